Source: an optimization exercise on an open RTL-to-GDS flow (aim: small area). Production flows keep margins and buffers that such runs may drop. Only simulation tests tie the RTL to the original design; equivalence was not proved. The runs stand in the order in which they began. Some may have run side by side, so a run need not build on the results above it, and the first need not be the original design. Some runs may be left out. An edit can pass the tests and still lose a function that they never use. Power is estimated from default activity; no workload was simulated.

[flow/design.v]
package mem_pkg;
    typedef logic [31:0] addr_t;
    typedef logic [63:0]                beat_t;
    typedef logic [32*8-1:0]   line_t;
    typedef logic [$clog2(4)-1:0] beat_cnt_t;
    typedef enum logic [1:0] {
        FETCH_IDLE,
        FETCH_REQUEST,      
        FETCH_COLLECT       
    } fetch_state_e;
endpackage
package fetch_pkg;
    typedef logic [31:0] inst_t;
    typedef logic [63:0] order_t;
    typedef logic [$clog2(8)-1:0] word_idx_t;
endpackage
`timescale 1ns/1ps
module fetch_top
(
    input   logic           clk,
    input   logic           rst,
    output  mem_pkg::addr_t          bmem_addr_o,
    output  logic           bmem_read_o,
    input   logic           bmem_ready_i,
    input   mem_pkg::addr_t          bmem_raddr_i,
    input   mem_pkg::beat_t          bmem_rdata_i,
    input   logic           bmem_rvalid_i,
    input   logic           redirect_i,
    input   mem_pkg::addr_t          redirect_pc_i,
    input   fetch_pkg::order_t         redirect_order_i,
    input   logic           inst_ren_i,
    output  logic           inst_valid_o,
    output  mem_pkg::addr_t          inst_pc_o,
    output  fetch_pkg::inst_t          inst_o,
    output  fetch_pkg::order_t         inst_order_o
);
    localparam logic [31:0] RST_PC = 32'hAAAAA000;
    logic [31:0]    hpc;         
    logic [63:0]    hord;        
    logic [3:0]     tpc;         
    logic           buf_valid;   
    logic [3:0]     hidx;
    logic           q_valid;
    logic           q_full;
    logic           advance;
    logic           do_deq;
    logic [31:5]    fline;       
    assign hidx    = hpc[5:2];
    assign q_valid = (tpc != hidx);
    assign q_full  = (tpc[2:0] == hidx[2:0]) && (tpc[3] != hidx[3]);
    assign advance = buf_valid && !q_full;
    assign do_deq  = inst_ren_i && q_valid;
    assign fline[31:6] = hpc[31:6] + {25'd0, hpc[5] & ~tpc[3]};
    assign fline[5]    = tpc[3];
    mem_pkg::fetch_state_e  state;
    logic [31:5]    addr_q;
    logic [1:0]     beat_cnt;
    logic           discard;
    logic           line_valid;
    logic           beat_match;
    logic           collect;
    logic           burst_done;
    assign bmem_read_o = (state == mem_pkg::FETCH_REQUEST);
    assign bmem_addr_o = {addr_q, 5'd0};
    assign collect    = (state == mem_pkg::FETCH_COLLECT);
    assign beat_match = bmem_rvalid_i && (bmem_raddr_i[31:5] == addr_q);
    assign burst_done = collect && beat_match && (beat_cnt == 2'd3);
    always_ff @(posedge clk) begin
        if (rst) begin
            state      <= mem_pkg::FETCH_IDLE;
            discard    <= 1'b0;
            line_valid <= 1'b0;
        end else begin
            line_valid <= 1'b0;
            unique case (state)
                mem_pkg::FETCH_IDLE: begin
                    if (!buf_valid && !line_valid && !redirect_i) begin
                        state <= mem_pkg::FETCH_REQUEST;
                    end
                end
                mem_pkg::FETCH_REQUEST: begin
                    if (bmem_ready_i) begin
                        state   <= mem_pkg::FETCH_COLLECT;
                        discard <= redirect_i;
                    end else if (redirect_i) begin
                        state <= mem_pkg::FETCH_IDLE;
                    end
                end
                mem_pkg::FETCH_COLLECT: begin
                    if (redirect_i) begin
                        discard <= 1'b1;
                    end
                    if (burst_done) begin
                        state      <= mem_pkg::FETCH_IDLE;
                        line_valid <= !discard && !redirect_i;
                    end
                end
                default: state <= mem_pkg::FETCH_IDLE;
            endcase
        end
    end
    always_ff @(posedge clk) begin
        if (bmem_read_o) begin
            beat_cnt <= 2'd0;
        end else if (collect && beat_match) begin
            beat_cnt <= beat_cnt + 2'd1;
        end
    end
    always_ff @(posedge clk) begin
        if (state == mem_pkg::FETCH_IDLE) begin
            addr_q <= fline;
        end
    end
    fetch_pkg::inst_t   store [16];
    always_ff @(posedge clk) begin
        if (collect && beat_match) begin
            store[{addr_q[5], beat_cnt, 1'b0}] <= bmem_rdata_i[31:0];
            store[{addr_q[5], beat_cnt, 1'b1}] <= bmem_rdata_i[63:32];
        end
    end
    assign inst_valid_o = q_valid;
    assign inst_pc_o    = hpc;
    assign inst_order_o = hord;
    assign inst_o       = store[hidx];
    always_ff @(posedge clk) begin
        if (rst) begin
            hpc  <= RST_PC;
            hord <= '0;
            tpc  <= RST_PC[5:2];
        end else if (redirect_i) begin
            hpc  <= redirect_pc_i;
            hord <= redirect_order_i;
            tpc  <= redirect_pc_i[5:2];
        end else begin
            if (do_deq) begin
                hpc  <= hpc + 32'd4;
                hord <= hord + 64'd1;
            end
            if (advance) begin
                tpc <= tpc + 4'd1;
            end
        end
    end
    always_ff @(posedge clk) begin
        if (rst || redirect_i) begin
            buf_valid <= 1'b0;
        end else if (line_valid) begin
            buf_valid <= 1'b1;
        end else if (advance && tpc[2:0] == 3'd7) begin
            buf_valid <= 1'b0;           
        end
    end
endmodule
[flow/run.sh]
#!/bin/bash
# synth_recipe.tcl (not shown) runs the flow's synth.tcl, then flattens the netlist and writes it again
# the make line also repeats each setting of config.mk as NAME=value (left out here)
make -C /OpenROAD-flow-scripts/flow DESIGN_CONFIG=/design/flow/config.mk WORK_HOME=/design/flow/orfs CLKGATE_MAP_FILE= SYNTH_SCRIPT=/design/flow/synth_recipe.tcl finish
[flow/config.mk]
export PLATFORM = sky130hd
export DESIGN_NAME = fetch_top
export DESIGN_NICKNAME = fetch_top
export VERILOG_FILES = /design/flow/design.v
export SDC_FILE = /design/flow/constraint.sdc
export NUM_CORES = 4
export LEC_CHECK = 0
export CAP_MARGIN = 20
export CORE_MARGIN = 2
export CORE_UTILIZATION = 40
export SLEW_MARGIN = 20
[flow/constraint.sdc]
create_clock -name core_clock -period 5.0 [get_ports {clk}]
set_input_delay 1.0000 -clock core_clock [delete_from_list [all_inputs] [get_ports {clk}]]
set_output_delay 1.0000 -clock core_clock [all_outputs]
set_load 0.01 [all_outputs]
==> summary.md, run 1 <==
| Metric | Value |
|---|---|
| Post-route ant nets | 0 |
| Synth area leaders | edfxtp_1 (60%), mux4_2 (13%), dfxtp_1 (8.3%) |
| Critical path capture point type | primary output |
| Cell area after synthesis | 0.0268 sq mm |
| CP Capture Point | inst_o[20] |
| Worst VDD drop | 0.271 mV |
| Startpoint types | flip-flop |
| Num CTS Buffers | 71 |
| Area delta synth->final | 26.2% |
| Final WL | 67.7 mm |
| Worst-Margin Slew | 1.01 ns |
| Non-Filler Instances | 2,867 |
| Status | complete, no violations |
| Vias in the first global route | 16,600 |
| TritonCTS clock tree | built |
| Slew Limit Fails | 0 |
| Synth async-reset ratio | 0% |
| Area leader, netlist | edfxtp_1 |
| Hold Buf Count CTS | 0 |
| Placed cells | 2,738 |
| Total Die Area | 0.0692 sq mm |
| First-pass GRT wire length | 103 mm |
| Hold Path Depth | 2 |
| Final worst setup slack | 0.891 ns |
| Avg Vias per Cell | 5.41 |
| RR Startpoint | addr_q[5] |
| Post-synth top cells | edfxtp_1 (539), mux4_2 (160), dfxtp_1 (111), nor2_1 (96), nand2_1 (73) |
| Initial antenna violation count | 9 |
| Maximum clock insertion buffer count | 3 |
| Worst hold path type | reg -> reg |
| Fin nets | 2,156 |
| Yosys warns | 1 |
| FF-to-FF End | store[2][16] |
| Leakage power | 0.0108 uW |
| GRT overflow | 0 |
| CP Cell Sequence | buf_12, mux4_2, mux4_2, clkdlybuf4s50_1 |
| RSZ-0062 raised after global routing | no |
| Crit path time final | 4.11 ns |
| Period utilisation layout | 82.2% |
| # diodes | 0 |
| Total Routing Usage GR | 19.6% |
| Slew HR | 32.4% |
| Final setup viols | 0 |
| Dpl cell area | 0.0315 sq mm |
| Highest Clock Rate | 243 MHz |
| WL/cell | 23.6 um |
| Register area share after synthesis | 68.6% |
| Setup Fix Bufs, Post-CTS | 0 |
| #FFs+latches synth | 650 |
| Hpwl dp | 43.2 mm |
| # resized after CTS | 0 |
| Max-cap violation count | 0 |
| I/O Buffers | 349 |
| Initial cell density of the core | 40.6% |
| Chip Height | 263 um |
| Pin count of the biggest net entering global routing | 98 |
| Post-route core utilization | 51.3% |
| # H-tree levels | 3 |
| Syn avg cell area | 16.9 sq um |
| Finished Cell Area | 0.0339 sq mm |
| Die width | 263 um |
| Clock latency on the worst-skew pair | 0.61 ns |
| EDFF count, synth | 539 |
| DR iter-0 viols | 1,017 |
| R2R cell count | 8 |
| Distinct cell type count of the synthesized netlist | 63 |
| Cell repeated most along the worst path | mux4_2 |
| Most common cell in the netlist | edfxtp_1 |
| Critical path class | reg -> out |
| Placement Rows | 94 |
| Yosys top cell area share | 60.3% |
| PwrDens | 377 mW/mm^2 |
| Slack of the worst reg-to-reg path | 1.59 ns |
| Worst Path Arrival | 3.11 ns |
| Placer Congestion | 0.892 |
| Pre-antenna DRT Iters | 5 |
| Root buffer cell | clkbuf_16 |
| Setup Skew | 0.0197 ns |
| Hold WS | 0.483 ns |
| Max stage delay on crit path | 0.60 ns |
| Max stage delay cell, worst path | mux4_2 |
| Clk pin slew, worst setup/hold paths | 0.06 ns |
| Routed via count | 15,500 |
| Core Area | 0.0661 sq mm |
| Top_reg_cell synth | edfxtp_1 |
| CP Max Fanout | 68 |
| Fin. Hold Viols | 0 |
| Required time worst endpoint | 4.00 ns |
| Drt drc | 0 |
| Pre-CTS WS | 0.827 ns |
| Io pins | 360 |
| Post-Syn Instances | 1,584 |
| Share of cells above drive strength 1 | 16.5% |
| CTS Sinks | 650 |
## where the power goes
group,switching [uW],internal [uW]
Clock,2130,3190
Combinational,577,718
Sequential,171,5980
Total,2880,9890
## layout make-up
| type | instances | area [sq um] |
|---|---|---|
| Fill cell | 5440 | 32200 |
| Sequential cell | 650 | 18400 |
| Inverter | 16 | 62.6 |
| Tap cell | 864 | 1080 |
| Timing Repair Buffer | 380 | 3850 |
| Multi-Input combinational cell | 828 | 8080 |
| Clock inverter | 40 | 483 |
| Clock buffer | 89 | 1910 |
## worst min path at each step
stage,to,slack (ns),from
floorplan,discard,0.45,discard
global placement,discard,0.47,discard
detailed placement,discard,0.47,discard
CTS,discard,0.49,discard
global route,discard,0.52,discard
finish,discard,0.48,discard
## flip-flops by register name (all words and copies together), names as in the netlist, named ones only
signal and flops:
addr_q 27, beat_cnt 2, buf_valid 1, discard 1, hord 64, hpc 32
line_valid 1, state 2, store 512, tpc 4
## per-layer routing
layer	vias up	GRT usage (%)	wire length, um
met1	7874	24.4	27300
met2	487	33.6	34200
met3	114	5.69	4780
met4	16	4.86	1330
li1	7010	-	-
met5	-	0	113
## logic make-up after synthesis
logic type      after synthesis  synth area share, %
fa+ha+maj                    11                0.513
compound gates              121                 3.13
xor+xnor                    141                 4.63
flops                       650                 68.6
other cells                   1               0.0140
simple gates                374                 7.43
buf+inv                     110                 1.68
mux                         176                 14.0
## worst max-delay path, delay by kind of cell, from the launching register on
family	cells	cell delay, ns
buffers and inverters	2	0.88
muxes	2	1.11
DFF	1	0.37
## metrics by stage
| stage | total power (uW) | setup TNS [ns] |
|---|---|---|
| 4_1_cts | 12900 | 0 |
| 3_5_place_dp | 7580 | 0 |
| 2_1_floorplan | 6870 | -49.71 |
| 6_report | 12800 | 0 |
| 3_3_place_gp | 7570 | 0 |
| 5_1_grt | 13200 | 0 |
## cells in the final DEF (no fill, tap or decap), drive strengths merged, types with 2 or more instances in the layout
master         count
buf               33
inv               19
clkbuf            89
o21ai             20
a21oi             27
mux2i             16
o21a               9
ha                11
nor4b              3
a21boi             2
xor2              71
nand4             46
edfxtp           539
o31a               4
clkinv            27
and4               9
dfxtp            111
nand2             73
o41a               2
nor2              97
mux4             160
nand3             39
and2               3
xnor2             70
or2                2
a311oi             3
nand2b             2
nor3b              6
conb               5
clkdlybuf4s50    347
a211oi            44
nor3              32
nor4              34
bufinv             9
and3              17
or3                5
==> run 2: changes to the inputs <==
--- a/flow/config.mk
+++ b/flow/config.mk
@@ -5,7 +5,9 @@
 export SDC_FILE = /design/flow/constraint.sdc
 export NUM_CORES = 4
 export LEC_CHECK = 0
-export CAP_MARGIN = 20
+export ABC_AREA = 1
+export CAP_MARGIN = 0
 export CORE_MARGIN = 2
 export CORE_UTILIZATION = 40
-export SLEW_MARGIN = 20
+export CTS_BUF_LIST = sky130_fd_sc_hd__clkbuf_4
+export SLEW_MARGIN = 0
==> run 2 against run 1 <==
Net effect: still clean; via count is 44% higher; final area increased by 7.3%; synthesized cell count up 76%; utilization down 1.6 points; clock skew up 0.058 ns; sequential power up 0.8%; critical path type unchanged.
==> summary.md, run 2 <==
| Metric | Value |
|---|---|
| Status | complete, no violations (unchanged) |
| Placed cells | 3,996 (was 2,738) |
| Drt drc | 0 (unchanged) |
| Post-synthesis simple-gate area fraction | 12.8% (was 7.43%) |
| Commonest cells after routing, fill and taps aside | edfxtp_1 (539), nand2_1 (439), clkdlybuf4s50_1 (347), inv_1 (282), clkbuf_4 (241) (was edfxtp_1 (539), clkdlybuf4s50_1 (347), mux4_2 (160), dfxtp_1 (107), nor2_1 (94)) |
| Placer Congestion | 0.899 (was 0.892) |
| Total Power | 12,500 uW (was 12,800 uW) |
| Avg Vias per Cell | 5.19 (was 5.41) |
| Post-synthesis mux area share | 4.32% (was 14.0%) |
| Chip Height | 276 um (was 263 um) |
| Compound-gate portion of the synthesized area | 11.5% (was 3.13%) |
| Fillers | 6,686 (was 5,440) |
| Total Routing Usage GR | 22.0% (was 19.6%) |
| Worst-Margin Slew | 1.07 ns (was 1.01 ns) |
| Fin nets | 3,418 (was 2,156) |
| Worst VDD drop | 0.173 mV (was 0.271 mV) |
| Top_reg_cell synth | edfxtp_1 (unchanged) |
| FF-to-FF End | store[13][23] (was store[2][16]) |
| Slack of the worst reg-to-reg path | 1.93 ns (was 1.59 ns) |
| Post-route ant nets | 0 (unchanged) |
| Post-synth top cells | edfxtp_1 (539), nand2_1 (439), inv_1 (284), nor2_1 (191), a21oi_1 (190) (was edfxtp_1 (539), mux4_2 (160), dfxtp_1 (111), nor2_1 (96), nand2_1 (73)) |
| # resized after CTS | 0 (unchanged) |
| Clock latency on the worst-skew pair | 0.98 ns (was 0.61 ns) |
| CTS Sinks | 650 (unchanged) |
| Pre-CTS WS | 0.935 ns (was 0.827 ns) |
| Max reg flops | 512 (unchanged) |
| Crit path time final | 4.50 ns (was 4.11 ns) |
| Reg power frac | 49.7% (was 48.2%) |
| Main combinational cell family by area after synthesis | simple AND/OR/NAND/NOR gates (was multiplexers) |
| Leakage power | 0.0129 uW (was 0.0108 uW) |
| Syn avg cell area | 10.6 sq um (was 16.9 sq um) |
| Adder-cell share of the synthesized area | 0.464% (was 0.513%) |
| Worst Path Arrival | 3.50 ns (was 3.11 ns) |
| Slew HR | 28.5% (was 32.4%) |
| Final setup viols | 0 (unchanged) |
| Max-cap violation count | 0 (unchanged) |
| Hold Path Depth | 2 (unchanged) |
| Num CTS Buffers | 170 (was 71) |
| Io pins | 360 (unchanged) |
| Yosys top cell area share | 54.6% (was 60.3%) |
| Hold EP | hord[10] (was discard) |
| Die width | 276 um (was 263 um) |
| Synth async-reset ratio | 0% (unchanged) |
| GRT overflow | 0 (unchanged) |
| Routed via count | 22,300 (was 15,500) |
| Fin. Hold Viols | 0 (unchanged) |
| Post-Syn Instances | 2,792 (was 1,584) |
| Non-Filler Instances | 4,299 (was 2,867) |
| Highest Clock Rate | 222 MHz (was 243 MHz) |
| Maximum clock insertion buffer count | 3 (unchanged) |
| Initial antenna violation count | 20 (was 9) |
| Setup Fix Bufs, Post-CTS | 0 (unchanged) |
| Period utilisation layout | 89.9% (was 82.2%) |
| Min-Delay Startpoint | rst (was discard) |
| Pre-antenna DRT Iters | 6 (was 5) |
| Final WL | 85.2 mm (was 67.7 mm) |
| Vias in the first global route | 22,300 (was 16,600) |
| Cell area after synthesis | 0.0297 sq mm (was 0.0268 sq mm) |
| Xor and xnor area share after synthesis | 2.66% (was 4.63%) |
| Placement Rows | 99 (was 94) |
| Hold Buf Count CTS | 0 (unchanged) |
| Setup Skew | 0.0779 ns (was 0.0197 ns) |
| Critical path class | reg -> out (unchanged) |
| EDFF count, synth | 539 (unchanged) |
| DR iter-0 viols | 1,504 (was 1,017) |
| Required time worst endpoint | 4.00 ns (about the same) |
| Distinct cell type count of the synthesized netlist | 54 (was 63) |
| Share of cells above drive strength 1 | 11.5% (was 16.5%) |
| Area delta synth->final | 22.6% (was 26.2%) |
| Total Die Area | 0.0763 sq mm (was 0.0692 sq mm) |
| RSZ-0062 raised after global routing | no (unchanged) |
| Comb pwr share | 14.3% (was 10.1%) |
| #FFs+latches synth | 650 (unchanged) |
| Initial cell density of the core | 40.5% (was 40.6%) |
| Core Area | 0.0732 sq mm (was 0.0661 sq mm) |
| Multi-input logic area | 0.00950 sq mm (was 0.00808 sq mm) |
| Synth area leaders | edfxtp_1 (55%), dfxtp_1 (7.5%), nand2_1 (5.6%) (was edfxtp_1 (60%), mux4_2 (13%), dfxtp_1 (8.3%)) |
| Startpoint types | flip-flop (unchanged) |
| RR Startpoint | state[0] (was addr_q[5]) |
| Pin count of the biggest net entering global routing | 129 (was 98) |
| Clk pin slew, worst setup/hold paths | 0.06 ns (about the same) |
| R2R cell count | 9 (was 8) |
| TritonCTS clock tree | built (unchanged) |
| Worst hold path type | in -> reg (was reg -> reg) |
| Clk network pwr share | 36.0% (was 41.7%) |
| WL/cell | 19.8 um (was 23.6 um) |
| P_int | 9100 uW (was 9890 uW) |
| I/O Buffers | 349 (unchanged) |
| Yosys warns | 1 (unchanged) |
| Switch share | 27.0% (was 22.5%) |
| # H-tree levels | 4 (was 3) |
| Register area share after synthesis | 62.1% (was 68.6%) |
| First-pass GRT wire length | 129 mm (was 103 mm) |
| Root buffer cell | clkbuf_4 (was clkbuf_16) |
| Final worst setup slack | 0.504 ns (was 0.891 ns) |
| Area leader, netlist | edfxtp_1 (unchanged) |
| Final setup TNS | 0 ns (unchanged) |
| Most common cell in the netlist | edfxtp_1 (unchanged) |
| Commonest non-fill, non-tap cell in the layout | edfxtp_1 (unchanged) |
| PwrDens | 343 mW/mm^2 (was 377 mW/mm^2) |
| Reg area | 0.0184 sq mm (about the same) |
| Hold WS | 0.386 ns (was 0.483 ns) |
| CP Max Fanout | 58 (was 68) |
| Critical path capture point type | primary output (unchanged) |
| Slew Limit Fails | 0 (unchanged) |
| Switching power | 3370 uW (was 2880 uW) |
| Hpwl dp | 55.3 mm (was 43.2 mm) |
## run 2: layout make-up
type | count | area share (%)
tap | 959 | 3.30
inverter | 309 | 3.20
multi-input combinational | 1695 | 26.1
timing repair buffer | 383 | 10.8
antenna | 12 | 0.0826
sequential | 650 | 50.7
clock inverter | 50 | 0.839
clock buffer | 241 | 4.98
## run 2: metrics by stage
step	utilization, %	instance area (sq um)
floorplan	-	29700
global placement	46.7	34200
detailed placement	46.7	34200
CTS	49.6	36300
global route	49.7	36400
finish	49.7	36400
## run 2: critical path, stage by stage, from the launching register on
cell	delay (ns)
dfxtp_4	0.36
inv_4	0.51
buf_4	0.56
o21ai_0	0.19
o211ai_1	0.24
nand2_1	0.11
clkdlybuf4s50_1	0.49
## run 2: power groups by stage
stage	registers, uW	logic (uW)	clock network (uW)
finish	6200	1780	4480
global route	6210	1950	4950
CTS	6200	1800	4640
detailed placement	6320	1790	0
global placement	6320	1770	0
floorplan	6250	938	0
## run 2: kinds of logic (layout without fill, tap and decap cells)
logic type / count (synthesis) / count (layout)
and+or+nand+nor: 870 / 870
DFF: 650 / 650
AOI/OAI and AO/OA: 591 / 591
buffers and inverters: 451 / 983
muxes: 128 / 128
xor gates and xnor gates: 90 / 90
adders and majority gates: 11 / 11
other: 1 / 17
## run 2: per-layer routing
layer  vias up  routed length, um  share of wire (%)  global-route usage [%]
li1      10700                  -                  -                       -
met1     10600              34900                 41                    26.8
met2       740              40900                 48                    36.0
met3       204               5760                6.8                    5.80
met4        20               3530                4.1                    11.0
met5         -                128               0.15                       0
## run 2: worst max path at each step
stage               slack, ns       endpoint  depth (start not counted)              from
finish                   0.50     inst_o[31]                          6         flip-flop
global route             0.28      inst_o[5]                          6         flip-flop
CTS                      0.34     inst_o[31]                          6         flip-flop
detailed placement       0.93  store[12][24]                         10  bmem_raddr_i[12]
global placement         0.96  store[13][24]                         10  bmem_raddr_i[24]
floorplan             -0.0008   store[10][0]                          8  bmem_raddr_i[21]
==> run 3: changes to the inputs <==
--- a/flow/design.v
+++ b/flow/design.v
@@ -63,7 +63,7 @@
     assign bmem_read_o = (state == mem_pkg::FETCH_REQUEST);
     assign bmem_addr_o = {addr_q, 5'd0};
     assign collect    = (state == mem_pkg::FETCH_COLLECT);
-    assign beat_match = bmem_rvalid_i && (bmem_raddr_i[31:5] == addr_q);
+    assign beat_match = bmem_rvalid_i && (bmem_raddr_i == {addr_q, 5'd0});
     assign burst_done = collect && beat_match && (beat_cnt == 2'd3);
     always_ff @(posedge clk) begin
         if (rst) begin
==> flow/config.mk (replaced) <==
export PLATFORM = sky130hd
export DESIGN_NAME = fetch_top
export DESIGN_NICKNAME = fetch_top
export VERILOG_FILES = /design/flow/design.v
export SDC_FILE = /design/flow/constraint.sdc
export NUM_CORES = 4
export LEC_CHECK = 0
export CAP_MARGIN = 20
export CORE_MARGIN = 2
export CORE_UTILIZATION = 40
export SLEW_MARGIN = 20
==> run 3 against run 2 <==
Net effect: still clean; sequential cell count stayed put; combinational power decreased by 19%; clock skew fell by 0.053 ns; register-to-register slack better by 0.04 ns; critical endpoint is now inst_o[12]; largest cell class unchanged; highest routed layer unchanged.
==> summary.md, run 3 <==
| Metric | Value |
|---|---|
| Worst VDD drop | 0.220 mV (was 0.173 mV) |
| Max reg flops | 512 (unchanged) |
| Setup Fix Bufs, Post-CTS | 0 (unchanged) |
| Required time worst endpoint | 4.00 ns (about the same) |
| # resized after CTS | 0 (unchanged) |
| Initial antenna violation count | 11 (was 20) |
| Initial cell density of the core | 40.4% (was 40.5%) |
| Share of cells above drive strength 1 | 15.9% (was 11.5%) |
| Top_reg_cell synth | edfxtp_1 (unchanged) |
| TritonCTS clock tree | built (unchanged) |
| Post-route core utilization | 51.3% (was 49.7%) |
| CP Max Fanout | 27 (was 58) |
| CP Cell Sequence | buf_4, mux4_2, mux4_2, clkdlybuf4s50_1 (was inv_4, buf_4, o21ai_0, o211ai_1, nand2_1, clkdlybuf4s50_1) |
| Synth async-reset ratio | 0% (unchanged) |
| Distinct cell type count of the synthesized netlist | 47 (was 54) |
| Pre-CTS WS | 1.13 ns (was 0.935 ns) |
| Post-Syn Instances | 1,570 (was 2,792) |
| I/O Buffers | 354 (was 349) |
| Drt drc | 0 (unchanged) |
| WP depth | 4 (was 6) |
| Clk pin slew, worst setup/hold paths | 0.06 ns (about the same) |
| RSZ-0062 raised after global routing | no (unchanged) |
| Leakage power | 0.0108 uW (was 0.0129 uW) |
| WL/cell | 23.0 um (was 19.8 um) |
| Max-cap violation count | 0 (unchanged) |
| Crit path time final | 4.39 ns (was 4.50 ns) |
| Register area share after synthesis | 69.1% (was 62.1%) |
| Hold Path Depth | 1 (was 2) |
| Num CTS Buffers | 72 (was 170) |
| Core Area | 0.0659 sq mm (was 0.0732 sq mm) |
| Startpoint types | flip-flop (unchanged) |
| Chip Height | 262 um (was 276 um) |
| Total Die Area | 0.0687 sq mm (was 0.0763 sq mm) |
| Root buffer cell | clkbuf_16 (was clkbuf_4) |
| Syn avg cell area | 17.0 sq um (was 10.6 sq um) |
| Worst hold path type | reg -> reg (was in -> reg) |
| Yosys top cell area share | 60.8% (was 54.6%) |
| Worst Path Arrival | 3.39 ns (was 3.50 ns) |
| R2R cell count | 8 (was 9) |
| Fillers | 5,405 (was 6,686) |
| Placer Congestion | 0.851 (was 0.899) |
| Final setup viols | 0 (unchanged) |
| #FFs+latches synth | 650 (unchanged) |
| Vias in the first global route | 16,200 (was 22,300) |
| Post-synth top cells | edfxtp_1 (539), mux4_2 (160), dfxtp_1 (111), nor2_1 (97), xnor2_1 (79) (was edfxtp_1 (539), nand2_1 (439), inv_1 (284), nor2_1 (191), a21oi_1 (190)) |
| Pre-antenna DRT Iters | 5 (was 6) |
| PwrDens | 386 mW/mm^2 (was 343 mW/mm^2) |
| Die width | 262 um (was 276 um) |
| Area leader, netlist | edfxtp_1 (unchanged) |
| Avg Vias per Cell | 5.36 (was 5.19) |
| CTS Sinks | 650 (unchanged) |
| Setup Skew | 0.0246 ns (was 0.0779 ns) |
| Slew HR | 33.7% (was 28.5%) |
| Family with the most delay on the worst path | multiplexers (was buffers and inverters) |
| Critical path capture point type | primary output (unchanged) |
| Post-route ant nets | 0 (unchanged) |
| Hold Buf Count CTS | 0 (unchanged) |
| Highest Clock Rate | 228 MHz (was 222 MHz) |
| Max stage delay cell, worst path | dfxtp_4 (was buf_4) |
| Hold WS | 0.450 ns (was 0.386 ns) |
| GRT overflow | 0 (unchanged) |
| Critical path class | reg -> out (unchanged) |
| Fin nets | 2,153 (was 3,418) |
| Hpwl dp | 42.1 mm (was 55.3 mm) |
| Io pins | 360 (unchanged) |
| Total Routing Usage GR | 19.4% (was 22.0%) |
| EDFF count, synth | 539 (unchanged) |
| Number of buffers and inverters on the critical path | 2 (was 3) |
| Status | complete, no violations (unchanged) |
| Routed via count | 15,400 (was 22,300) |
| Most common cell in the netlist | edfxtp_1 (unchanged) |
| Worst-Margin Slew | 0.994 ns (was 1.07 ns) |
| Final WL | 66.0 mm (was 85.2 mm) |
| # H-tree levels | 3 (was 4) |
| Slew Limit Fails | 0 (unchanged) |
| Total Power | 13,100 uW (was 12,500 uW) |
| Slack of the worst reg-to-reg path | 1.97 ns (was 1.93 ns) |
| Cell repeated most along the worst path | mux4_2 |
| Max stage delay on crit path | 0.74 ns (was 0.56 ns) |
| Final worst setup slack | 0.614 ns (was 0.504 ns) |
| Commonest cells after routing, fill and taps aside | edfxtp_1 (539), clkdlybuf4s50_1 (353), mux4_2 (160), dfxtp_1 (107), nor2_1 (97) (was edfxtp_1 (539), nand2_1 (439), clkdlybuf4s50_1 (347), inv_1 (282), clkbuf_4 (241)) |
| RR Startpoint | addr_q[5] (was state[0]) |
| Synth area leaders | edfxtp_1 (61%), mux4_2 (14%), dfxtp_1 (8.3%) (was edfxtp_1 (55%), dfxtp_1 (7.5%), nand2_1 (5.6%)) |
| Clock latency on the worst-skew pair | 0.61 ns (was 0.98 ns) |
| Pin count of the biggest net entering global routing | 88 (was 129) |
| Cell area after synthesis | 0.0266 sq mm (was 0.0297 sq mm) |
| Fin. Hold Viols | 0 (unchanged) |
| DR iter-0 viols | 1,101 (was 1,504) |
| First-pass GRT wire length | 101 mm (was 129 mm) |
| Yosys warns | 1 (unchanged) |
| Maximum clock insertion buffer count | 3 (unchanged) |
| Commonest non-fill, non-tap cell in the layout | edfxtp_1 (unchanged) |
| Min-Delay Startpoint | discard (was rst) |
| Placement Rows | 94 (was 99) |
| Period utilisation layout | 87.7% (was 89.9%) |
| Area delta synth->final | 26.9% (was 22.6%) |
-- run 3: changes by cell type in the layout (fill, tap and decap cells not counted), sizes merged, moves of 49 or more --
cell / before / now
a21oi: 190 / 28
clkbuf: 241 / 82
inv: 313 / 18
mux2i: 128 / 23
mux4: 0 / 160
nand2: 450 / 66
nand3: 127 / 42
nor2: 206 / 97
o211ai: 139 / 2
o21ai: 212 / 21
xnor2: 30 / 79
-- run 3: worst register-to-register path, cell delays in order (launching register included) --
cell and delay [ns]:
edfxtp_1 0.70, xnor2_1 0.18, nand4_1 0.11, nor4_1 0.32
nand4_1 0.19, buf_4 0.26, nor2_1 0.13, and3b_4 0.41
buf_12 0.31
-- run 3: per-stage QoR --
stage | setup TNS, ns | cell area (sq um) | cells
final | 0 | 33800 | 2873
after global routing | 0 | 33800 | 2871
after CTS | 0 | 33800 | 2867
after detailed placement | 0 | 31400 | 2734
after global placement | 0 | 31400 | 2734
after floorplan | -357.50 | 26700 | 1574
-- run 3: kinds of logic (layout without fill, tap and decap cells) --
| group | count (synthesis) | count (layout) | share of synthesized area, % |
|---|---|---|---|
| other cells | 1 | 11 | 0.0141 |
| xor+xnor | 140 | 140 | 4.60 |
| mux | 183 | 183 | 14.4 |
| flops | 650 | 650 | 69.1 |
| buf+inv | 104 | 533 | 1.56 |
| simple gates | 368 | 368 | 6.98 |
| fa+ha+maj | 11 | 11 | 0.517 |
| compound gates | 113 | 113 | 2.84 |
-- run 3: final timing paths --
kind	end
worst min register to register	line_valid
worst min-delay path	line_valid
worst max register to register	store[10][23]
worst max-delay path	inst_o[12]
-- run 3: metal layers --
| layer | vias up | GRT usage, % | wire length, um |
|---|---|---|---|
| met5 | - | 0 | 59 |
| met1 | 7840 | 24.9 | 26400 |
| li1 | 6999 | - | - |
| met3 | 84 | 4.93 | 4350 |
| met4 | 10 | 5.34 | 1280 |
| met2 | 456 | 32.9 | 33900 |
-- run 3: final cells by class --
| cell class | count | area, sq um | area share (%) |
|---|---|---|---|
| timing repair buffer | 386 | 3880 | 11.5 |
| tap | 864 | 1080 | 3.20 |
| clock inverter | 51 | 566 | 1.67 |
| antenna | 6 | 15.0 | 0.0444 |
| sequential | 650 | 18400 | 54.5 |
| clock buffer | 82 | 1860 | 5.50 |
| multi-input combinational | 820 | 7940 | 23.5 |
| inverter | 14 | 55.1 | 0.163 |
-- run 3: power breakdown --
group	leakage, uW	switching [uW]	internal [uW]	total (uW)
Sequential	0.00579	229	6030	6260
Combinational	0.00381	641	808	1450
Clock	0.00117	2180	3170	5350
Total	0.0108	3050	10000	13100
==> run 4: changes to the inputs <==
--- a/flow/design.v
+++ b/flow/design.v
@@ -121,7 +121,16 @@
     assign inst_valid_o = q_valid;
     assign inst_pc_o    = hpc;
     assign inst_order_o = hord;
-    assign inst_o       = store[hidx];
+    logic [15:0]    hsel;
+    always_comb begin
+        for (int i = 0; i < 16; i++) begin
+            hsel[i] = (hidx == 4'(i));
+        end
+        inst_o = '0;
+        for (int i = 0; i < 16; i++) begin
+            inst_o = inst_o | (store[i] & {32{hsel[i]}});
+        end
+    end
     always_ff @(posedge clk) begin
         if (rst) begin
             hpc  <= RST_PC;
==> flow/flow/run.sh (new file) <==
#!/bin/bash
# The standard layout (standard.sh), with two changes:
#  - the port buffers use the smallest buffer cell instead of the one
#    buffer_ports picks by itself (every port still gets its buffer);
#  - clock tree synthesis uses smaller clock buffers in smaller clusters and
#    no dummy loads.
set -e
export BUFFER_PORTS_ARGS="-buffer_cell sky130_fd_sc_hd__buf_1"
export CTS_ARGS="-sink_clustering_enable -repair_clock_nets -dont_use_dummy_load -buf_list sky130_fd_sc_hd__clkbuf_8 -sink_clustering_size 15 -sink_clustering_max_diameter 50"
bash standard.sh > standard.log 2>&1
==> flow/standard.sh (new file) <==
#!/bin/bash
# synth_recipe.tcl (not shown) runs the flow's synth.tcl, then flattens the netlist and writes it again
# the make line also repeats each setting of config.mk as NAME=value (left out here)
make -C /OpenROAD-flow-scripts/flow DESIGN_CONFIG=/design/flow/config.mk WORK_HOME=/design/flow/orfs CLKGATE_MAP_FILE= SYNTH_SCRIPT=/design/flow/synth_recipe.tcl "${@:-finish}"
--- a/flow/config.mk
+++ b/flow/config.mk
@@ -7,5 +7,6 @@
 export LEC_CHECK = 0
 export CAP_MARGIN = 20
 export CORE_MARGIN = 2
-export CORE_UTILIZATION = 40
+export CORE_UTILIZATION = 65
+export PLACE_DENSITY = 0.75
 export SLEW_MARGIN = 20
removed: flow/run.sh
==> run 4 against run 3 <==
Net effect: largest cell class unchanged; non-clock buffer count is 28 higher; sequential share of layout area grew 8.5 points; still clean; wire length up 11%; critical path type unchanged; worst setup slack got worse by 0.27 ns; hold slack lost 0.029 ns.
==> summary.md, run 4 <==
| Metric | Value |
|---|---|
| Status | complete, no violations (unchanged) |
| Yosys top cell area share | 62.0% (was 60.8%) |
| Avg Vias per Cell | 6.69 (was 5.36) |
| Pin count of the biggest net entering global routing | 76 (was 88) |
| Global route hottest layer | met2 (unchanged) |
| Routed via count | 18,200 (was 15,400) |
| Total Power | 9890 uW (was 13,100 uW) |
| Max reg flops | 512 (unchanged) |
| Reg area | 0.0183 sq mm (was 0.0184 sq mm) |
| Worst-Margin Slew | 0.951 ns (was 0.994 ns) |
| Top_reg_cell synth | edfxtp_1 (unchanged) |
| Die width | 204 um (was 262 um) |
| Setup Fix Bufs, Post-CTS | 0 (unchanged) |
| Startpoint types | flip-flop (unchanged) |
| Period utilisation layout | 93.1% (was 87.7%) |
| Clk pin slew, worst setup/hold paths | 0.09 ns (was 0.06 ns) |
| Hpwl dp | 46.1 mm (was 42.1 mm) |
| Worst VDD drop | 0.325 mV (was 0.220 mV) |
| Dpl cell area | 0.0284 sq mm (was 0.0314 sq mm) |
| Cell area after synthesis | 0.0261 sq mm (was 0.0266 sq mm) |
| Final worst setup slack | 0.344 ns (was 0.614 ns) |
| PwrDens | 340 mW/mm^2 (was 386 mW/mm^2) |
| # resized after CTS | 0 (unchanged) |
| EDFF count, synth | 539 (unchanged) |
| Register area share after synthesis | 70.2% (was 69.1%) |
| Non-Filler Instances | 2,726 (was 2,873) |
| Pre-CTS WS | 1.16 ns (was 1.13 ns) |
| Pre-antenna DRT Iters | 6 (was 5) |
| Multi-input logic area | 0.00736 sq mm (was 0.00794 sq mm) |
| # H-tree levels | 2 (was 3) |
| Syn avg cell area | 14.2 sq um (was 17.0 sq um) |
| Synth area leaders | edfxtp_1 (62%), dfxtp_1 (8.2%), a22oi_1 (2.6%) (was edfxtp_1 (61%), mux4_2 (14%), dfxtp_1 (8.3%)) |
| Critical path class | reg -> out (unchanged) |
| Drt drc | 0 (unchanged) |
| Post-Syn Instances | 1,844 (was 1,570) |
| I/O Buffers | 354 (unchanged) |
| Maximum clock insertion buffer count | 3 (unchanged) |
| Slack of the worst reg-to-reg path | 1.40 ns (was 1.97 ns) |
| Synth async-reset ratio | 0% (unchanged) |
| First-pass GRT wire length | 108 mm (was 101 mm) |
| Crit path time final | 4.66 ns (was 4.39 ns) |
| TritonCTS clock tree | built (unchanged) |
| Hold Buf Count CTS | 0 (unchanged) |
| DR iter-0 viols | 2,169 (was 1,101) |
| Yosys warns | 1 (unchanged) |
| Area delta synth->final | 11.5% (was 26.9%) |
| Vias in the first global route | 17,700 (was 16,200) |
| CP Max Fanout | 13 (was 27) |
| Met2 Usage GRT | 57.0% (was 32.9%) |
| Met1 global-route usage | 46.5% (was 24.9%) |
| Fin nets | 2,411 (was 2,153) |
| WL/cell | 26.9 um (was 23.0 um) |
| Placement Rows | 73 (was 94) |
| Share of cells above drive strength 1 | 6.83% (was 15.9%) |
| GRT overflow | 0 (unchanged) |
| Post-route core utilization | 73.4% (was 51.3%) |
| Num CTS Buffers | 54 (was 72) |
| Area leader, netlist | edfxtp_1 (unchanged) |
| Total Routing Usage GR | 35.0% (was 19.4%) |
| Clock latency on the worst-skew pair | 0.68 ns (was 0.61 ns) |
| Commonest non-fill, non-tap cell in the layout | edfxtp_1 (unchanged) |
| M3 GR Usage | 7.08% (was 4.93%) |
| Initial cell density of the core | 65.8% (was 40.4%) |
| Fillers | 2,630 (was 5,405) |
| Core Area | 0.0396 sq mm (was 0.0659 sq mm) |
| Leakage power | 0.00912 uW (was 0.0108 uW) |
| Worst hold path type | reg -> reg (unchanged) |
| Setup Skew | 0.0432 ns (was 0.0246 ns) |
| Placer Congestion | 0.930 (was 0.851) |
| Highest Clock Rate | 215 MHz (was 228 MHz) |
| Fin. Hold Viols | 0 (unchanged) |
| CTS Sinks | 646 (was 650) |
| Root buffer cell | clkbuf_8 (was clkbuf_16) |
| Slew Limit Fails | 0 (unchanged) |
| Final WL | 73.3 mm (was 66.0 mm) |
| RSZ-0062 raised after global routing | no (unchanged) |
| Commonest cells after routing, fill and taps aside | edfxtp_1 (539), buf_1 (352), nand2_1 (120), dfxtp_1 (105), nor2_1 (101) (was edfxtp_1 (539), clkdlybuf4s50_1 (353), mux4_2 (160), dfxtp_1 (107), nor2_1 (97)) |
| Required time worst endpoint | 4.00 ns (about the same) |
| Total Die Area | 0.0418 sq mm (was 0.0687 sq mm) |
| Distinct cell type count of the synthesized netlist | 66 (was 47) |
| Worst Path Arrival | 3.66 ns (was 3.39 ns) |
| Chip Height | 204 um (was 262 um) |
| Max-cap violation count | 0 (unchanged) |
| Initial antenna violation count | 6 (was 11) |
| Min-Delay Startpoint | discard (unchanged) |
| Io pins | 360 (unchanged) |
| Placed cells | 2,668 (was 2,734) |
| RR Startpoint | hpc[4] (was addr_q[5]) |
| Post-synth top cells | edfxtp_1 (539), nand2_1 (120), dfxtp_1 (107), nor2_1 (102), clkbuf_1 (100) (was edfxtp_1 (539), mux4_2 (160), dfxtp_1 (111), nor2_1 (97), xnor2_1 (79)) |
| Finished Cell Area | 0.0291 sq mm (was 0.0338 sq mm) |
| Critical path capture point type | primary output (unchanged) |
| Final setup viols | 0 (unchanged) |
| Slew HR | 36.3% (was 33.7%) |
| Most common cell in the netlist | edfxtp_1 (unchanged) |
| #FFs+latches synth | 646 (was 650) |
| Origin of the worst setup path | hpc[2] |
| Post-route ant nets | 0 (unchanged) |
## run 4: cell count changes after synthesis, moves of 37 or more
cell and delta:
mux4_2 -156, a22o_1 +56, a22oi_1 +91, nand2_1 +54, clkbuf_1 +37, nand4_1 +38, a221oi_1 +42
## run 4: worst paths after layout
| check | end | depth (start not counted) |
|---|---|---|
| worst min register to register | line_valid | 1 |
| worst min-delay path | line_valid | 1 |
| worst max-delay path | inst_o[21] | 8 |
| worst max register to register | hpc[29] | 7 |
## run 4: stage by stage
step	setup TNS, ns	hold WS (ns)
floorplan	-211.56	0.399
global placement	0	0.423
detailed placement	0	0.440
CTS	0	0.414
global route	0	0.452
finish	0	0.421
## run 4: worst max-delay path, stage by stage, from the launching register on
cell and delay (ns):
dfxtp_1 0.55, inv_1 0.12, ha_1 0.48, and3_1 0.57, buf_4 0.32, a22o_1 0.24, a221oi_1 0.22, o2111ai_1 0.28
buf_1 0.21
## run 4: final cells by class
class | instances | share of cell area [%]
flip-flops and latches | 646 | 63.0
multi-input cells | 1062 | 25.3
repair buffers | 414 | 6.64
clock buffers | 54 | 2.55
well taps | 525 | 2.26
inverters | 21 | 0.279
diodes | 4 | 0.0344
## run 4: cell families after synthesis
family,after synthesis,share of synthesized area (%)
AOI/OAI and AO/OA,356,10.6
xor gates and xnor gates,130,4.36
adders and majority gates,14,0.671
buffers and inverters,140,2.11
DFF,646,70.2
muxes,46,2.00
other,1,0.0144
and+or+nand+nor,511,10.0
## run 4: where the power goes
group | switching (uW) | internal (uW)
Sequential | 167 | 5990
Clock | 1600 | 961
Combinational | 763 | 410
Total | 2530 | 7360
## run 4: layer usage
metal / vias up / share of wire [%]
li1: 7915 / -
met1: 8948 / 37
met2: 1174 / 48
met3: 183 / 11
met4: 4 / 4.0
met5: - / 0.031
==> run 5: changes to the inputs <==
==> flow/flow/run.sh (replaced) <==
#!/bin/bash
# The standard layout (standard.sh), with three changes:
#  - synthesis maps the logic with an area-oriented ABC script
#    (flow/abc_area.script) in place of ORFS's abc_speed.script; the rest of
#    the synthesis script is ORFS's own, unchanged, so the registers are
#    the standard synthesis's;
#  - the port buffers use the smallest buffer cell instead of the one
#    buffer_ports picks by itself (every port still gets its buffer);
#  - clock tree synthesis uses smaller clock buffers in smaller clusters and
#    no dummy loads.
set -euo pipefail
W="$PWD"
rm -rf "$W/scripts_abc"
cp -r "$FLOW_HOME/scripts" "$W/scripts_abc"
cp "$W/flow/abc_area.script" "$W/scripts_abc/abc_speed.script"
export BUFFER_PORTS_ARGS="-buffer_cell sky130_fd_sc_hd__buf_1"
export CTS_ARGS="-sink_clustering_enable -repair_clock_nets -dont_use_dummy_load -buf_list sky130_fd_sc_hd__clkbuf_8 -sink_clustering_size 15 -sink_clustering_max_diameter 50"
bash standard.sh SCRIPTS_DIR="$W/scripts_abc" synth > synth.log 2>&1
bash standard.sh > standard.log 2>&1
==> flow/flow/abc_area.script (new file) <==
&get -n
&st
&syn2
&dch
&nf -R 1000
&st
&syn2
&dch
&nf -R 1000
&st
&syn2
&dch
&nf -R 1000
&st
&dch
&nf -R 1000
&put
==> run 5 against run 4 <==
Net effect: wire length is 9.6% lower; synthesized area is 5.6% lower; utilization is 0.73 points higher; sequential share of layout area is 2.9 points higher; critical path type unchanged; non-clock buffer count is 22 lower; sequential cell count stayed put; critical path depth stayed put.
==> summary.md, run 5 <==
| Metric | Value |
|---|---|
| First-pass GRT wire length | 97.2 mm (was 108 mm) |
| #FFs+latches synth | 646 (unchanged) |
| Post-route core utilization | 74.2% (was 73.4%) |
| Fin nets | 2,314 (was 2,411) |
| Xor and xnor area share after synthesis | 1.24% (was 4.36%) |
| Worst-Margin Slew | 1.21 ns (was 0.951 ns) |
| Multi-input logic area | 0.00628 sq mm (was 0.00736 sq mm) |
| Critical path class | reg -> out (unchanged) |
| Switch share | 23.9% (was 25.6%) |
| Adder-cell share of the synthesized area | 0.711% (was 0.671%) |
| Yosys warns | 1 (unchanged) |
| Synth area leaders | edfxtp_1 (66%), dfxtp_1 (8.7%), a222oi_1 (3.6%) (was edfxtp_1 (62%), dfxtp_1 (8.2%), a22oi_1 (2.6%)) |
| Met1 wire length | 25.6 mm (was 27.2 mm) |
| Num CTS Buffers | 54 (unchanged) |
| Placement Rows | 71 (was 73) |
| Reg area | 0.0183 sq mm (about the same) |
| Commonest non-fill, non-tap cell in the layout | edfxtp_1 (unchanged) |
| Hold Path Depth | 1 (unchanged) |
| RSZ-0062 raised after global routing | no (unchanged) |
| EDFF count, synth | 539 (unchanged) |
| # H-tree levels | 2 (unchanged) |
| Dpl cell area | 0.0271 sq mm (was 0.0284 sq mm) |
| Setup Skew | 0.0638 ns (was 0.0432 ns) |
| R2R cell count | 12 (was 7) |
| Leakage power | 0.00869 uW (was 0.00912 uW) |
| Area leader, netlist | edfxtp_1 (unchanged) |
| Die width | 199 um (was 204 um) |
| # resized after CTS | 0 (unchanged) |
| Post-synthesis simple-gate area fraction | 9.32% (was 10.0%) |
| Synth async-reset ratio | 0% (unchanged) |
| Max-cap violation count | 0 (unchanged) |
| Hold Buf Count CTS | 0 (unchanged) |
| Io pins | 360 (unchanged) |
| Comb pwr share | 9.3% (was 11.9%) |
| Placer Congestion | 0.958 (was 0.930) |
| Top_reg_cell synth | edfxtp_1 (unchanged) |
| Switching power | 2270 uW (was 2530 uW) |
| Clk network pwr share | 26.5% (was 25.9%) |
| Commonest cells after routing, fill and taps aside | edfxtp_1 (539), buf_1 (354), nand2_1 (154), dfxtp_1 (107), a222oi_1 (88) (was edfxtp_1 (539), buf_1 (352), nand2_1 (120), dfxtp_1 (105), nor2_1 (101)) |
| Fin. Hold Viols | 0 (unchanged) |
| Final setup viols | 0 (unchanged) |
| Compound-gate portion of the synthesized area | 13.7% (was 10.6%) |
| CP Max Fanout | 18 (was 13) |
| Post-synth top cells | edfxtp_1 (539), nand2_1 (155), dfxtp_1 (107), a222oi_1 (88), nor2_1 (84) (was edfxtp_1 (539), nand2_1 (120), dfxtp_1 (107), nor2_1 (102), clkbuf_1 (100)) |
| Worst hold path type | reg -> reg (unchanged) |
| PwrDens | 342 mW/mm^2 (was 340 mW/mm^2) |
| CTS Sinks | 646 (unchanged) |
| Reg power frac | 64.2% (was 62.3%) |
| Distinct cell type count of the synthesized netlist | 51 (was 66) |
| Vias in the first global route | 16,500 (was 17,700) |
| Post-synthesis mux area share | 0.0812% (was 2.00%) |
| TritonCTS clock tree | built (unchanged) |
| Cell area after synthesis | 0.0246 sq mm (was 0.0261 sq mm) |
| DR iter-0 viols | 2,098 (was 2,169) |
| Status | complete, no violations (unchanged) |
| Share of cells above drive strength 1 | 5.10% (was 6.83%) |
| Highest Clock Rate | 220 MHz (was 215 MHz) |
| Maximum clock insertion buffer count | 3 (unchanged) |
| Period utilisation layout | 90.9% (was 93.1%) |
| Fillers | 2,513 (was 2,630) |
| Crit path time final | 4.54 ns (was 4.66 ns) |
| Post-route ant nets | 0 (unchanged) |
| Avg Vias per Cell | 6.63 (was 6.69) |
| DR top layer | met5 (unchanged) |
| Hold WS | 0.437 ns (was 0.421 ns) |
| Most common cell in the netlist | edfxtp_1 (unchanged) |
| Pre-CTS WS | 0.890 ns (was 1.16 ns) |
| Main combinational cell family by area after synthesis | compound AO/OA/AOI/OAI gates (unchanged) |
| WL/cell | 25.4 um (was 26.9 um) |
| Worst VDD drop | 0.311 mV (was 0.325 mV) |
| Setup Fix Bufs, Post-CTS | 0 (unchanged) |
| Drt drc | 0 (unchanged) |
| Required time worst endpoint | 4.00 ns (about the same) |
| Startpoint types | flip-flop (unchanged) |
| Initial cell density of the core | 65.8% (about the same) |
| Post-Syn Instances | 1,655 (was 1,844) |
| Finished Cell Area | 0.0278 sq mm (was 0.0291 sq mm) |
| GRT overflow | 0 (unchanged) |
| Total Die Area | 0.0395 sq mm (was 0.0418 sq mm) |
| Clk pin slew, worst setup/hold paths | 0.08 ns (was 0.09 ns) |
| Chip Height | 199 um (was 204 um) |
| Slew HR | 19.1% (was 36.3%) |
| Final WL | 66.3 mm (was 73.3 mm) |
| Met2 Wirelength | 31.3 mm (was 35.2 mm) |
| Clock latency on the worst-skew pair | 0.67 ns (was 0.68 ns) |
| P_int | 7220 uW (was 7360 uW) |
| Initial antenna violation count | 3 (was 6) |
| Pin count of the biggest net entering global routing | 65 (was 76) |
| Syn avg cell area | 14.9 sq um (was 14.2 sq um) |
| Max reg flops | 512 (unchanged) |
| Area delta synth->final | 12.8% (was 11.5%) |
| Pre-antenna DRT Iters | 6 (unchanged) |
| Routed via count | 17,300 (was 18,200) |
| Slew Limit Fails | 0 (unchanged) |
| Root buffer cell | clkbuf_8 (unchanged) |
| Register area share after synthesis | 74.4% (was 70.2%) |
| Final worst setup slack | 0.457 ns (was 0.344 ns) |
| Critical path capture point type | primary output (unchanged) |
| I/O Buffers | 354 (unchanged) |
| Routed met3 length | 7.12 mm (was 7.94 mm) |
| Yosys top cell area share | 65.7% (was 62.0%) |
| Worst Path Arrival | 3.54 ns (was 3.66 ns) |
| Hpwl dp | 40.3 mm (was 46.1 mm) |
| Core Area | 0.0375 sq mm (was 0.0396 sq mm) |
| Total Routing Usage GR | 33.2% (was 35.0%) |
## run 5: changes by cell type in the layout (fill, tap and decap cells not counted), sizes merged, moves of 22 or more
cell	change
xor2	-37
nand2	+35
mux2i	-30
nor3	-23
a21oi	+40
xnor2	-58
o21ai	+46
a22oi	-46
a222oi	+62
clkinv	+28
and3	+27
a31oi	+22
nand4	-42
## run 5: worst max-delay path, cell delays in order (launching register included)
cell	delay [ns]
dfxtp_1	0.56
nor2b_1	0.27
and2_1	0.83
buf_4	0.47
a22o_1	0.20
a221oi_1	0.04
and3_1	0.24
nand4_1	0.13
buf_1	0.17
## run 5: logic make-up (layout without fill, tap and decap cells)
logic type | Yosys count | after routing
multiplexers | 2 | 2
XOR/XNOR | 35 | 35
buffers and inverters | 34 | 475
AND/OR/NAND/NOR | 465 | 465
flip-flops | 646 | 646
other | 1 | 7
AO/OA/AOI/OAI | 458 | 458
adder cells (fa/ha/maj) | 14 | 14
## run 5: per-stage QoR
step	total power (uW)	instances	TNS, ns
detailed placement	7090	2557	0
floorplan	6640	1659	-462.60
CTS	9510	2611	0
finish	9500	2613	0
global route	9800	2612	0
global placement	7070	2557	0
## run 5: cell type report
type | instances | share of cell area [%]
inverter | 29 | 0.391
antenna | 2 | 0.0180
sequential | 646 | 65.9
clock buffer | 54 | 2.67
tap | 511 | 2.30
multi-input combinational | 979 | 22.6
timing repair buffer | 392 | 6.12
## run 5: path summary, 6_finish.rpt
path                               start         end  slack [ns]
worst max-delay path              hpc[4]  inst_o[21]        0.46
worst min register to register   discard  line_valid        0.44
worst max register to register  hord[17]    hord[54]        1.39
worst min-delay path             discard  line_valid        0.44
## run 5: per-layer routing
layer  vias up  GRT usage (%)
li1       7668              -
met1      8490           46.4
met2      1027           52.1
met3       146           6.43
met4         4           13.8
met5         -              0
## run 5: power by group through the flow
stage / clock network [uW] / logic (uW) / registers, uW
detailed placement: 0 / 878 / 6210
CTS: 2540 / 881 / 6090
global route: 2720 / 966 / 6110
floorplan: 0 / 411 / 6230
finish: 2520 / 885 / 6090
global placement: 0 / 863 / 6200
==> run 6: changes to the inputs <==
--- a/flow/design.v
+++ b/flow/design.v
@@ -112,10 +112,20 @@
         end
     end
     fetch_pkg::inst_t   store [16];
+    logic [1:0]     keep;        
+    logic [7:0]     wen;         
+    always_comb begin
+        for (int h = 0; h < 2; h++) begin
+            keep[h] = !(bmem_read_o && bmem_ready_i && addr_q[5] == 1'(h));
+        end
+        for (int g = 0; g < 8; g++) begin
+            wen[g] = collect && beat_match && ({addr_q[5], beat_cnt} == 3'(g));
+        end
+    end
     always_ff @(posedge clk) begin
-        if (collect && beat_match) begin
-            store[{addr_q[5], beat_cnt, 1'b0}] <= bmem_rdata_i[31:0];
-            store[{addr_q[5], beat_cnt, 1'b1}] <= bmem_rdata_i[63:32];
+        for (int w = 0; w < 16; w++) begin
+            store[w] <= (store[w] & {32{keep[w/8]}}) |
+                        ((w % 2 == 0 ? bmem_rdata_i[31:0] : bmem_rdata_i[63:32]) & {32{wen[w/2]}});
         end
     end
     assign inst_valid_o = q_valid;
==> run 6 against run 5 <==
Net effect: clock power grew 2%; worst setup slack got worse by 0.056 ns; largest power group unchanged; non-clock buffer count decreased by 4; critical path depth is the same; critical endpoint is now inst_o[17]; final cell count increased by 19%; largest cell class unchanged.
==> summary.md, run 6 <==
| Metric | Value |
|---|---|
| Area leader, netlist | dfxtp_1 (was edfxtp_1) |
| Clk pin slew, worst setup/hold paths | 0.08 ns (about the same) |
| Fin. Hold Viols | 0 (unchanged) |
| Cell area after synthesis | 0.0242 sq mm (was 0.0246 sq mm) |
| Required time worst endpoint | 4.00 ns (about the same) |
| Register area share after synthesis | 54.6% (was 74.4%) |
| Final setup viols | 0 (unchanged) |
| Worst VDD drop | 0.204 mV (was 0.311 mV) |
| Dpl cell area | 0.0265 sq mm (was 0.0271 sq mm) |
| Area delta synth->final | 12.8% (about the same) |
| Io pins | 360 (unchanged) |
| PwrDens | 329 mW/mm^2 (was 342 mW/mm^2) |
| R2R cell count | 13 (was 12) |
| Synth async-reset ratio | 0% (unchanged) |
| # resized after CTS | 0 (unchanged) |
| Setup Skew | 0.0772 ns (was 0.0638 ns) |
| Initial cell density of the core | 66.1% (was 65.8%) |
| Setup Fix Bufs, Post-CTS | 0 (unchanged) |
| Vias in the first global route | 21,800 (was 16,500) |
| Yosys top cell area share | 51.2% (was 65.7%) |
| Critical path capture point type | primary output (unchanged) |
| Final setup TNS | 0 ns (unchanged) |
| Max reg flops | 512 (unchanged) |
| Total Die Area | 0.0388 sq mm (was 0.0395 sq mm) |
| RSZ-0062 raised after global routing | no (unchanged) |
| Commonest non-fill, non-tap cell in the layout | dfxtp_1 (was edfxtp_1) |
| Num CTS Buffers | 53 (was 54) |
| Placer Congestion | 0.988 (was 0.958) |
| Core Area | 0.0366 sq mm (was 0.0375 sq mm) |
| # H-tree levels | 2 (unchanged) |
| Share of cells above drive strength 1 | 4.39% (was 5.10%) |
| Synth area leaders | dfxtp_1 (51%), a22o_1 (20%), a222oi_1 (3.7%) (was edfxtp_1 (66%), dfxtp_1 (8.7%), a222oi_1 (3.6%)) |
| Crit path time final | 4.60 ns (was 4.54 ns) |
| Finished Cell Area | 0.0273 sq mm (was 0.0278 sq mm) |
| Avg Vias per Cell | 7.22 (was 6.63) |
| RR Startpoint | hord[16] (was hord[17]) |
| Slew Limit Fails | 0 (unchanged) |
| Status | complete, no violations (unchanged) |
| Commonest cells after routing, fill and taps aside | dfxtp_1 (619), a22o_1 (551), buf_1 (354), nand2_1 (157), a222oi_1 (89) (was edfxtp_1 (539), buf_1 (354), nand2_1 (154), dfxtp_1 (107), a222oi_1 (88)) |
| Worst-Margin Slew | 1.16 ns (was 1.21 ns) |
| DR iter-0 viols | 2,914 (was 2,098) |
| Yosys warns | 2 (was 1) |
| Initial antenna violation count | 8 (was 3) |
| Top_reg_cell synth | dfxtp_1 (was edfxtp_1) |
| CTS Sinks | 646 (unchanged) |
| Highest Clock Rate | 217 MHz (was 220 MHz) |
| WL/cell | 26.1 um (was 25.4 um) |
| Hold Path Depth | 1 (unchanged) |
| Root buffer cell | clkbuf_8 (unchanged) |
| #FFs+latches synth | 646 (unchanged) |
| Slack of the worst reg-to-reg path | 1.23 ns (was 1.39 ns) |
| EDFF count, synth | 27 (was 539) |
| Most common cell in the netlist | dfxtp_1 (was edfxtp_1) |
| Fillers | 2,714 (was 2,513) |
| Distinct cell type count of the synthesized netlist | 48 (was 51) |
| FF-to-FF End | hord[59] (was hord[54]) |
| Critical path class | reg -> out (unchanged) |
| Syn avg cell area | 11.0 sq um (was 14.9 sq um) |
| First-pass GRT wire length | 123 mm (was 97.2 mm) |
| Period utilisation layout | 92.0% (was 90.9%) |
| Hpwl dp | 49.9 mm (was 40.3 mm) |
| Die width | 197 um (was 199 um) |
| Post-route core utilization | 74.5% (was 74.2%) |
| Placement Rows | 70 (was 71) |
| GRT overflow | 0 (unchanged) |
| Hold EP | line_valid (unchanged) |
| Drt drc | 0 (unchanged) |
| Post-synth top cells | dfxtp_1 (619), a22o_1 (551), nand2_1 (158), a222oi_1 (89), nor2_1 (89) (was edfxtp_1 (539), nand2_1 (155), dfxtp_1 (107), a222oi_1 (88), nor2_1 (84)) |
| Routed via count | 22,500 (was 17,300) |
| Leakage power | 0.00987 uW (was 0.00869 uW) |
| I/O Buffers | 354 (unchanged) |
| Hold WS | 0.462 ns (was 0.437 ns) |
| Slew HR | 22.6% (was 19.1%) |
| Startpoint types | flip-flop (unchanged) |
| Max-cap violation count | 0 (unchanged) |
| Chip Height | 197 um (was 199 um) |
| Min-Delay Startpoint | discard (unchanged) |
| Pre-antenna DRT Iters | 7 (was 6) |
| Fin nets | 2,860 (was 2,314) |
| Total Routing Usage GR | 40.5% (was 33.2%) |
| CP Max Fanout | 20 (was 18) |
| Pin count of the biggest net entering global routing | 257 (was 65) |
| Clock latency on the worst-skew pair | 0.68 ns (was 0.67 ns) |
| Post-Syn Instances | 2,203 (was 1,655) |
| Final WL | 81.4 mm (was 66.3 mm) |
| Maximum clock insertion buffer count | 3 (unchanged) |
| Post-route ant nets | 0 (unchanged) |
| TritonCTS clock tree | built (unchanged) |
| Worst Path Arrival | 3.60 ns (was 3.54 ns) |
| Worst hold path type | reg -> reg (unchanged) |
| Hold Buf Count CTS | 0 (unchanged) |
==> run 6: cell types whose count changed after synthesis, sizes merged, moves of 10 or more <==
cell    previous run  this run
and3              44        54
a21oi             80        69
dfxtp            107       619
o21ai             69        81
a22oi             45        34
nor2b              7        27
a22o              35       551
edfxtp           539        27
==> run 6: area by class of cell <==
type	instances	area (sq um)	share of cell area, %
diodes	10	25.0	0.0917
clock buffers	53	729	2.67
inverters	24	90.1	0.330
well taps	468	586	2.15
multi-input cells	1532	11000	40.2
repair buffers	388	1690	6.20
flip-flops and latches	646	13200	48.4
==> run 6: logic make-up after synthesis <==
logic type                 Yosys count  synth area share, %
other                                1               0.0155
adders and majority gates           17                0.879
DFF                                646                 54.6
buffers and inverters               29                0.528
xor gates and xnor gates            34                 1.23
and+or+nand+nor                    524                 10.8
AOI/OAI and AO/OA                  952                 31.9
==> run 6: routing by layer <==
metal,global-route usage (%),vias up,part of all wire [%]
met5,0,-,0
met4,19.2,0,4.1
met3,8.74,244,12
met2,64.8,1567,46
met1,52.5,10900,38
li1,-,9822,-
==> run 6: where the power goes <==
part | switching, uW | internal, uW
Combinational | 684 | 233
Clock | 1630 | 945
Sequential | 164 | 5320
==> run 6: per-stage QoR <==
step / setup slack [ns] / std cells / total power, uW
floorplan: 0.0433 / 2207 / 5980
global placement: 0.954 / 3057 / 6460
finish: 0.401 / 3121 / 8970
detailed placement: 0.833 / 3057 / 6480
CTS: 0.532 / 3110 / 8940
global route: 0.303 / 3116 / 9230
==> run 6: worst max path at each step <==
stage / start / end / slack (ns) / cells after the start
after global placement: bmem_raddr_i[8] / store[0][15] / 0.95 / 9
after floorplan: bmem_raddr_i[8] / store[14][0] / 0.04 / 8
after detailed placement: bmem_raddr_i[8] / store[1][21] / 0.83 / 9
after CTS: hpc[4] / inst_o[17] / 0.53 / 8
after global routing: hpc[4] / inst_o[17] / 0.30 / 8
final: hpc[4] / inst_o[17] / 0.40 / 8
==> run 6: worst max-delay path: stages (launching register included) <==
cell and delay, ns:
dfxtp_1 0.63, clkinv_1 0.16, nor2_1 0.34, and2_2 0.72, buf_4 0.42, a222oi_1 0.11
and3_1 0.25, nand4_1 0.15, buf_1 0.17
==> run 7: changes to the inputs <==
--- a/flow/design.v
+++ b/flow/design.v
@@ -141,6 +141,24 @@
             inst_o = inst_o | (store[i] & {32{hsel[i]}});
         end
     end
+    logic [29:0]    hpc_inc;
+    logic [63:0]    hord_inc;
+    logic [30:0]    pc_c;
+    logic [64:0]    ord_c;
+    always_comb begin
+        pc_c[0] = do_deq;
+        for (int i = 0; i < 30; i++) begin
+            if (i % 8 == 7) pc_c[i+1] = pc_c[i-7] & (&hpc[i+2 -: 8]);
+            else            pc_c[i+1] = pc_c[i] & hpc[i+2];
+            hpc_inc[i] = hpc[i+2] ^ pc_c[i];
+        end
+        ord_c[0] = do_deq;
+        for (int i = 0; i < 64; i++) begin
+            if (i % 8 == 7) ord_c[i+1] = ord_c[i-7] & (&hord[i -: 8]);
+            else            ord_c[i+1] = ord_c[i] & hord[i];
+            hord_inc[i] = hord[i] ^ ord_c[i];
+        end
+    end
     always_ff @(posedge clk) begin
         if (rst) begin
             hpc  <= RST_PC;
@@ -151,10 +169,8 @@
             hord <= redirect_order_i;
             tpc  <= redirect_pc_i[5:2];
         end else begin
-            if (do_deq) begin
-                hpc  <= hpc + 32'd4;
-                hord <= hord + 64'd1;
-            end
+            hpc[31:2] <= hpc_inc;
+            hord      <= hord_inc;
             if (advance) begin
                 tpc <= tpc + 4'd1;
             end
==> run 7 against run 6 <==
Net effect: clock-buffer cell count unchanged; register-to-register slack worse by 0.74 ns; first-iteration DRC count down 13%; clock skew down 0.013 ns; still clean on timing, DRC and antenna; wire length down 8.2%; largest cell class unchanged; final area up 0.33%; clock power about the same.
==> summary.md, run 7 <==
| Metric | Value |
|---|---|
| Worst VDD drop | 0.267 mV (was 0.204 mV) |
| Cell repeated most along the worst path | ha_1 |
| Family with the most delay on the worst path | simple AND/OR/NAND/NOR gates (unchanged) |
| Routed via count | 20,900 (was 22,500) |
| Post-Syn Instances | 2,014 (was 2,203) |
| Maximum clock insertion buffer count | 3 (unchanged) |
| #FFs+latches synth | 646 (unchanged) |
| Placement Rows | 70 (unchanged) |
| CTS Sinks | 646 (unchanged) |
| Critical path class | reg -> reg (was reg -> out) |
| Final worst setup slack | 0.491 ns (was 0.401 ns) |
| Pre-CTS WS | 0.346 ns (was 0.833 ns) |
| Die width | 196 um (was 197 um) |
| Initial cell density of the core | 65.9% (was 66.1%) |
| RSZ-0062 raised after global routing | no (unchanged) |
| Num CTS Buffers | 53 (unchanged) |
| Core Area | 0.0365 sq mm (was 0.0366 sq mm) |
| Non-Filler Instances | 2,941 (was 3,121) |
| Max stage delay cell, worst path | dfxtp_1 (was and2_2) |
| Area delta synth->final | 13.8% (was 12.8%) |
| Io pins | 360 (unchanged) |
| Slew HR | 15.7% (was 22.6%) |
| Most common cell in the netlist | dfxtp_1 (unchanged) |
| Commonest non-fill, non-tap cell in the layout | dfxtp_1 (unchanged) |
| Chip Height | 196 um (was 197 um) |
| Required time worst endpoint | 5.52 ns (was 4.00 ns) |
| Max reg flops | 512 (unchanged) |
| Total Routing Usage GR | 38.0% (was 40.5%) |
| Worst-Margin Slew | 1.26 ns (was 1.16 ns) |
| Post-synth top cells | dfxtp_1 (619), a22o_1 (594), ha_1 (95), a22oi_1 (93), a222oi_1 (68) (was dfxtp_1 (619), a22o_1 (551), nand2_1 (158), a222oi_1 (89), nor2_1 (89)) |
| Setup Skew | 0.0638 ns (was 0.0772 ns) |
| DR iter-0 viols | 2,526 (was 2,914) |
| Dpl cell area | 0.0266 sq mm (was 0.0265 sq mm) |
| Min-Delay Startpoint | discard (unchanged) |
| Worst Path Arrival | 5.03 ns (was 3.60 ns) |
| Root buffer cell | clkbuf_8 (unchanged) |
| PwrDens | 339 mW/mm^2 (was 329 mW/mm^2) |
| Number of buffers and inverters on the critical path | 1 (was 3) |
| Placed cells | 2,885 (was 3,057) |
| First-pass GRT wire length | 115 mm (was 123 mm) |
| # resized after CTS | 0 (unchanged) |
| Placer Congestion | 1.01 (was 0.988) |
| Total Die Area | 0.0386 sq mm (was 0.0388 sq mm) |
| Fin. Hold Viols | 0 (unchanged) |
| Cell area after synthesis | 0.0241 sq mm (was 0.0242 sq mm) |
| Origin of the worst setup path | hpc[4] (unchanged) |
| Final setup TNS | 0 ns (unchanged) |
| Max-cap violation count | 0 (unchanged) |
| Initial antenna violation count | 9 (was 8) |
| Final setup viols | 0 (unchanged) |
| Yosys top cell area share | 51.5% (was 51.2%) |
| Area leader, netlist | dfxtp_1 (unchanged) |
| Post-route ant nets | 0 (unchanged) |
| # H-tree levels | 2 (unchanged) |
| Crit path time final | 4.51 ns (was 4.60 ns) |
| Synth area leaders | dfxtp_1 (52%), a22o_1 (22%), ha_1 (4.9%) (was dfxtp_1 (51%), a22o_1 (20%), a222oi_1 (3.7%)) |
| Highest Clock Rate | 222 MHz (was 217 MHz) |
| Critical path capture point type | flip-flop (was primary output) |
| EDFF count, synth | 27 (unchanged) |
| Distinct cell type count of the synthesized netlist | 45 (was 48) |
| Leakage power | 0.0104 uW (was 0.00987 uW) |
| TritonCTS clock tree | built (unchanged) |
| Commonest cells after routing, fill and taps aside | dfxtp_1 (619), a22o_1 (594), buf_1 (354), ha_1 (95), a22oi_1 (93) (was dfxtp_1 (619), a22o_1 (551), buf_1 (354), nand2_1 (157), a222oi_1 (89)) |
| Yosys warns | 2 (unchanged) |
| Syn avg cell area | 11.9 sq um (was 11.0 sq um) |
| Slew Limit Fails | 0 (unchanged) |
| Period utilisation layout | 90.2% (was 92.0%) |
| Status | complete, no violations (unchanged) |
| Synth async-reset ratio | 0% (unchanged) |
| Fin nets | 2,765 (was 2,860) |
| Setup Fix Bufs, Post-CTS | 0 (unchanged) |
| GRT overflow | 0 (unchanged) |
| I/O Buffers | 354 (unchanged) |
| Avg Vias per Cell | 7.09 (was 7.22) |
| Hpwl dp | 44.9 mm (was 49.9 mm) |
| CP Cell Sequence | xor2_1, nor3_1, nand2_1, nand2_1, or3_1, or3_1, nor3_1, and4_1, nand2_1, nor3_1, and2_0, ha_1, ha_1, ha_1, ha_1, ha_1, ha_1, ha_1, clkinv_1, a21oi_1, a221oi_1 (was clkinv_1, nor2_1, and2_2, buf_4, a222oi_1, and3_1, nand4_1, buf_1) |
| Pin count of the biggest net entering global routing | 101 (was 257) |
| Final WL | 74.8 mm (was 81.4 mm) |
| Pre-antenna DRT Iters | 7 (unchanged) |
| RR Startpoint | hpc[4] (was hord[16]) |
| Top_reg_cell synth | dfxtp_1 (unchanged) |
| Startpoint types | flip-flop (unchanged) |
| Vias in the first global route | 20,300 (was 21,800) |
| Hold Buf Count CTS | 0 (unchanged) |
| Clk pin slew, worst setup/hold paths | 0.10 ns (was 0.08 ns) |
| Clock latency on the worst-skew pair | 0.67 ns (was 0.68 ns) |
| Worst hold path type | reg -> reg (unchanged) |
| WL/cell | 25.4 um (was 26.1 um) |
| Drt drc | 0 (unchanged) |
| CP Max Fanout | 10 (was 20) |
| Finished Cell Area | 0.0274 sq mm (was 0.0273 sq mm) |
| Hold WS | 0.458 ns (was 0.462 ns) |
| Max stage delay on crit path | 0.56 ns (was 0.72 ns) |
| Share of cells above drive strength 1 | 5.30% (was 4.39%) |
| Register area share after synthesis | 54.9% (was 54.6%) |
-- run 7: power by group --
part           internal [uW]  switching, uW  leakage [uW]
Combinational            314            881       0.00476
Clock                    945           1600      0.000381
Sequential              5360            161       0.00527
-- run 7: area by class of cell --
class	instances	area, sq um
inverters	39	146
flip-flops and latches	646	13200
diodes	3	7.51
well taps	468	586
fillers	2597	9150
multi-input cells	1328	10800
repair buffers	404	1850
clock buffers	53	729
-- run 7: worst paths after layout --
path,to,slack [ns],cells after the start
min,line_valid,0.46,1
max,hord[63],0.49,21
max reg2reg,hord[63],0.49,21
min reg2reg,line_valid,0.46,1
-- run 7: per-stage QoR --
step	utilization, %	total power (uW)
final	74.9	9270
after global routing	74.9	9580
after CTS	74.9	9270
after detailed placement	72.9	6810
after global placement	72.9	6780
after floorplan	-	6200
-- run 7: routing by layer --
layer / part of all wire (%) / track usage [%] / up-vias / wire [um]
met5: 0.075 / 0 / - / 56
met4: 3.8 / 17.6 / 10 / 2850
met3: 10 / 7.41 / 209 / 7660
met2: 46 / 60.3 / 1172 / 34700
met1: 39 / 50.5 / 10300 / 29500
li1: - / - / 9195 / -
-- run 7: kinds of logic after synthesis --
kind of cell / share of synthesized area (%)
AO/OA/AOI/OAI: 30.9
XOR/XNOR: 1.27
adder cells (fa/ha/maj): 4.94
buffers and inverters: 0.765
flip-flops: 54.9
other: 0.0156
AND/OR/NAND/NOR: 7.22
-- run 7: worst register-to-register path: stages, from the launching register on --
cell	delay, ns
dfxtp_1	0.56
xor2_1	0.22
nor3_1	0.06
nand2_1	0.09
nand2_1	0.11
or3_1	0.42
or3_1	0.43
nor3_1	0.30
and4_1	0.27
nand2_1	0.09
nor3_1	0.33
and2_0	0.18
ha_1	0.14
ha_1	0.15
ha_1	0.16
ha_1	0.15
ha_1	0.14
ha_1	0.14
ha_1	0.16
clkinv_1	0.06
a21oi_1	0.13
a221oi_1	0.09

==> re-timing with driven ports <==
In the flow no input, the clock included, has a driving cell. The finished layouts below were timed again as built, in two steps. Step 1: set_driving_cell puts a clkbuf_16 on clk and a buf_2 on each other input, an assumption about the parent block. Step 2 also shifts input and output timing later by t, the mid clock arrival at the registers, as if the neighbouring blocks saw the same clock. Slacks: no drivers / after step 1 / after step 2; pairs: no drivers / after step 1.
| run | t (ns) | slack for setup (ns) | worst setup path at the end |
|---|---|---|---|
| run 1 | 0.659 | 0.891 / 0.833 / 0.907 | input to register |
| run 2 | 1.003 | 0.504 / 0.445 / 0.908 | input to register |
| run 3 | 0.663 | 0.614 / 0.551 / 1.191 | input to register |
| run 4 | 0.710 | 0.344 / 0.287 / 0.997 | register to output |
| run 5 | 0.691 | 0.457 / 0.402 / 0.873 | input to register |
| run 6 | 0.698 | 0.401 / 0.346 / 0.813 | input to register |
| run 7 | 0.697 | 0.491 / 0.491 / 0.326 | input to register |
After both steps setup and hold are still met in every run listed. For run 7, which loses most, drivers alone change the setup slack by 0.000 ns; drivers and shift together by -0.165 ns.
